Context: an optimization exercise on an open-source flow, tuned for small area, a short achievable clock period and few clock cycles per item. The choices shown serve that exercise and are no tape-out recipe. Where RTL was checked, it was by simulation tests only, not by an equivalence proof against the original. Runs are listed by start time; runs that overlapped did not see each other's results, and the first one shown may already differ from the original design. Not every run is shown, and edits may drop behaviour that the tests do not exercise. Only the layout flow was run in runs 2 to 4; the RTL was not checked for function there.

### design/flow/config.mk
export PLATFORM = sky130hd
export DESIGN_NAME = strided_index_generator_top
export DESIGN_NICKNAME = strided_index_generator_top
export VERILOG_FILES = /design/flow/design.v
export SDC_FILE = /design/flow/constraint.sdc
export NUM_CORES = 4
export LEC_CHECK = 0
export CAP_MARGIN = 20
export CORE_MARGIN = 2
export CORE_UTILIZATION = 40
export SLEW_MARGIN = 20
### design/flow/constraint.sdc
create_clock -name core_clock -period 8.0 [get_ports {clk}]
set_input_delay 1.6000 -clock core_clock [delete_from_list [all_inputs] [get_ports {clk}]]
set_output_delay 1.6000 -clock core_clock [all_outputs]
set_load 0.01 [all_outputs]
### design/flow/design.v
package sig_pkg;
  localparam int MAX_DIMS  = 4;
  localparam int SIZE_BITS = 16;
  localparam int NDIM      = 4;
  localparam int SIZE_W    = 16;
  localparam int STRIDE_W  = 32;
  localparam int LIN_W     = 64;
  localparam int OFF_W     = 50;
  localparam int CFG_IDX_W = 3;
  localparam int CFG_W     = 32;
  localparam int PROD_W    = SIZE_BITS + STRIDE_W;
  localparam int HALF_DIMS = (MAX_DIMS + 1) / 2;
  localparam logic [CFG_IDX_W-1:0] REG_SIZE_DIM0   = 3'd0;
  localparam logic [CFG_IDX_W-1:0] REG_SIZE_DIM1   = 3'd1;
  localparam logic [CFG_IDX_W-1:0] REG_SIZE_DIM2   = 3'd2;
  localparam logic [CFG_IDX_W-1:0] REG_SIZE_DIM3   = 3'd3;
  localparam logic [CFG_IDX_W-1:0] REG_STRIDE_DIM0 = 3'd4;
  localparam logic [CFG_IDX_W-1:0] REG_STRIDE_DIM1 = 3'd5;
  localparam logic [CFG_IDX_W-1:0] REG_STRIDE_DIM2 = 3'd6;
  localparam logic [CFG_IDX_W-1:0] REG_STRIDE_DIM3 = 3'd7;
  typedef logic [SIZE_BITS-1:0] cnt_t;
  typedef logic [PROD_W-1:0]    prod_t;
  typedef logic [OFF_W-1:0]     off_t;
  typedef struct packed {
    logic [LIN_W-1:0] lin;
    logic             last;
  } side_t;
endpackage
module strided_index_generator_top (
  input  logic                            clk,
  input  logic                            rst_n,
  input  logic                            cfg_we,
  input  logic [sig_pkg::CFG_IDX_W-1:0]   cfg_index,
  input  logic [sig_pkg::CFG_W-1:0]       cfg_wdata,
  input  logic                            in_valid,
  output logic                            in_stall,
  input  logic                            in_restart,
  output logic                            out_valid,
  input  logic                            out_stall,
  output logic [sig_pkg::LIN_W-1:0]       out_linear_index,
  output logic [sig_pkg::OFF_W-1:0]       out_source_offset,
  output logic                            out_last
);
  logic [sig_pkg::SIZE_W-1:0]   size_r   [sig_pkg::NDIM];
  logic [sig_pkg::STRIDE_W-1:0] stride_r [sig_pkg::NDIM];
  sig_pkg::cnt_t              cnt_r [sig_pkg::MAX_DIMS];
  sig_pkg::cnt_t              cnt_nxt [sig_pkg::MAX_DIMS];
  logic [sig_pkg::LIN_W-1:0]  lin_r;
  logic [sig_pkg::LIN_W-1:0]  lin_nxt;
  sig_pkg::cnt_t              cur [sig_pkg::MAX_DIMS];
  logic [sig_pkg::MAX_DIMS-1:0] at_end;
  logic [sig_pkg::LIN_W-1:0]  lin_cur;
  logic                       last_c;
  logic                       v1_r, v2_r, v3_r, vo_r;
  logic                       rdy1, rdy2, rdy3, rdyo;
  logic                       in_acc;
  sig_pkg::cnt_t              s1_cnt_r [sig_pkg::MAX_DIMS];
  sig_pkg::side_t             s1_side_r, s2_side_r, s3_side_r;
  sig_pkg::prod_t             s2_prod_r [sig_pkg::MAX_DIMS];
  sig_pkg::off_t              s3_a_r, s3_b_r;
  sig_pkg::off_t              sum_a, sum_b;
  logic [sig_pkg::LIN_W-1:0]  out_lin_r;
  sig_pkg::off_t              out_off_r;
  logic                       out_last_r;
  assign rdyo     = !vo_r || !out_stall;
  assign rdy3     = !v3_r || rdyo;
  assign rdy2     = !v2_r || rdy3;
  assign rdy1     = !v1_r || rdy2;
  assign in_stall = !rdy1;
  assign in_acc   = in_valid && rdy1;
  always_comb begin
    logic                       carry;
    sig_pkg::cnt_t              eff;
    logic [sig_pkg::SIZE_BITS:0] inc;
    carry   = 1'b1;
    eff     = '0;
    inc     = '0;
    lin_cur = in_restart ? '0 : lin_r;
    for (int d = 0; d < sig_pkg::MAX_DIMS; d++) begin
      cur[d] = in_restart ? '0 : cnt_r[d];
      eff    = size_r[d][sig_pkg::SIZE_BITS-1:0];
      if (eff == '0) begin
        eff = sig_pkg::cnt_t'(1);
      end
      inc       = {1'b0, cur[d]} + (sig_pkg::SIZE_BITS+1)'(1);
      at_end[d] = inc >= {1'b0, eff};
    end
    last_c = &at_end;
    for (int d = sig_pkg::MAX_DIMS - 1; d >= 0; d--) begin
      if (carry) begin
        cnt_nxt[d] = at_end[d] ? '0 : cur[d] + sig_pkg::cnt_t'(1);
      end else begin
        cnt_nxt[d] = cur[d];
      end
      carry = carry && at_end[d];
    end
    lin_nxt = last_c ? '0 : lin_cur + sig_pkg::LIN_W'(1);
  end
  always_comb begin
    sum_a = '0;
    sum_b = '0;
    for (int d = 0; d < sig_pkg::MAX_DIMS; d++) begin
      if (d < sig_pkg::HALF_DIMS) begin
        sum_a = sum_a + sig_pkg::OFF_W'(s2_prod_r[d]);
      end else begin
        sum_b = sum_b + sig_pkg::OFF_W'(s2_prod_r[d]);
      end
    end
  end
  always_ff @(posedge clk) begin
    if (!rst_n) begin
      for (int d = 0; d < sig_pkg::NDIM; d++) begin
        size_r[d]   <= sig_pkg::SIZE_W'(1);
        stride_r[d] <= '0;
      end
      stride_r[sig_pkg::NDIM-1] <= sig_pkg::STRIDE_W'(1);
    end else if (cfg_we) begin
      unique case (cfg_index)
        sig_pkg::REG_SIZE_DIM0:   size_r[0]   <= cfg_wdata[sig_pkg::SIZE_W-1:0];
        sig_pkg::REG_SIZE_DIM1:   size_r[1]   <= cfg_wdata[sig_pkg::SIZE_W-1:0];
        sig_pkg::REG_SIZE_DIM2:   size_r[2]   <= cfg_wdata[sig_pkg::SIZE_W-1:0];
        sig_pkg::REG_SIZE_DIM3:   size_r[3]   <= cfg_wdata[sig_pkg::SIZE_W-1:0];
        sig_pkg::REG_STRIDE_DIM0: stride_r[0] <= cfg_wdata;
        sig_pkg::REG_STRIDE_DIM1: stride_r[1] <= cfg_wdata;
        sig_pkg::REG_STRIDE_DIM2: stride_r[2] <= cfg_wdata;
        sig_pkg::REG_STRIDE_DIM3: stride_r[3] <= cfg_wdata;
        default: ;
      endcase
    end
  end
  always_ff @(posedge clk) begin
    if (!rst_n) begin
      for (int d = 0; d < sig_pkg::MAX_DIMS; d++) begin
        cnt_r[d] <= '0;
      end
      lin_r <= '0;
    end else if (in_acc) begin
      for (int d = 0; d < sig_pkg::MAX_DIMS; d++) begin
        cnt_r[d] <= cnt_nxt[d];
      end
      lin_r <= lin_nxt;
    end
  end
  always_ff @(posedge clk) begin
    if (!rst_n) begin
      v1_r <= 1'b0;
      v2_r <= 1'b0;
      v3_r <= 1'b0;
      vo_r <= 1'b0;
    end else begin
      if (rdy1) v1_r <= in_valid;
      if (rdy2) v2_r <= v1_r;
      if (rdy3) v3_r <= v2_r;
      if (rdyo) vo_r <= v3_r;
    end
  end
  always_ff @(posedge clk) begin
    if (rdy1) begin
      for (int d = 0; d < sig_pkg::MAX_DIMS; d++) begin
        s1_cnt_r[d] <= cur[d];
      end
      s1_side_r.lin  <= lin_cur;
      s1_side_r.last <= last_c;
    end
    if (rdy2) begin
      for (int d = 0; d < sig_pkg::MAX_DIMS; d++) begin
        s2_prod_r[d] <= sig_pkg::PROD_W'(s1_cnt_r[d]) * sig_pkg::PROD_W'(stride_r[d]);
      end
      s2_side_r <= s1_side_r;
    end
    if (rdy3) begin
      s3_a_r    <= sum_a;
      s3_b_r    <= sum_b;
      s3_side_r <= s2_side_r;
    end
    if (rdyo) begin
      out_off_r  <= s3_a_r + s3_b_r;
      out_lin_r  <= s3_side_r.lin;
      out_last_r <= s3_side_r.last;
    end
  end
  assign out_valid         = vo_r;
  assign out_linear_index  = out_lin_r;
  assign out_source_offset = out_off_r;
  assign out_last          = out_last_r;
endmodule
### design/flow/run.sh
#!/bin/bash
# synth_recipe.tcl (not shown) runs the flow's synth.tcl, then flattens the netlist and writes it again
# the make line also repeats each setting of config.mk as NAME=value (left out here)
make -C /OpenROAD-flow-scripts/flow DESIGN_CONFIG=/design/flow/config.mk WORK_HOME=/design/flow/orfs CLKGATE_MAP_FILE= SYNTH_SCRIPT=/design/flow/synth_recipe.tcl finish
==> results of run 1 <==
## logic make-up after synthesis
family          Yosys count  share of synthesized area, %
xor+xnor                378                         3.058
buf+inv                2432                         8.490
fa+ha+maj              2369                         38.99
simple gates           3671                         16.31
compound gates         1428                         8.750
flops                   988                         24.41
## cell type report
class	count	area share (%)
clock inverter	66	0.7078
multi-input combinational	7846	61.32
timing repair buffer	441	3.266
tap	3570	3.766
clock buffer	146	2.581
sequential	988	22.28
antenna	11	0.02321
inverter	1912	6.055
## what timing repair did
item / 4_1_cts / 5_1_grt
hold buffers: 0 / 0
setup endpoints to repair: 0 / 10
setup buffers: 0 / 32
gates resized for setup: 0 / 4
## routing by layer
metal / vias up / track usage (%) / wire, µm
met3: 500 / 4.753 / 26990
met4: 14 / 8.432 / 13350
met1: 39720 / 32.43 / 138700
li1: 35500 / - / -
met5: - / 0 / 96
met2: 3103 / 36.03 / 140000
## flip-flops by register name, summed over array words and instances, names as in the netlist, 49 cells and up
name,cells
cnt_r,64
lin_r,64
size_r,64
s2_prod_r,192
stride_r,128
out_lin_r,64
s2_side_r,65
s1_cnt_r,64
s3_b_r,49
out_off_r,50
s3_side_r,65
s3_a_r,49
s1_side_r,65
## per-stage QoR
| stage | util (%) | instance area, µm² | instances | hold slack, ns | setup slack [ns] |
|---|---|---|---|---|---|
| final | 43.92 | 118600 | 14980 | 0.3925 | 0.3564 |
| after global routing | 43.91 | 118600 | 14970 | 0.4060 | 0.01286 |
| after CTS | 43.78 | 118200 | 14940 | 0.3881 | 0.2806 |
| after detailed placement | 42.33 | 114300 | 14730 | 0.4045 | 0.3216 |
| after global placement | 42.33 | 114300 | 14720 | 0.4031 | 0.3345 |
| after floorplan | - | 108300 | 11270 | 0.4003 | 0.01886 |
## placed cells by master (no fill, tap or decap), types with 64 or more instances in the layout
cell type	instances
a21oi_1	349
inv_1	1910
and2_1	860
dfxtp_1	321
ha_1	694
edfxtp_1	664
o21ai_1	67
nor3_1	64
xnor2_1	244
fa_1	1675
clkbuf_16	113
nor2b_1	225
nor2_1	230
buf_4	266
o21ai_0	182
clkdlybuf4s50_1	154
nand3_1	133
nand4_1	71
a21o_1	195
xor2_1	134
a21boi_0	208
nand2_1	1853
## path summary, 6_finish.rpt
path              depth (start not counted)  slack, ns           start                to
setup / recovery                         22       0.36  s1_cnt_r[3][3]  s2_prod_r[3][40]
hold reg to reg                           0       0.39   s1_side_r[54]     s2_side_r[54]
hold / removal                            0       0.39   s1_side_r[54]     s2_side_r[54]
setup reg to reg                         22       0.36  s1_cnt_r[3][3]  s2_prod_r[3][40]
==> impl_results.md, run 1 <==
- Period minus WS final: ~7.6 ns
- Syn Nets: 13680
- First-pass GRT wire length: a little under 500 mm
- Row cnt: 191
- Starting density of the core: roughly two fifths
- Num ports: 158
- Grt ovf: 0
- FILL cells: about 26000
- Synthesized flop and latch total: between 900 and 1000
- Cell types with the highest counts after synthesis: 1911 x inv_1, 1856 x nand2_1, 1675 x fa_1
- Top-area cell type share of the netlist area: 30.97%
- Routed Antenna Nets: 0
- P&R area growth vs syn: 9.544%
- Die area: roughly 270000 µm²
- CTS sink cnt: slightly below 1000
- Initial drt markers: just over 6000
- Drt via density: about 5.3
- Residual DRC: 0
- Clock slew at reported path FFs: about 0.060 ns
- Post-synth EDFFs: 664
- Slew Viols, Final: 0
- DR vias: slightly below 80000
- Final WL: 319.1 mm
- HP Class: flip-flop to flip-flop
- Max FO, Critical Path: 23
- Port Buffers: around 160
- WL/cell: ~21 µm
- Final GP Congestion: roughly 0.93
- CP Cell Sequence: nand2_1 > fa_1 > fa_1 > fa_1 > inv_1 > fa_1 > fa_1 > inv_1 > fa_1 > inv_1 > ha_1 > a21oi_1 > nor2_1 > a211oi_1 > o21ai_0 > a31oi_1 > a21boi_1 > o22ai_1 > o21ai_1 > a21boi_1 > o21ai_0 > xor2_1
- Skew-Pair Late Insertion Delay: just over 0.8 ns
- Ys Warns: 8
- Initial antenna violation count: 30
- Total track usage: 23.33%
- Mapped Area: 108300 µm²
- Final hold violations: 0
- Footprint of the multi-input gates: just over 70000 µm²
- Final setup vio count: 0
- CP max stage delay: about 1.1 ns
- CP required: between 8 and 9 ns
- Share of layout cells above drive strength 1: roughly 4.7%
- Slew margin rel.: 21.52%
- CP arrival: 8.14 ns
- Post-Synthesis Cells: 11270
- Detail Placement HPWL: 253.4 mm
- Unrepaired setup endpoints after global routing: no
- Fmax: approximately 130 MHz
- Vias in the first global route: 82570
- H-tree depth: 3
- Root buf cell: clkbuf_16
- Seq/Total Area, Yosys: between 20% and 30%
- Slowest stage cell, crit path: edfxtp_1
- Asr flop ratio synth: 0%
- Largest net degree at the start of global routing: about 130
- Clock Tree Buf Depth: 3
- Largest area contributor in the netlist: fa_1
- Most common cell in the netlist: inv_1
- Die X: approximately 520 µm
- Mean area per synthesized cell: between 9 and 10 µm²
- Startpoint types: flip-flop
- CORE AREA: approximately 270000 µm²
- CP endpoint kind: flip-flop
- Status: timing/DRC/antenna clean
- Worst-margin pin slew: about 1.2 ns
- Sequential standard cell area: 26430 µm²
- Largest delay share family, worst path: adder cells
- Iteration count of the initial detailed-routing pass: 7
- Post-route setup TNS: 0 ns
- CTS tree: built
- Synth cell types: 99
- Die Ht: 524.3 µm
- Final period util: approximately 96%
- Critical path class: flip-flop to flip-flop
- Final clock skew: 0.09907 ns
- Top FF cell, synth: edfxtp_1
- Final net count: about 14000
- CP dominant cell by count: fa_1
- Max Cap Viol: 0
- Number of buffers created by CTS: 113
- Buf+Inv Stages, Crit Path: 3
- Top cells by area, synth: fa_1 31%, edfxtp_1 18%, ha_1 8.0%
Testbench counts, summed over its fixed seeds: cycles 69,642, items 65,802.
Power of run 1 is not shown: the default activity estimate is doubtful for this run.
==> run 2, diff against run 1 <==
==> design/flow/design.v (replaced) <==
package sig_pkg;
  localparam int NDIM      = 4;
  localparam int SIZE_W    = 16;
  localparam int STRIDE_W  = 32;
  localparam int LIN_W     = 64;
  localparam int OFF_W     = 50;
  localparam int CFG_IDX_W = 3;
  localparam int CFG_W     = 32;
endpackage
module strided_index_generator_top (
  input  logic                            clk,
  input  logic                            rst_n,
  input  logic                            cfg_we,
  input  logic [sig_pkg::CFG_IDX_W-1:0]   cfg_index,
  input  logic [sig_pkg::CFG_W-1:0]       cfg_wdata,
  input  logic                            in_valid,
  output logic                            in_stall,
  input  logic                            in_restart,
  output logic                            out_valid,
  input  logic                            out_stall,
  output logic [sig_pkg::LIN_W-1:0]       out_linear_index,
  output logic [sig_pkg::OFF_W-1:0]       out_source_offset,
  output logic                            out_last
);
  logic [15:0] size_r   [4];
  logic [31:0] stride_r [4];
  logic [15:0] cur_r [4];
  logic [3:0]  ae_r;
  logic [63:0] lin_r;
  logic [47:0] b0_r;
  logic [48:0] b1_r;
  logic [49:0] b2_r;
  logic [49:0] b3_r;
  logic        ov_r;      
  logic        pv_r;      
  logic        pr_r;      
  logic        need_r;    
  logic        busy_r;    
  logic [3:0]  bit_r;     
  logic [2:0]  ph_r;      
  logic src_v, src_rs, restart, gen, start_rb, out_free;
  assign out_free = !ov_r || !out_stall;
  assign src_v    = pv_r || in_valid;
  assign src_rs   = pv_r ? pr_r : in_restart;
  assign restart  = src_rs || (&ae_r);
  assign gen      = src_v && out_free && !busy_r && (!need_r || restart);
  assign start_rb = src_v && !busy_r && need_r && !restart;
  logic [3:0]  sel;       
  logic [3:0]  wrap;      
  logic [3:0]  z;         
  logic [3:0]  ae_now;    
  logic [3:0]  ae_inc;    
  logic [15:0] cur_inc [4];
  assign sel[3]  = !ae_r[3];
  assign wrap[3] = ae_r[3];
  assign sel[2]  = ae_r[3] && !ae_r[2];
  assign wrap[2] = ae_r[3] && ae_r[2];
  assign sel[1]  = ae_r[3] && ae_r[2] && !ae_r[1];
  assign wrap[1] = ae_r[3] && ae_r[2] && ae_r[1];
  assign sel[0]  = ae_r[3] && ae_r[2] && ae_r[1] && !ae_r[0];
  assign wrap[0] = &ae_r;
  always_comb begin
    for (int d = 0; d < 4; d++) begin
      z[d]       = size_r[d] <= 16'd1;
      cur_inc[d] = cur_r[d] + 16'd1;
      ae_now[d]  = ({1'b0, cur_r[d]} + 17'd1) >= {1'b0, size_r[d]};
      ae_inc[d]  = ({1'b0, cur_r[d]} + 17'd2) >= {1'b0, size_r[d]};
    end
  end
  logic [47:0] s0;
  logic [48:0] s1;
  logic [49:0] s2;
  logic [49:0] s3;
  assign s0 = b0_r + 48'(stride_r[0]);
  assign s1 = b1_r + 49'(stride_r[1]);
  assign s2 = b2_r + 50'(stride_r[2]);
  assign s3 = b3_r + 50'(stride_r[3]);
  logic [3:0] cbit;
  logic [3:0] add_en;
  logic [1:0] rr;
  logic       rb_dbl, rb_add, rb_last;
  always_comb begin
    for (int d = 0; d < 4; d++) cbit[d] = cur_r[d][bit_r];
    rr = 2'(ph_r - 3'd1);
    for (int d = 0; d < 4; d++) begin
      add_en[d] = (32'(rr) <= d) && cbit[2'(d - int'(rr))];
    end
  end
  assign rb_dbl  = busy_r && (ph_r == 3'd0);
  assign rb_add  = busy_r && (ph_r != 3'd0);
  assign rb_last = busy_r && (ph_r == 3'd4) && (bit_r == 4'd0);
  always_ff @(posedge clk) begin
    if (!rst_n) begin
      for (int d = 0; d < 4; d++) begin
        size_r[d]   <= 16'd1;
        stride_r[d] <= '0;
      end
      stride_r[3] <= 32'd1;
    end else if (cfg_we) begin
      case (cfg_index)
        3'd0: size_r[0]   <= cfg_wdata[15:0];
        3'd1: size_r[1]   <= cfg_wdata[15:0];
        3'd2: size_r[2]   <= cfg_wdata[15:0];
        3'd3: size_r[3]   <= cfg_wdata[15:0];
        3'd4: stride_r[0] <= cfg_wdata;
        3'd5: stride_r[1] <= cfg_wdata;
        3'd6: stride_r[2] <= cfg_wdata;
        3'd7: stride_r[3] <= cfg_wdata;
        default: ;
      endcase
    end else if (rb_add) begin
      stride_r[0] <= stride_r[3];
      stride_r[1] <= stride_r[0];
      stride_r[2] <= stride_r[1];
      stride_r[3] <= stride_r[2];
    end
  end
  always_ff @(posedge clk) begin
    if (!rst_n) begin
      ov_r   <= 1'b0;
      pv_r   <= 1'b0;
      ae_r   <= 4'hf;
      need_r <= 1'b0;
      busy_r <= 1'b0;
    end else begin
      if (gen) ov_r <= 1'b1;
      else if (!out_stall) ov_r <= 1'b0;
      if (pv_r) begin
        if (gen) pv_r <= 1'b0;
      end else if (in_valid && !gen) begin
        pv_r <= 1'b1;
      end
      if (cfg_we && cfg_index[2] && !(&ae_r)) need_r <= 1'b1;
      else if ((gen && restart) || rb_last) need_r <= 1'b0;
      if (start_rb) busy_r <= 1'b1;
      else if (rb_last) busy_r <= 1'b0;
      if (gen) begin
        for (int d = 0; d < 4; d++) begin
          if (restart || wrap[d]) ae_r[d] <= z[d];
          else if (sel[d])        ae_r[d] <= ae_inc[d];
          else                    ae_r[d] <= ae_now[d];
        end
      end
    end
  end
  always_ff @(posedge clk) begin
    if (!pv_r) pr_r <= in_restart;
  end
  always_ff @(posedge clk) begin
    if (start_rb) begin
      bit_r <= 4'd15;
      ph_r  <= 3'd0;
    end else if (busy_r) begin
      if (ph_r == 3'd4) begin
        ph_r  <= 3'd0;
        bit_r <= bit_r - 4'd1;
      end else begin
        ph_r <= ph_r + 3'd1;
      end
    end
  end
  always_ff @(posedge clk) begin
    if (gen) begin
      for (int d = 0; d < 4; d++) begin
        if (restart || wrap[d]) cur_r[d] <= '0;
        else if (sel[d])        cur_r[d] <= cur_inc[d];
      end
      lin_r <= restart ? '0 : lin_r + 64'd1;
    end
  end
  always_ff @(posedge clk) begin
    if (gen) begin
      if (restart) begin
        b0_r <= '0;
        b1_r <= '0;
        b2_r <= '0;
        b3_r <= '0;
      end else begin
        if (sel[0]) b0_r <= s0;
        if (sel[1]) b1_r <= s1;
        else if (sel[0]) b1_r <= 49'(s0);
        if (sel[2]) b2_r <= s2;
        else if (sel[1]) b2_r <= 50'(s1);
        else if (sel[0]) b2_r <= 50'(s0);
        if (sel[3]) b3_r <= s3;
        else if (sel[2]) b3_r <= s2;
        else if (sel[1]) b3_r <= 50'(s1);
        else b3_r <= 50'(s0);
      end
    end else if (start_rb) begin
      b0_r <= '0;
      b1_r <= '0;
      b2_r <= '0;
      b3_r <= '0;
    end else if (rb_dbl) begin
      b0_r <= {b0_r[46:0], 1'b0};
      b1_r <= {b1_r[47:0], 1'b0};
      b2_r <= {b2_r[48:0], 1'b0};
      b3_r <= {b3_r[48:0], 1'b0};
    end else if (rb_add) begin
      if (add_en[0]) b0_r <= s0;
      if (add_en[1]) b1_r <= s1;
      if (add_en[2]) b2_r <= s2;
      if (add_en[3]) b3_r <= s3;
    end
  end
  assign in_stall          = pv_r;
  assign out_valid         = ov_r;
  assign out_linear_index  = lin_r;
  assign out_source_offset = b3_r;
  assign out_last          = &ae_r;
endmodule
==> impl_results.md, run 2 <==
- CP dominant cell by count: buf_4
- Most frequent cells in the layout: 608 x nand2_1, 325 x edfxtp_1, 268 x nor2_1
- Hold_ws: between 0.4 and 0.5 ns
- Mean area per synthesized cell: about 9 µm²
- Period minus WS final: about 5.7 ns
- Critical path class: primary input to flip-flop
- Routed Antenna Nets: 0
- Largest area contributor in the netlist: edfxtp_1
- Die X: 312.9 µm
- CP required: roughly 8.5 ns
- DR vias: ~33000
- Die Ht: between 300 and 400 µm
- Final period util: just over 70%
- Fin util: 45.64%
- Top FF cell, synth: edfxtp_1
- Post-synth EDFFs: approximately 330
- Syn Nets: ~4500
- Hold_buf cts: 0
- Final net count: between 4000 and 5000
- Slowest stage cell, crit path: nor2_2
- H-tree depth: 3
- CP Cell Sequence: clkdlybuf4s50_1 > mux2i_2 > buf_4 > inv_1 > nor2_2 > nand2_1 > nand3_1 > buf_4 > inv_2 > nor2_2 > nand2_1 > buf_4 > o21ai_4 > buf_4 > o21ai_1 > o31ai_1 > a32oi_1 > o21ai_0
- Top cells by area, synth: edfxtp_1 26%, dfxtp_1 11%, ha_1 8.4%
- Skew-Pair Late Insertion Delay: between 0.6 and 0.7 ns
- Port Buffers: ~160
- Commonest non-fill, non-tap cell in the layout: nand2_1
- Top reg by flops: stride_r
- Root buf cell: clkbuf_16
- Unrepaired setup endpoints after global routing: no
- Share of layout cells above drive strength 1: 5.531%
- First-pass GRT wire length: ~190 mm
- Initial antenna violation count: 0
- Post-route setup TNS: 0 ns
- Seq/Total Area, Yosys: roughly 36%
- Residual DRC: 0
- Startpoint types: primary input
- Post-cts sizing count: 0
- Mapped Area: between 30000 and 40000 µm²
- Slew Viols, Final: 0
- Final WL: 128.4 mm
- Iteration count of the initial detailed-routing pass: 6
- Synth cell types: 86
- Row cnt: between 100 and 150
- Most common cell in the netlist: nand2_1
- Reg2Reg Setup Slack: between 3 and 4 ns
- Grt ovf: 0
- CTS sink cnt: around 530
- Number of buffers created by CTS: 67
- Hold path depth: 2
- Hold Path End: size_r[2][11]
- CTS tree: built
- Final clock skew: roughly 0.034 ns
- Detail Placement HPWL: 94.44 mm
- CORE AREA: between 90000 and 100000 µm²
- Drt via density: 5.934
- Vias in the first global route: approximately 31000
- Inserted Diodes: 0
- Final GP Congestion: 0.9662
- Max FO, Critical Path: 35
- Final hold violations: 0
- CP max stage delay: approximately 0.76 ns
- Num ports: ~160
- WL/cell: 22.98 µm
- Max reg flops: 128
- P&R area growth vs syn: 13.29%
- Max Cap Viol: 0
- Buf+Inv Stages, Crit Path: 7
- Top-area cell type share of the netlist area: between 20% and 30%
- HP Class: flip-flop to flip-flop
- Synthesized flop and latch total: around 530
- Final setup vio count: 0
- Ys Warns: 5
- Reg2reg end: b3_r[45]
- Post-CTS Setup Bufs: 0
- Start point of the worst hold path: size_r[2][11]
- Initial drt markers: approximately 3100
- Starting density of the core: between 40% and 50%
- Clock Tree Buf Depth: 3
- Worst-margin pin slew: about 1.0 ns
- Die area: just under 100000 µm²
- CP endpoint kind: flip-flop
- CP arrival: between 6 and 7 ns
- Largest delay share family, worst path: buffers and inverters
- Largest net degree at the start of global routing: a little over 80
- Slew margin rel.: 29.85%
- Total track usage: 25.53%
- Status: timing/DRC/antenna clean
- Fmax: about 170 MHz
- Post-Synthesis Cells: ~4200
- Asr flop ratio synth: 0%
- FILL cells: between 9000 and 10000
- Clock slew at reported path FFs: 0.06 ns
- R2r worst-path depth: 17
- Cell types with the highest counts after synthesis: 610 x nand2_1, 325 x edfxtp_1, 274 x nor2_1
- FF-to-FF Start: pv_r
-- run 2: changes by cell type after synthesis, sizes merged, moves of 154 or more --
cell,delta
clkbuf,-275
fa,-1671
nor2b,-174
ha,-439
edfxtp,-339
nand2,-1248
a21boi,-157
and2,-807
inv,-1781
mux2i,+154
-- run 2: kinds of logic (layout without fill, tap and decap cells) --
group | Yosys count | in the layout | synth area share [%]
mux | 179 | 179 | 5.367
simple gates | 1440 | 1440 | 17.52
compound gates | 1107 | 1107 | 20.45
xor+xnor | 346 | 346 | 7.941
buf+inv | 371 | 457 | 3.659
flops | 533 | 533 | 36.49
fa+ha+maj | 259 | 259 | 8.571
-- run 2: how the worst max path moves through the flow --
stage                           from       end  slack [ns]  cells past startpoint
after floorplan           in_restart   b0_r[0]        1.21                      9
after global placement    in_restart  b3_r[43]        1.77                     18
after detailed placement  in_restart  b3_r[45]        1.69                     18
after CTS                 in_restart  b3_r[45]        2.34                     18
after global routing      in_restart  b3_r[45]        1.95                     18
final                     in_restart  b3_r[45]        2.26                     18
-- run 2: per-layer routing --
metal  track usage [%]  vias to the layer above  wire, µm
li1                  -                    15660         -
met2             41.84                     1149     59650
met1             34.51                    16110     56180
met3             3.493                      224      7757
met4             8.884                        0      4770
met5                 0                        -         0
-- run 2: area by class of cell --
cell class / instances / area [µm²] / area share [%]
clock buffer: 91 / 1952 / 4.515
clock inverter: 33 / 385.4 / 0.8914
inverter: 131 / 491.7 / 1.137
sequential: 533 / 13920 / 32.21
timing repair buffer: 202 / 1912 / 4.422
multi-input combinational: 3331 / 22990 / 53.17
tap: 1265 / 1583 / 3.661
-- run 2: worst register-to-register path, stage by stage (launching register included) --
cell and delay, ns:
dfxtp_1 0.45, mux2i_2 0.25, buf_4 0.26, inv_1 0.11
nor2_2 0.50, nand2_1 0.16, nand3_1 0.10, buf_4 0.24
inv_2 0.07, nor2_2 0.76, nand2_1 0.10, buf_4 0.32
o21ai_4 0.10, buf_4 0.52, o21ai_1 0.36, o31ai_1 0.28
a32oi_1 0.07, o21ai_0 0.10
-- run 2: stage by stage --
stage / setup slack (ns) / cell area (µm²) / cells
CTS: 2.340 / 43230 / 5585
detailed placement: 1.691 / 40890 / 5461
floorplan: 1.207 / 38160 / 4235
finish: 2.258 / 43230 / 5586
global placement: 1.766 / 40880 / 5460
global route: 1.953 / 43230 / 5586
Power of run 2 is not shown: the default activity estimate is doubtful for this run.
==> run 3, diff against run 2 <==
==> design/flow/design.v (replaced) <==
package sig_pkg;
  localparam int NDIM      = 4;
  localparam int SIZE_W    = 16;
  localparam int STRIDE_W  = 32;
  localparam int LIN_W     = 64;
  localparam int OFF_W     = 50;
  localparam int CFG_IDX_W = 3;
  localparam int CFG_W     = 32;
endpackage
module strided_index_generator_top (
  input  logic                            clk,
  input  logic                            rst_n,
  input  logic                            cfg_we,
  input  logic [sig_pkg::CFG_IDX_W-1:0]   cfg_index,
  input  logic [sig_pkg::CFG_W-1:0]       cfg_wdata,
  input  logic                            in_valid,
  output logic                            in_stall,
  input  logic                            in_restart,
  output logic                            out_valid,
  input  logic                            out_stall,
  output logic [sig_pkg::LIN_W-1:0]       out_linear_index,
  output logic [sig_pkg::OFF_W-1:0]       out_source_offset,
  output logic                            out_last
);
  logic [15:0] szm1_r   [4];   
  logic [31:0] stride_r [4];
  logic [15:0] cur_r [4];
  logic [3:0]  ae_r;
  logic [63:0] lin_r;
  logic [47:0] b0_r;
  logic [48:0] b1_r;
  logic [49:0] b2_r;
  logic [49:0] b3_r;
  logic [49:0] a_r;
  logic [47:0] y_r;
  logic        ov_r;      
  logic        pv_r;      
  logic        pr_r;      
  logic        need_r;    
  logic        busy_r;    
  logic        done_r;    
  logic        init_r;    
  logic        fin_r;     
  logic [1:0]  dim_r;     
  logic [4:0]  bit_r;     
  logic [3:0]  ge_r;      
  logic src_v, src_rs, restart, gen, start_rb, out_free;
  assign out_free = !ov_r || !out_stall;
  assign src_v    = pv_r || in_valid;
  assign src_rs   = pv_r ? pr_r : in_restart;
  assign restart  = src_rs || (&ae_r);
  assign gen      = src_v && out_free && !busy_r && (!need_r || done_r || restart);
  assign start_rb = src_v && !busy_r && need_r && !done_r && !restart;
  logic [3:0]  cr;        
  logic [3:0]  sel;       
  logic [3:0]  z;         
  logic [3:0]  ae_inc;    
  logic [3:0]  ae_nx;     
  logic [3:0]  ks_nx;     
  logic [3:0]  ks_z;      
  logic [15:0] cur_inc [4];
  logic [15:0] wsz;
  logic [49:0] sum;
  always_comb begin
    cr[3] = 1'b1;
    for (int d = 2; d >= 0; d--) cr[d] = cr[d+1] && ae_r[d+1];
    for (int d = 0; d < 4; d++) begin
      sel[d]     = cr[d] && !ae_r[d];
      z[d]       = szm1_r[d] == 16'd0;
      cur_inc[d] = cur_r[d] + 16'd1;
      ae_inc[d]  = (cur_inc[d] == szm1_r[d]) || (need_r && ge_r[d]);
      if (sel[d])      ae_nx[d] = ae_inc[d];
      else if (cr[d])  ae_nx[d] = z[d];
      else if (need_r) ae_nx[d] = ge_r[d];
      else             ae_nx[d] = ae_r[d];
    end
    ks_nx[3] = !ae_nx[3];
    ks_nx[2] = !ae_nx[2] && ae_nx[3];
    ks_nx[1] = !ae_nx[1] && ae_nx[3] && ae_nx[2];
    ks_nx[0] = !ae_nx[0] && ae_nx[3] && ae_nx[2] && ae_nx[1];
    ks_z[3]  = !z[3];
    ks_z[2]  = !z[2] && z[3];
    ks_z[1]  = !z[1] && z[3] && z[2];
    ks_z[0]  = !z[0] && z[3] && z[2] && z[1];
    wsz = cfg_wdata[15:0] - 16'(cfg_wdata[15:0] != 16'd0);
  end
  assign sum = a_r + 50'(y_r);
  logic [3:0] cbit, sbit;
  logic       cb;
  always_comb begin
    for (int d = 0; d < 4; d++) begin
      cbit[d] = cur_r[d][bit_r[3:0]];
      sbit[d] = szm1_r[d][bit_r[3:0]];
    end
    cb = cbit[dim_r];
  end
  logic rb_mul, rb_store, rb_init, rb_fin;
  assign rb_init  = busy_r && init_r;
  assign rb_fin   = busy_r && fin_r;
  assign rb_mul   = busy_r && !init_r && !fin_r && !bit_r[4];
  assign rb_store = busy_r && !init_r && !fin_r && bit_r[4];
  logic [49:0] a_nx;
  logic [47:0] y_nx, y_z;
  always_comb begin
    a_nx = '0;
    y_nx = '0;
    y_z  = '0;
    for (int d = 0; d < 4; d++) begin
      if (ks_nx[d]) y_nx = y_nx | 48'(stride_r[d]);
      if (ks_z[d])  y_z  = y_z  | 48'(stride_r[d]);
    end
    if (|(ks_nx & cr)) a_nx = sum;
    else if (ks_nx[0]) a_nx = 50'(b0_r);
    else if (ks_nx[1]) a_nx = 50'(b1_r);
    else if (ks_nx[2]) a_nx = b2_r;
  end
  always_ff @(posedge clk) begin
    if (!rst_n) begin
      for (int d = 0; d < 4; d++) begin
        szm1_r[d]   <= 16'd0;
        stride_r[d] <= '0;
      end
      stride_r[3] <= 32'd1;
    end else if (cfg_we) begin
      case (cfg_index)
        3'd0: szm1_r[0]   <= wsz;
        3'd1: szm1_r[1]   <= wsz;
        3'd2: szm1_r[2]   <= wsz;
        3'd3: szm1_r[3]   <= wsz;
        3'd4: stride_r[0] <= cfg_wdata;
        3'd5: stride_r[1] <= cfg_wdata;
        3'd6: stride_r[2] <= cfg_wdata;
        3'd7: stride_r[3] <= cfg_wdata;
        default: ;
      endcase
    end
  end
  always_ff @(posedge clk) begin
    if (!rst_n) begin
      ov_r   <= 1'b0;
      pv_r   <= 1'b0;
      ae_r   <= 4'hf;
      need_r <= 1'b0;
      busy_r <= 1'b0;
      done_r <= 1'b0;
    end else begin
      if (gen) ov_r <= 1'b1;
      else if (!out_stall) ov_r <= 1'b0;
      if (pv_r) begin
        if (gen) pv_r <= 1'b0;
      end else if (in_valid && !gen) begin
        pv_r <= 1'b1;
      end
      if (cfg_we && !(&ae_r)) need_r <= 1'b1;
      else if (gen) need_r <= 1'b0;
      if (start_rb) busy_r <= 1'b1;
      else if (rb_fin) busy_r <= 1'b0;
      if (gen) done_r <= 1'b0;
      else if (rb_fin) done_r <= 1'b1;
      if (gen) ae_r <= restart ? z : ae_nx;
    end
  end
  always_ff @(posedge clk) begin
    if (!pv_r) pr_r <= in_restart;
  end
  always_ff @(posedge clk) begin
    if (start_rb) begin
      init_r <= 1'b1;
      fin_r  <= 1'b0;
      dim_r  <= 2'd0;
      bit_r  <= 5'd0;
      ge_r   <= 4'hf;
    end else if (busy_r) begin
      init_r <= 1'b0;
      if (!init_r && !fin_r) begin
        if (bit_r[4]) begin
          bit_r <= 5'd0;
          dim_r <= dim_r + 2'd1;
          fin_r <= (dim_r == 2'd3);
        end else begin
          bit_r <= bit_r + 5'd1;
        end
        if (dim_r == 2'd0 && !bit_r[4]) begin
          for (int d = 0; d < 4; d++) begin
            if (cbit[d] != sbit[d]) ge_r[d] <= cbit[d];
          end
        end
      end
    end
  end
  always_ff @(posedge clk) begin
    if (gen) begin
      for (int d = 0; d < 4; d++) begin
        if (restart || (cr[d] && !sel[d])) cur_r[d] <= '0;
        else if (sel[d])                   cur_r[d] <= cur_inc[d];
      end
      lin_r <= restart ? '0 : lin_r + 64'd1;
    end
  end
  always_ff @(posedge clk) begin
    if (gen) begin
      if (restart) begin
        b0_r <= '0;
        b1_r <= '0;
        b2_r <= '0;
        b3_r <= '0;
      end else begin
        if (cr[0]) b0_r <= sum[47:0];
        if (cr[1]) b1_r <= sum[48:0];
        if (cr[2]) b2_r <= sum;
        b3_r <= sum;
      end
    end else if (rb_store) begin
      case (dim_r)
        2'd0: b0_r <= sum[47:0];
        2'd1: b1_r <= sum[48:0];
        2'd2: b2_r <= sum;
        2'd3: b3_r <= sum;
        default: ;
      endcase
    end
  end
  always_ff @(posedge clk) begin
    if (gen) begin
      a_r <= restart ? '0 : a_nx;
      y_r <= restart ? y_z : y_nx;
    end else if (rb_init) begin
      a_r <= '0;
      y_r <= 48'(stride_r[0]);
    end else if (rb_mul) begin
      if (cb) a_r <= sum;
      y_r <= (bit_r[3:0] == 4'd15) ? '0 : {y_r[46:0], 1'b0};
    end else if (rb_store) begin
      y_r <= 48'(stride_r[dim_r + 2'd1]);
    end else if (rb_fin) begin
      if (sel[0]) a_r <= 50'(b0_r);
      else if (sel[1]) a_r <= 50'(b1_r);
      else if (sel[2]) a_r <= b2_r;
      for (int d = 0; d < 4; d++) begin
        if (sel[d]) y_r <= 48'(stride_r[d]);
      end
    end
  end
  assign in_stall          = pv_r;
  assign out_valid         = ov_r;
  assign out_linear_index  = lin_r;
  assign out_source_offset = b3_r;
  assign out_last          = &ae_r;
endmodule
--- a/design/flow/config.mk
+++ b/design/flow/config.mk
@@ -6,6 +6,8 @@
 export NUM_CORES = 4
 export LEC_CHECK = 0
+export ABC_CLOCK_PERIOD_IN_PS = 3000
 export CAP_MARGIN = 20
 export CORE_MARGIN = 2
 export CORE_UTILIZATION = 40
+export SETUP_SLACK_MARGIN = 5.0
 export SLEW_MARGIN = 20
==> impl_results.md, run 3 <==
- Status: timing/DRC/antenna clean
- Final GP Congestion: ~0.89
- Met2 Routed Length: ~64 mm
- Reg2Reg Setup Slack: 4.36 ns
- Crit path from: cur_r[3][1]
- First-pass GRT wire length: between 200 and 250 mm
- Cell types with the highest counts after synthesis: 579 x nand2_1, 423 x edfxtp_1, 313 x nor2_1
- CORE AREA: slightly below 90000 µm²
- Starting density of the core: about two fifths
- Detail Placement HPWL: around 74 mm
- Final setup vio count: 0
- Clock slew at reported path FFs: approximately 0.060 ns
- Most common cell in the netlist: nand2_1
- Setup ws final: approximately 4.4 ns
- Synthesized flop and latch total: 638
- CP required: 8.36 ns
- Syn Nets: approximately 3800
- Final clock skew: between 0.05 and 0.06 ns
- Top-area cell type share of the netlist area: 35.38%
- Top reg by flops: stride_r
- HP Class: flip-flop to flip-flop
- Total track usage: 29.89%
- DR vias: roughly 34000
- Post-Synthesis Cells: roughly 3600
- Die area: roughly 90000 µm²
- H-tree depth: 3
- Vias in the first global route: 32340
- Unrepaired setup endpoints after global routing: yes
- Number of buffers created by CTS: 76
- Root buf cell: clkbuf_16
- Top cells by area, synth: edfxtp_1 35%, dfxtp_1 12%, nand2_1 6.1%
- Top Metal Used: met4
- WL/cell: about 28 µm
- Iteration count of the initial detailed-routing pass: 10
- FF-to-FF Start: cur_r[3][1]
- CTS sink cnt: around 640
- Port Buffers: 157
- Share of layout cells above drive strength 1: about 27%
- Grt ovf: 0
- Num ports: around 160
- Inserted Diodes: 0
- Hold path depth: 2
- Critical path class: flip-flop to flip-flop
- Mean area per synthesized cell: between 9 and 10 µm²
- Period minus WS final: between 3 and 4 ns
- CTS tree: built
- Final period util: 45.54%
- Hold_ws: 0.4955 ns
- Commonest non-fill, non-tap cell in the layout: nand2_1
- Drt via density: around 6.5
- CP arrival: 4.00 ns
- CP Cell Sequence: ha_4 > nand4_1 > buf_4 > nor3_4 > a31oi_2 > a211oi_2 > and3b_2 > buf_6 > a22o_4 > buf_6 > nand4_1 > nand4_1 > buf_6 > buf_12 > buf_16 > o221ai_1
- Clock Tree Buf Depth: 3
- Final hold violations: 0
- CP endpoint kind: flip-flop
- Critical path endpoint: a_r[36]
- Max FO, Critical Path: 6
- Top FF cell, synth: edfxtp_1
- P&R area growth vs syn: 35.31%
- Max reg flops: 128
- Startpoint types: flip-flop
- Synth cell types: 91
- Met1 WL: between 50 and 60 mm
- Max Cap Viol: 0
- Mapped Area: between 30000 and 40000 µm²
- Die X: between 300 and 400 µm
- Slew Viols, Final: 0
- Ys Warns: 5
- Initial drt markers: approximately 5500
- Most frequent cells in the layout: 519 x nand2_1, 423 x edfxtp_1, 301 x buf_4
- Routed Antenna Nets: 0
- Largest net degree at the start of global routing: 108
- DR WL met3: 18.08 mm
- Initial antenna violation count: 0
- Worst-margin pin slew: 1.165 ns
- Largest area contributor in the netlist: edfxtp_1
- Skew-Pair Late Insertion Delay: ~0.65 ns
- Reg2reg end: a_r[36]
- Start point of the worst hold path: stride_r[0][15]
- Die Ht: ~300 µm
- Slew margin rel.: 21.84%
- R2r worst-path depth: 16
- Dpl ws: 2.665 ns
- Post-synth EDFFs: 423
- Final WL: between 100 and 150 mm
- Slowest stage cell, crit path: edfxtp_1
- CP max stage delay: between 0.4 and 0.5 ns
- Post-route setup TNS: 0 ns
- Asr flop ratio synth: 0%
- Residual DRC: 0
- Fmax: 274.5 MHz
- Seq/Total Area, Yosys: 47.37%
- Final net count: ~4200
- Row cnt: roughly 110
run 3: cell count changes after synthesis, sizes merged, moves of 60 or more:
cell,delta
ha,-193
a21boi,+60
xnor2,-88
edfxtp,+98
mux2i,-137
o21ai,-110
inv,-79
a222oi,+83
run 3: logic make-up (layout without fill, tap and decap cells):
family,after synthesis,count (layout),share of synthesized area (%)
AND/OR/NAND/NOR,1322,1338,16.59
XOR/XNOR,224,224,5.890
flip-flops,638,638,47.37
buffers and inverters,322,790,3.534
multiplexers,63,64,3.213
adder cells (fa/ha/maj),63,63,2.216
AO/OA/AOI/OAI,1015,1031,21.19
run 3: how the worst min path moves through the flow:
stage	endpoint	slack [ns]
floorplan	stride_r[0][12]	0.46
global placement	stride_r[0][12]	0.48
detailed placement	stride_r[0][8]	0.48
CTS	stride_r[0][8]	0.49
global route	stride_r[0][26]	0.53
finish	stride_r[0][15]	0.50
run 3: worst max-delay path: cells and delay by family (launching register included):
kind	cells	cell delay, ns
compound gates	4	0.83
buf+inv	6	0.92
flops	1	0.47
fa+ha+maj	1	0.19
simple gates	5	0.95
run 3: layout make-up:
class | instances | area, µm²
Fill cell | 7494 | 40070
Tap cell | 1165 | 1458
Timing Repair Buffer | 598 | 6261
Inverter | 53 | 250.2
Sequential cell | 638 | 17030
Multi-Input combinational cell | 2720 | 21050
Timing Repair inverter | 6 | 76.32
Clock inverter | 27 | 240.2
Clock buffer | 106 | 2211
run 3: repair_timing:
item	4_1_cts	5_1_grt
cloned	55	19
hold buffers	0	0
resized for setup	623	239
setup endpoints to repair	1108	740
setup buffers	250	104
pin swaps	153	143
endpoints found under the hold margin	0	0
run 3: per-stage QoR:
step / util [%] / area [µm²] / cells
after floorplan: - / 37030 / 3647
after global placement: 44.03 / 39030 / 4751
after detailed placement: 44.03 / 39030 / 4751
after CTS: 52.40 / 46450 / 5189
after global routing: 54.80 / 48580 / 5313
final: 54.80 / 48580 / 5313
run 3: metal layers:
metal / track usage, % / up-vias
met4: 13.60 / 0
met5: 0 / -
met3: 7.168 / 553
li1: - / 14820
met2: 45.49 / 2312
met1: 40.31 / 16670
Power of run 3 is not shown: the default activity estimate is doubtful for this run.
==> run 4, diff against run 3 <==
--- a/design/flow/config.mk
+++ b/design/flow/config.mk
@@ -10,4 +10,4 @@
 export CORE_MARGIN = 2
 export CORE_UTILIZATION = 40
-export SETUP_SLACK_MARGIN = 5.0
+export SETUP_SLACK_MARGIN = 4.5
 export SLEW_MARGIN = 20
==> impl_results.md, run 4 <==
- Reg2Reg Setup Slack: about 4.2 ns
- Reg2reg end: y_r[5]
- Iteration count of the initial detailed-routing pass: 13
- Top FF cell, synth: edfxtp_1
- Mean area per synthesized cell: a little under 10 µm²
- CTS sink cnt: roughly 640
- Post-synth EDFFs: around 420
- Mapped Area: approximately 36000 µm²
- CP Cell Sequence: ha_4 > nand4_1 > or4_4 > a21oi_4 > a211oi_4 > and3b_2 > a22oi_2 > buf_12 > nor4_4 > buf_4 > buf_12 > mux2_4 > buf_12 > buf_8 > o41ai_4 > a21oi_1
- Syn Nets: 3751
- R2r worst-path depth: 16
- Initial antenna violation count: 0
- Port Buffers: between 150 and 200
- Fmax: 264.8 MHz
- WL/cell: between 20 and 30 µm
- Seq/Total Area, Yosys: between 40% and 50%
- CP required: roughly 8.4 ns
- Initial drt markers: ~4700
- Inst Count DP: 4753
- Fin util: just over 50%
- Final setup vio count: 0
- Clock Tree Buf Depth: 3
- P&R area growth vs syn: 27.21%
- Die area: 92170 µm²
- Top-area cell type share of the netlist area: 35.38%
- Critical path class: flip-flop to flip-flop
- Start point of the worst hold path: stride_r[0][15]
- Top reg by flops: stride_r
- CTS tree: built
- Routed Antenna Nets: 0
- Grt ovf: 0
- Hold_buf cts: 0
- Die X: 303.6 µm
- Slew margin rel.: about 25%
- Final GP Congestion: roughly 0.93
- Largest net degree at the start of global routing: ~130
- DR vias: ~33000
- Starting density of the core: about 40%
- Max FO, Critical Path: 4
- Final period util: 47.20%
- Synthesized flop and latch total: about 640
- Most common cell in the netlist: nand2_1
- Levels on crit path: 16
- Skew-Pair Late Insertion Delay: ~0.66 ns
- Worst-margin pin slew: 1.128 ns
- Largest area contributor in the netlist: edfxtp_1
- Vias in the first global route: around 31000
- Period minus WS final: around 3.8 ns
- Ys Warns: 5
- Drt via density: about 6.4
- Clock slew at reported path FFs: 0.07 ns
- Row cnt: 109
- FF-to-FF Start: cur_r[3][0]
- Final hold violations: 0
- Most frequent cells in the layout: 535 x nand2_1, 423 x edfxtp_1, 290 x nor2_1
- Buf+Inv Stages, Crit Path: 5
- Detail Placement HPWL: 75.19 mm
- Max Cap Viol: 0
- H-tree depth: 3
- Fin area: around 46000 µm²
- Post-Synthesis Cells: 3647
- Cell types with the highest counts after synthesis: 579 x nand2_1, 423 x edfxtp_1, 313 x nor2_1
- First-pass GRT wire length: just under 200 mm
- DP Area: between 30000 and 40000 µm²
- Hold path depth: 2
- Final net count: 4003
- Unrepaired setup endpoints after global routing: yes
- Final clock skew: roughly 0.034 ns
- Total track usage: roughly 28%
- Slowest stage cell, crit path: or4_4
- HP Class: flip-flop to flip-flop
- Post-route setup TNS: 0 ns
- Inserted Diodes: 0
- CP max stage delay: approximately 0.61 ns
- CP endpoint kind: flip-flop
- CORE AREA: slightly below 90000 µm²
- Share of layout cells above drive strength 1: 19.03%
- Top cells by area, synth: edfxtp_1 35%, dfxtp_1 12%, nand2_1 6.1%
- Number of buffers created by CTS: 75
- Asr flop ratio synth: 0%
- Synth cell types: just over 90
- CP dominant cell by count: buf_12
- Commonest non-fill, non-tap cell in the layout: nand2_1
- CP arrival: between 4 and 5 ns
- Max reg flops: 128
- Final WL: approximately 140 mm
- Num ports: roughly 160
- Startpoint types: flip-flop
- Slew Viols, Final: 0
- FILL cells: 7844
- Residual DRC: 0
- Die Ht: 303.6 µm
- Status: timing/DRC/antenna clean
- Layout Cells excl Fill: between 5000 and 6000
- Root buf cell: clkbuf_16
- Largest delay share family, worst path: simple AND/OR/NAND/NOR gates
- Hold Path End: stride_r[0][15]
-- run 4: metrics by stage --
| step | hold WS, ns | setup WS [ns] |
|---|---|---|
| floorplan | 0.4563 | 4.019 |
| global placement | 0.4687 | 2.506 |
| detailed placement | 0.4795 | 2.388 |
| CTS | 0.4868 | 4.333 |
| global route | 0.5110 | 4.111 |
| finish | 0.4947 | 4.224 |
-- run 4: final cells by class --
type | count | area [µm²] | share of cell area, %
Clock buffer | 95 | 2148 | 4.704
Tap cell | 1165 | 1458 | 3.192
Timing Repair Buffer | 432 | 4662 | 10.21
Timing Repair inverter | 2 | 25.02 | 0.05479
Sequential cell | 638 | 17020 | 37.27
Clock inverter | 45 | 504.2 | 1.104
Inverter | 53 | 235.2 | 0.5150
Multi-Input combinational cell | 2697 | 19620 | 42.96
-- run 4: layer usage --
metal | track usage (%) | up-vias | wire [µm]
met4 | 10.64 | 0 | 6222
met1 | 37.46 | 16070 | 53330
met3 | 6.126 | 421 | 15530
li1 | - | 14390 | -
met2 | 42.76 | 2060 | 60280
met5 | 0 | - | 0
-- run 4: what timing repair did --
action / in CTS / in global routing
gates cloned: 24 / 17
pin swaps: 70 / 151
setup buffers: 123 / 70
setup endpoints to repair: 787 / 241
resized for setup: 295 / 188
-- run 4: kinds of logic (layout without fill, tap and decap cells) --
logic type               Yosys count  after routing  share of synthesized area, %
multiplexers                      63             63                         3.213
buffers and inverters            322            627                         3.534
AND/OR/NAND/NOR                 1322           1323                         16.59
adder cells (fa/ha/maj)           63             63                         2.216
AO/OA/AOI/OAI                   1015           1024                         21.19
XOR/XNOR                         224            224                         5.890
flip-flops                       638            638                         47.37
-- run 4: how the worst max path moves through the flow --
stage	start	to	slack, ns
floorplan	cfg_wdata[7]	szm1_r[1][12]	4.02
global placement	in_restart	a_r[24]	2.51
detailed placement	in_restart	a_r[25]	2.39
CTS	cur_r[3][0]	y_r[18]	4.33
global route	cur_r[3][0]	y_r[5]	4.11
finish	cur_r[3][0]	y_r[5]	4.22
-- run 4: tightest hold or removal path, delay by kind of cell (launching register included) --
kind,cells,cell delay [ns]
flip-flops,1,0.32
AO/OA/AOI/OAI,1,0.07
AND/OR/NAND/NOR,1,0.05
Power of run 4 is not shown: the default activity estimate is doubtful for this run.
==> run 5, diff against run 4 <==
==> design/flow/design.v (replaced) <==
package sig_pkg;
  localparam int NDIM      = 4;
  localparam int SIZE_W    = 16;
  localparam int STRIDE_W  = 32;
  localparam int LIN_W     = 64;
  localparam int OFF_W     = 50;
  localparam int CFG_IDX_W = 3;
  localparam int CFG_W     = 32;
endpackage
module strided_index_generator_top (
  input  logic                            clk,
  input  logic                            rst_n,
  input  logic                            cfg_we,
  input  logic [sig_pkg::CFG_IDX_W-1:0]   cfg_index,
  input  logic [sig_pkg::CFG_W-1:0]       cfg_wdata,
  input  logic                            in_valid,
  output logic                            in_stall,
  input  logic                            in_restart,
  output logic                            out_valid,
  input  logic                            out_stall,
  output logic [sig_pkg::LIN_W-1:0]       out_linear_index,
  output logic [sig_pkg::OFF_W-1:0]       out_source_offset,
  output logic                            out_last
);
  logic [15:0] size_r   [4];
  logic [31:0] stride_r [4];
  logic [15:0] cur_r [4];
  logic [3:0]  ae_r;
  logic [3:0]  e_r;       
  logic        last_r;    
  logic [63:0] lin_r;
  logic [47:0] b0_r;
  logic [48:0] b1_r;
  logic [49:0] b2_r;
  logic [49:0] b3_r;
  logic [49:0] a_r;
  logic [47:0] y_r;
  logic        ov_r;      
  logic [1:0]  qn_r;      
  logic        full_r;    
  logic        q0_r;      
  logic        q1_r;      
  logic        need_r;    
  logic        busy_r;    
  logic        done_r;    
  logic        init_r;    
  logic        fin_r;     
  logic [1:0]  dim_r;     
  logic [4:0]  bit_r;     
  logic [3:0]  z_r;       
  logic [3:0]  two_r;     
  logic [3:0]  ge_r;      
  logic [3:0]  c1_r;      
  logic [3:0]  c2_r;      
  logic [3:0]  eq_r;      
  logic src_v, restart, gen, start_rb, out_free, push;
  assign out_free = !ov_r || !out_stall;
  assign src_v    = qn_r != 2'd0;
  assign push     = in_valid && !full_r;
  assign restart  = q0_r || last_r;
  assign gen      = src_v && out_free && !busy_r && (!need_r || done_r || restart);
  assign start_rb = src_v && !busy_r && need_r && !done_r && !restart;
  logic [3:0]  cr;        
  logic [3:0]  sel;       
  logic [3:0]  z;         
  logic [3:0]  two;       
  logic [3:0]  ae_inc;    
  logic [3:0]  ae_nx;     
  logic [3:0]  e_nx;      
  logic [3:0]  ks_nx;     
  logic [3:0]  ks_z;      
  logic [15:0] cur_inc [4];
  logic [49:0] sum;
  always_comb begin
    cr[3] = 1'b1;
    for (int d = 2; d >= 0; d--) cr[d] = cr[d+1] && ae_r[d+1];
    for (int d = 0; d < 4; d++) begin
      sel[d]     = cr[d] && !ae_r[d];
      z[d]       = z_r[d];
      two[d]     = two_r[d];
      cur_inc[d] = cur_r[d] + 16'd1;
      ae_inc[d]  = e_r[d] || (need_r && ge_r[d]);
      if (sel[d]) begin
        ae_nx[d] = ae_inc[d];
        e_nx[d]  = ({1'b0, cur_r[d]} + 17'd3) == {1'b0, size_r[d]};
      end else if (cr[d]) begin
        ae_nx[d] = z[d];
        e_nx[d]  = two[d];
      end else begin
        ae_nx[d] = need_r ? ge_r[d] : ae_r[d];
        e_nx[d]  = e_r[d];
      end
    end
    ks_nx[3] = !ae_nx[3];
    ks_nx[2] = !ae_nx[2] && ae_nx[3];
    ks_nx[1] = !ae_nx[1] && ae_nx[3] && ae_nx[2];
    ks_nx[0] = !ae_nx[0] && ae_nx[3] && ae_nx[2] && ae_nx[1];
    ks_z[3]  = !z[3];
    ks_z[2]  = !z[2] && z[3];
    ks_z[1]  = !z[1] && z[3] && z[2];
    ks_z[0]  = !z[0] && z[3] && z[2] && z[1];
  end
  always_comb begin
    logic [49:0] g, p, gg, pp, gn, pn;
    g  = a_r & 50'(y_r);
    p  = a_r ^ 50'(y_r);
    gg = g;
    pp = p;
    for (int l = 1; l < 50; l = l * 2) begin
      gn = gg;
      pn = pp;
      for (int i = l; i < 50; i++) begin
        gn[i] = gg[i] | (pp[i] & gg[i-l]);
        pn[i] = pp[i] & pp[i-l];
      end
      gg = gn;
      pp = pn;
    end
    sum = p ^ {gg[48:0], 1'b0};
  end
  logic [3:0] cbit, sbit;
  logic       cb_r;       
  logic       cb;
  logic [3:0] bsel_nx;    
  logic [1:0] dsel_nx;    
  always_comb begin
    for (int d = 0; d < 4; d++) begin
      cbit[d] = cur_r[d][bit_r[3:0]];
      sbit[d] = size_r[d][bit_r[3:0]];
    end
    cb = cb_r;
    if (start_rb || bit_r[4]) begin
      bsel_nx = 4'd0;
      dsel_nx = start_rb ? 2'd0 : dim_r + 2'd1;
    end else begin
      bsel_nx = (init_r && busy_r) ? 4'd0 : bit_r[3:0] + 4'd1;
      dsel_nx = dim_r;
    end
  end
  always_ff @(posedge clk) cb_r <= cur_r[dsel_nx][bsel_nx];
  logic rb_mul, rb_store, rb_init, rb_fin;
  assign rb_init  = busy_r && init_r;
  assign rb_fin   = busy_r && fin_r;
  assign rb_mul   = busy_r && !init_r && !fin_r && !bit_r[4];
  assign rb_store = busy_r && !init_r && !fin_r && bit_r[4];
  logic [49:0] a_nx;
  logic [47:0] y_nx, y_z;
  always_comb begin
    a_nx = '0;
    y_nx = '0;
    y_z  = '0;
    for (int d = 0; d < 4; d++) begin
      if (ks_nx[d]) y_nx = y_nx | 48'(stride_r[d]);
      if (ks_z[d])  y_z  = y_z  | 48'(stride_r[d]);
    end
    if (|(ks_nx & cr)) a_nx = sum;
    else if (ks_nx[0]) a_nx = 50'(b0_r);
    else if (ks_nx[1]) a_nx = 50'(b1_r);
    else if (ks_nx[2]) a_nx = b2_r;
  end
  always_ff @(posedge clk) begin
    if (!rst_n) begin
      for (int d = 0; d < 4; d++) begin
        size_r[d]   <= 16'd1;
        stride_r[d] <= '0;
      end
      stride_r[3] <= 32'd1;
    end else if (cfg_we) begin
      case (cfg_index)
        3'd0: size_r[0]   <= cfg_wdata[15:0];
        3'd1: size_r[1]   <= cfg_wdata[15:0];
        3'd2: size_r[2]   <= cfg_wdata[15:0];
        3'd3: size_r[3]   <= cfg_wdata[15:0];
        3'd4: stride_r[0] <= cfg_wdata;
        3'd5: stride_r[1] <= cfg_wdata;
        3'd6: stride_r[2] <= cfg_wdata;
        3'd7: stride_r[3] <= cfg_wdata;
        default: ;
      endcase
    end
  end
  always_ff @(posedge clk) begin
    if (!rst_n) begin
      ov_r   <= 1'b0;
      qn_r   <= 2'd0;
      full_r <= 1'b0;
      ae_r   <= 4'hf;
      last_r <= 1'b1;
      need_r <= 1'b0;
      busy_r <= 1'b0;
      done_r <= 1'b0;
    end else begin
      if (gen) ov_r <= 1'b1;
      else if (!out_stall) ov_r <= 1'b0;
      if (push && !gen) begin
        qn_r   <= qn_r + 2'd1;
        full_r <= qn_r == 2'd1;
      end else if (gen && !push) begin
        qn_r   <= qn_r - 2'd1;
        full_r <= 1'b0;
      end
      if (cfg_we && !last_r) need_r <= 1'b1;
      else if (gen) need_r <= 1'b0;
      if (start_rb) busy_r <= 1'b1;
      else if (rb_fin) busy_r <= 1'b0;
      if (gen) done_r <= 1'b0;
      else if (rb_fin) done_r <= 1'b1;
      if (gen) begin
        ae_r   <= restart ? z : ae_nx;
        last_r <= restart ? &z : &ae_nx;
      end
    end
  end
  always_ff @(posedge clk) begin
    if (gen) begin
      q0_r <= (qn_r == 2'd2) ? q1_r : in_restart;
    end else if (qn_r == 2'd0) begin
      q0_r <= in_restart;
    end
    if (qn_r == 2'd1 && !gen) q1_r <= in_restart;
    else if (qn_r == 2'd2 && gen) q1_r <= in_restart;
    if (gen || rb_fin) e_r <= busy_r ? (eq_r & ~c2_r) : (restart ? two : e_nx);
  end
  always_ff @(posedge clk) begin
    if (start_rb) begin
      init_r <= 1'b1;
      fin_r  <= 1'b0;
      dim_r  <= 2'd0;
      bit_r  <= 5'd0;
      ge_r   <= 4'hf;
      c1_r   <= 4'hf;
      c2_r   <= 4'h0;
      eq_r   <= 4'hf;
    end else if (busy_r) begin
      init_r <= 1'b0;
      if (fin_r) ge_r <= ge_r | c1_r;
      if (!init_r && !fin_r) begin
        if (bit_r[4]) begin
          bit_r <= 5'd0;
          dim_r <= dim_r + 2'd1;
          fin_r <= (dim_r == 2'd3);
        end else begin
          bit_r <= bit_r + 5'd1;
        end
        if (dim_r == 2'd0 && !bit_r[4]) begin
          for (int d = 0; d < 4; d++) begin
            if ((cbit[d] ^ c1_r[d]) != sbit[d]) ge_r[d] <= cbit[d] ^ c1_r[d];
            c1_r[d] <= cbit[d] & c1_r[d];
            if (bit_r[3:0] == 4'd0) begin
              if (cbit[d] != sbit[d]) eq_r[d] <= 1'b0;
              c2_r[d] <= 1'b1;
            end else begin
              if ((cbit[d] ^ c2_r[d]) != sbit[d]) eq_r[d] <= 1'b0;
              c2_r[d] <= cbit[d] & c2_r[d];
            end
          end
        end
      end
    end
  end
  logic [3:0]  c_inc, c_hold;
  logic        l_inc, l_hold;
  logic [15:0] cur_d [4];
  logic [63:0] lin_d;
  always_comb begin
    for (int d = 0; d < 4; d++) begin
      c_inc[d]  = gen && !restart && sel[d];
      c_hold[d] = !gen || (!restart && !cr[d]);
      cur_d[d]  = ({16{c_inc[d]}} & cur_inc[d]) | ({16{c_hold[d]}} & cur_r[d]);
    end
    l_inc  = gen && !restart;
    l_hold = !gen;
    lin_d  = ({64{l_inc}} & (lin_r + 64'd1)) | ({64{l_hold}} & lin_r);
  end
  always_ff @(posedge clk) begin
    for (int d = 0; d < 4; d++) cur_r[d] <= cur_d[d];
    lin_r <= lin_d;
  end
  logic [49:0] b_d;
  logic [3:0]  b_en;
  always_comb begin
    b_d = (restart && !busy_r) ? '0 : sum;
    for (int d = 0; d < 4; d++)
      b_en[d] = (gen && (restart || cr[d])) || (rb_store && dim_r == 2'(d));
  end
  always_ff @(posedge clk) begin
    if (b_en[0]) b0_r <= b_d[47:0];
    if (b_en[1]) b1_r <= b_d[48:0];
    if (b_en[2]) b2_r <= b_d;
    if (b_en[3]) b3_r <= b_d;
  end
  logic [5:0]  asel;      
  logic [3:0]  ysel;      
  logic        yshl;      
  logic [49:0] a_d;
  logic [47:0] y_d;
  always_comb begin
    asel = 6'b000000;
    ysel = 4'b0000;
    yshl = 1'b0;
    if (busy_r) begin
      if (rb_init) begin
        ysel = 4'b0001;
      end else if (rb_mul) begin
        asel = {!cb, 4'b0000, cb};
        yshl = bit_r[3:0] != 4'd15;
      end else if (rb_store) begin
        asel = 6'b100000;
        for (int d = 0; d < 3; d++) ysel[d+1] = dim_r == 2'(d);
      end else begin
        asel = {1'b0, sel, 1'b0};
        ysel = sel;
      end
    end else if (gen) begin
      if (restart) begin
        ysel = ks_z;
      end else begin
        asel = {2'b00, ks_nx[2:0] & ~cr[2:0], |(ks_nx & cr)};
        ysel = ks_nx;
      end
    end else begin
      asel = {1'b0, sel, 1'b0};
      ysel = sel;
    end
    a_d = ({50{asel[0]}} & sum) | ({50{asel[1]}} & 50'(b0_r)) |
          ({50{asel[2]}} & 50'(b1_r)) | ({50{asel[3]}} & b2_r) |
          ({50{asel[4]}} & b3_r) | ({50{asel[5]}} & a_r);
    y_d = {y_r[46:0], 1'b0} & {48{yshl}};
    for (int d = 0; d < 4; d++) y_d = y_d | ({48{ysel[d]}} & 48'(stride_r[d]));
  end
  always_ff @(posedge clk) begin
    a_r <= a_d;
    y_r <= y_d;
  end
  always_ff @(posedge clk) begin
    for (int d = 0; d < 4; d++) begin
      z_r[d]   <= size_r[d][15:1] == 15'd0;
      two_r[d] <= size_r[d] == 16'd2;
    end
  end
  assign in_stall          = full_r;
  assign out_valid         = ov_r;
  assign out_linear_index  = lin_r;
  assign out_source_offset = b3_r;
  assign out_last          = last_r;
endmodule
==> design/flow/flow/run.sh (new file) <==
#!/bin/bash
export BUFFER_PORTS_ARGS="-buffer_cell sky130_fd_sc_hd__buf_4"
bash standard.sh MATCH_CELL_FOOTPRINT=0 finish > standard.log 2>&1
==> design/flow/standard.sh (new file) <==
#!/bin/bash
# synth_recipe.tcl (not shown) runs the flow's synth.tcl, then flattens the netlist and writes it again
# the make line also repeats each setting of config.mk as NAME=value (left out here)
make -C /OpenROAD-flow-scripts/flow DESIGN_CONFIG=/design/flow/config.mk WORK_HOME=/design/flow/orfs CLKGATE_MAP_FILE= SYNTH_SCRIPT=/design/flow/synth_recipe.tcl "${@:-finish}"
--- a/design/flow/config.mk
+++ b/design/flow/config.mk
@@ -9,5 +9,5 @@
 export CAP_MARGIN = 20
 export CORE_MARGIN = 2
-export CORE_UTILIZATION = 40
-export SETUP_SLACK_MARGIN = 4.5
+export CORE_UTILIZATION = 60
+export SETUP_SLACK_MARGIN = 5.0
 export SLEW_MARGIN = 20
removed: design/flow/run.sh
==> impl_results.md, run 5 <==
- Status: timing/DRC/antenna clean
- Top reg by flops: stride_r
- Final WL: 108.0 mm
- Hold_buf cts: 0
- Top-area cell type share of the netlist area: between 20% and 30%
- Clock slew at reported path FFs: around 0.060 ns
- P&R area growth vs syn: 19.52%
- Most common cell in the netlist: nand2_1
- Worst-margin pin slew: 1.250 ns
- FILL cells: ~4100
- Ys Warns: 6
- CP required: just over 8 ns
- Fin util: ~72%
- Syn Nets: 3743
- Vias in the first global route: between 20000 and 30000
- CTS tree: built
- Number of buffers created by CTS: 72
- Die Ht: about 240 µm
- CP endpoint kind: flip-flop
- Seq/Total Area, Yosys: 47.56%
- Starting density of the core: between 60% and 70%
- DR vias: between 20000 and 30000
- Max Cap Viol: 0
- Largest area contributor in the netlist: dfxtp_1
- Commonest non-fill, non-tap cell in the layout: nand2_1
- WL/cell: roughly 24 µm
- Met1 WL: between 40 and 50 mm
- Fmax: around 320 MHz
- Critical path class: flip-flop to flip-flop
- Startpoint types: flip-flop
- Post-Synthesis Cells: ~3600
- Footprint of the multi-input gates: between 15000 and 20000 µm²
- Start point of the worst hold path: stride_r[1][0]
- Most frequent cells in the layout: 745 x nand2_1, 437 x dfxtp_1, 300 x a21oi_1
- Sequential standard cell area: between 15000 and 20000 µm²
- Drt via density: 6.587
- Top Metal Used: met5
- Asr flop ratio synth: 0%
- Synthesized flop and latch total: about 670
- Post-route setup TNS: 0 ns
- FF-to-FF Start: a_r[16]
- DR WL met3: approximately 10 mm
- Post-synth EDFFs: 203
- Dpl ws: ~3 ns
- Clock Tree Buf Depth: 3
- Total track usage: a little over a third
- Port Buffers: ~160
- CP arrival: between 3 and 4 ns
- Die area: approximately 56000 µm²
- Root buf cell: clkbuf_16
- Skew-Pair Late Insertion Delay: around 0.63 ns
- H-tree depth: 3
- Final hold violations: 0
- Mean area per synthesized cell: a little under 9 µm²
- Period minus WS final: between 3 and 4 ns
- Die X: approximately 240 µm
- Final GP Congestion: around 0.96
- Largest net degree at the start of global routing: around 120
- Top cells by area, synth: dfxtp_1 29%, edfxtp_1 19%, nand2_1 8.9%
- Num ports: around 160
- Met2 Routed Length: between 50 and 60 mm
- Final period util: approximately 39%
- Final net count: roughly 3800
- CORE AREA: about 54000 µm²
- Crit path from: a_r[16]
- Row cnt: 85
- Iteration count of the initial detailed-routing pass: 7
- Max reg flops: about 130
- Unrepaired setup endpoints after global routing: yes
- First-pass GRT wire length: 157.9 mm
- CTS sink cnt: 667
- Slew margin rel.: around 17%
- Initial antenna violation count: 3
- Max FO, Critical Path: 10
- Routed Antenna Nets: 0
- Mapped Area: 32350 µm²
- Grt ovf: 0
- HP Class: flip-flop to flip-flop
- Setup ws final: 4.903 ns
- Slew Viols, Final: 0
- Hold_ws: around 0.45 ns
- Share of layout cells above drive strength 1: between 15 and 20%
- Final setup vio count: 0
- Detail Placement HPWL: 65.70 mm
- Final clock skew: roughly 0.022 ns
- Cell types with the highest counts after synthesis: 770 x nand2_1, 464 x dfxtp_1, 315 x a21oi_1
- Synth cell types: 80
- Top FF cell, synth: dfxtp_1
- Initial drt markers: 3846
- Residual DRC: 0
run 5: changes by cell type in the layout (fill, tap and decap cells not counted), sizes merged, moves of 47 or more:
| cell | before | now |
|---|---|---|
| o21ai | 107 | 250 |
| edfxtp | 423 | 203 |
| a221oi | 59 | 8 |
| o221ai | 54 | 7 |
| nand2 | 580 | 772 |
| clkdlybuf4s50 | 139 | 0 |
| a21boi | 129 | 4 |
| a21oi | 178 | 315 |
| dfxtp | 215 | 464 |
| o211a | 73 | 1 |
| nor2 | 314 | 244 |
run 5: stage by stage:
| stage | instance area (µm²) | instances |
|---|---|---|
| CTS | 37390 | 4430 |
| floorplan | 32650 | 3626 |
| global route | 38660 | 4477 |
| detailed placement | 33930 | 4252 |
| global placement | 33910 | 4251 |
| finish | 38660 | 4477 |
run 5: area by class of cell:
class | instances | share of cell area (%)
inverter | 49 | 0.5566
antenna | 1 | 0.006472
sequential | 667 | 39.90
timing repair inverter | 2 | 0.05825
timing repair buffer | 273 | 6.638
multi-input combinational | 2656 | 43.89
tap | 696 | 2.252
clock inverter | 36 | 1.382
clock buffer | 97 | 5.320
run 5: worst max-delay path, cell delays in order (launching register included):
cell	delay (ns)
dfxtp_1	0.45
ha_4	0.28
a21oi_1	0.32
o21ai_0	0.26
a31oi_1	0.22
o21ai_0	0.19
nor2_2	0.24
o21bai_4	0.12
a211oi_1	0.25
xor2_1	0.31
nor2_1	0.15
run 5: cells by family after synthesis:
kind of cell / share of synthesized area (%)
xor+xnor: 4.603
buf+inv: 3.698
fa+ha+maj: 2.963
mux: 3.725
compound gates: 18.33
simple gates: 19.12
flops: 47.56
run 5: what timing repair did:
action,4_1_cts,5_1_grt
setup buffers,35,31
setup endpoints to repair,481,460
gates resized for setup,108,178
gates cloned,10,15
pin swaps,24,67
run 5: path summary, 6_finish.rpt:
path / slack [ns] / endpoint / depth (start not counted)
worst max-delay path: 4.90 / b2_r[33] / 10
worst min-delay path: 0.45 / y_r[0] / 2
worst min register to register: 0.45 / y_r[0] / 2
worst max register to register: 4.90 / b2_r[33] / 10
run 5: layer usage:
| layer | track usage (%) | up-vias |
|---|---|---|
| li1 | - | 13310 |
| met1 | 49.52 | 14320 |
| met2 | 58.81 | 1570 |
| met4 | 14.00 | 2 |
| met3 | 4.424 | 282 |
| met5 | 0 | - |
Testbench counts for the RTL of run 5, summed over its fixed seeds: cycles 69,002, items 65,802.
Power of run 5 is not shown: the default activity estimate is doubtful for this run.
==> run 6, diff against run 5 <==
--- a/design/flow/design.v
+++ b/design/flow/design.v
@@ -35,5 +35,5 @@
   logic [49:0] b3_r;
   logic [49:0] a_r;
-  logic [47:0] y_r;
+  logic [31:0] y_r;
   logic        ov_r;      
   logic [1:0]  qn_r;      
@@ -47,11 +47,13 @@
   logic        fin_r;     
   logic [1:0]  dim_r;     
-  logic [4:0]  bit_r;     
+  logic [5:0]  bit_r;     
   logic [3:0]  z_r;       
   logic [3:0]  two_r;     
   logic [3:0]  ge_r;      
-  logic [3:0]  c1_r;      
-  logic [3:0]  c2_r;      
-  logic [3:0]  eq_r;      
+  logic        sge_r;     
+  logic        c1_r;      
+  logic        c2_r;      
+  logic        seq_r;     
+  logic        sb_r;      
   logic src_v, restart, gen, start_rb, out_free, push;
   assign out_free = !ov_r || !out_stall;
@@ -119,5 +121,4 @@
     sum = p ^ {gg[48:0], 1'b0};
   end
-  logic [3:0] cbit, sbit;
   logic       cb_r;       
   logic       cb;
@@ -125,10 +126,6 @@
   logic [1:0] dsel_nx;    
   always_comb begin
-    for (int d = 0; d < 4; d++) begin
-      cbit[d] = cur_r[d][bit_r[3:0]];
-      sbit[d] = size_r[d][bit_r[3:0]];
-    end
     cb = cb_r;
-    if (start_rb || bit_r[4]) begin
+    if (start_rb || rb_store) begin
       bsel_nx = 4'd0;
       dsel_nx = start_rb ? 2'd0 : dim_r + 2'd1;
@@ -138,25 +135,14 @@
     end
   end
-  always_ff @(posedge clk) cb_r <= cur_r[dsel_nx][bsel_nx];
-  logic rb_mul, rb_store, rb_init, rb_fin;
+  always_ff @(posedge clk) begin
+    cb_r <= cur_r[dsel_nx][bsel_nx];
+    sb_r <= size_r[dsel_nx][bsel_nx];
+  end
+  logic rb_mul, rb_rot, rb_store, rb_init, rb_fin;
   assign rb_init  = busy_r && init_r;
   assign rb_fin   = busy_r && fin_r;
-  assign rb_mul   = busy_r && !init_r && !fin_r && !bit_r[4];
-  assign rb_store = busy_r && !init_r && !fin_r && bit_r[4];
-  logic [49:0] a_nx;
-  logic [47:0] y_nx, y_z;
-  always_comb begin
-    a_nx = '0;
-    y_nx = '0;
-    y_z  = '0;
-    for (int d = 0; d < 4; d++) begin
-      if (ks_nx[d]) y_nx = y_nx | 48'(stride_r[d]);
-      if (ks_z[d])  y_z  = y_z  | 48'(stride_r[d]);
-    end
-    if (|(ks_nx & cr)) a_nx = sum;
-    else if (ks_nx[0]) a_nx = 50'(b0_r);
-    else if (ks_nx[1]) a_nx = 50'(b1_r);
-    else if (ks_nx[2]) a_nx = b2_r;
-  end
+  assign rb_mul   = busy_r && !init_r && !fin_r && bit_r < 6'd16;
+  assign rb_rot   = busy_r && !init_r && !fin_r && bit_r >= 6'd16 && bit_r < 6'd50;
+  assign rb_store = busy_r && !init_r && !fin_r && bit_r == 6'd50;
   always_ff @(posedge clk) begin
     if (!rst_n) begin
@@ -220,5 +206,6 @@
     if (qn_r == 2'd1 && !gen) q1_r <= in_restart;
     else if (qn_r == 2'd2 && gen) q1_r <= in_restart;
-    if (gen || rb_fin) e_r <= busy_r ? (eq_r & ~c2_r) : (restart ? two : e_nx);
+    if (gen) e_r <= restart ? two : e_nx;
+    else if (rb_store) e_r[dim_r] <= seq_r && !c2_r;
   end
   always_ff @(posedge clk) begin
@@ -227,35 +214,34 @@
       fin_r  <= 1'b0;
       dim_r  <= 2'd0;
-      bit_r  <= 5'd0;
-      ge_r   <= 4'hf;
-      c1_r   <= 4'hf;
-      c2_r   <= 4'h0;
-      eq_r   <= 4'hf;
+      bit_r  <= 6'd0;
     end else if (busy_r) begin
       init_r <= 1'b0;
-      if (fin_r) ge_r <= ge_r | c1_r;
       if (!init_r && !fin_r) begin
-        if (bit_r[4]) begin
-          bit_r <= 5'd0;
+        if (rb_store) begin
+          bit_r <= 6'd0;
           dim_r <= dim_r + 2'd1;
           fin_r <= (dim_r == 2'd3);
         end else begin
-          bit_r <= bit_r + 5'd1;
-        end
-        if (dim_r == 2'd0 && !bit_r[4]) begin
-          for (int d = 0; d < 4; d++) begin
-            if ((cbit[d] ^ c1_r[d]) != sbit[d]) ge_r[d] <= cbit[d] ^ c1_r[d];
-            c1_r[d] <= cbit[d] & c1_r[d];
-            if (bit_r[3:0] == 4'd0) begin
-              if (cbit[d] != sbit[d]) eq_r[d] <= 1'b0;
-              c2_r[d] <= 1'b1;
-            end else begin
-              if ((cbit[d] ^ c2_r[d]) != sbit[d]) eq_r[d] <= 1'b0;
-              c2_r[d] <= cbit[d] & c2_r[d];
-            end
-          end
+          bit_r <= bit_r + 6'd1;
         end
       end
     end
+    if (start_rb || rb_store) begin
+      sge_r <= 1'b1;
+      c1_r  <= 1'b1;
+      c2_r  <= 1'b0;
+      seq_r <= 1'b1;
+    end else if (rb_mul) begin
+      if ((cb ^ c1_r) != sb_r) sge_r <= cb ^ c1_r;
+      c1_r <= cb & c1_r;
+      if (bit_r[3:0] == 4'd0) begin
+        if (cb != sb_r) seq_r <= 1'b0;
+        c2_r <= 1'b1;
+      end else begin
+        if ((cb ^ c2_r) != sb_r) seq_r <= 1'b0;
+        c2_r <= cb & c2_r;
+      end
+    end
+    if (rb_store) ge_r[dim_r] <= sge_r || c1_r;
   end
   logic [3:0]  c_inc, c_hold;
@@ -271,9 +257,9 @@
     l_inc  = gen && !restart;
     l_hold = !gen;
-    lin_d  = ({64{l_inc}} & (lin_r + 64'd1)) | ({64{l_hold}} & lin_r);
+    lin_d  = restart ? '0 : lin_r + 64'd1;
   end
   always_ff @(posedge clk) begin
     for (int d = 0; d < 4; d++) cur_r[d] <= cur_d[d];
-    lin_r <= lin_d;
+    if (gen) lin_r <= lin_d;
   end
   logic [49:0] b_d;
@@ -290,24 +276,24 @@
     if (b_en[3]) b3_r <= b_d;
   end
-  logic [5:0]  asel;      
+  logic [6:0]  asel;      
   logic [3:0]  ysel;      
-  logic        yshl;      
   logic [49:0] a_d;
-  logic [47:0] y_d;
+  logic [31:0] y_d;
   always_comb begin
-    asel = 6'b000000;
+    asel = 7'b0000000;
     ysel = 4'b0000;
-    yshl = 1'b0;
     if (busy_r) begin
       if (rb_init) begin
         ysel = 4'b0001;
       end else if (rb_mul) begin
-        asel = {!cb, 4'b0000, cb};
-        yshl = bit_r[3:0] != 4'd15;
+        asel = {!cb, cb, 5'b00000};
+        for (int d = 0; d < 4; d++) ysel[d] = dim_r == 2'(d);
+      end else if (rb_rot) begin
+        asel = 7'b1000000;
       end else if (rb_store) begin
-        asel = 6'b100000;
+        asel = 7'b0000001;
         for (int d = 0; d < 3; d++) ysel[d+1] = dim_r == 2'(d);
       end else begin
-        asel = {1'b0, sel, 1'b0};
+        asel = {2'b00, sel, 1'b0};
         ysel = sel;
       end
@@ -316,16 +302,17 @@
         ysel = ks_z;
       end else begin
-        asel = {2'b00, ks_nx[2:0] & ~cr[2:0], |(ks_nx & cr)};
+        asel = {3'b000, ks_nx[2:0] & ~cr[2:0], |(ks_nx & cr)};
         ysel = ks_nx;
       end
     end else begin
-      asel = {1'b0, sel, 1'b0};
+      asel = {2'b00, sel, 1'b0};
       ysel = sel;
     end
     a_d = ({50{asel[0]}} & sum) | ({50{asel[1]}} & 50'(b0_r)) |
           ({50{asel[2]}} & 50'(b1_r)) | ({50{asel[3]}} & b2_r) |
-          ({50{asel[4]}} & b3_r) | ({50{asel[5]}} & a_r);
-    y_d = {y_r[46:0], 1'b0} & {48{yshl}};
-    for (int d = 0; d < 4; d++) y_d = y_d | ({48{ysel[d]}} & 48'(stride_r[d]));
+          ({50{asel[4]}} & b3_r) | ({50{asel[5]}} & {sum[0], sum[49:1]}) |
+          ({50{asel[6]}} & {a_r[0], a_r[49:1]});
+    y_d = '0;
+    for (int d = 0; d < 4; d++) y_d = y_d | ({32{ysel[d]}} & stride_r[d]);
   end
   always_ff @(posedge clk) begin
--- a/design/flow/config.mk
+++ b/design/flow/config.mk
@@ -10,4 +10,6 @@
 export CORE_MARGIN = 2
 export CORE_UTILIZATION = 60
+export CTS_CLUSTER_DIAMETER = 80
+export CTS_CLUSTER_SIZE = 25
 export SETUP_SLACK_MARGIN = 5.0
 export SLEW_MARGIN = 20
==> impl_results.md, run 6 <==
- Final clock skew: approximately 0.029 ns
- Post-synth EDFFs: roughly 270
- Top cells by area, synth: edfxtp_1 25%, dfxtp_1 23%, nand2_1 9.3%
- Final GP Congestion: roughly 0.99
- CP endpoint kind: flip-flop
- Reg2Reg Setup Slack: between 4 and 5 ns
- Final WL: ~100 mm
- Start point of the worst hold path: stride_r[0][6]
- HP Class: flip-flop to flip-flop
- P&R area growth vs syn: 14.98%
- Dpl ws: ~3.0 ns
- Max FO, Critical Path: 12
- Clock Tree Buf Depth: 3
- DR vias: between 20000 and 30000
- Clock slew at reported path FFs: about 0.10 ns
- Row cnt: between 80 and 90
- Total track usage: between 30 and 40%
- CP arrival: roughly 3.6 ns
- Mapped Area: roughly 32000 µm²
- Post-route setup TNS: 0 ns
- H-tree depth: 2
- Unrepaired setup endpoints after global routing: yes
- Detail Placement HPWL: 62.88 mm
- Top reg by flops: stride_r
- R2r worst-path depth: 9
- Most common cell in the netlist: nand2_1
- Ys Warns: 6
- Hold path depth: 2
- Hold_buf cts: 0
- Max Cap Viol: 0
- Seq/Total Area, Yosys: about half
- CTS tree: built
- Die Ht: about 230 µm
- Fmax: approximately 320 MHz
- Asr flop ratio synth: 0%
- Port Buffers: 157
- DP Area: 33510 µm²
- Number of buffers created by CTS: 36
- Syn Nets: about 3600
- Startpoint types: flip-flop
- Cell types with the highest counts after synthesis: 791 x nand2_1, 374 x dfxtp_1, 271 x edfxtp_1
- CP required: about 8.5 ns
- Critical path class: flip-flop to flip-flop
- Synth cell types: 90
- First-pass GRT wire length: 148.8 mm
- Root buf cell: clkbuf_16
- Hold Path End: y_r[6]
- Mean area per synthesized cell: approximately 9.0 µm²
- Worst-margin pin slew: just over 1 ns
- Final hold violations: 0
- Residual DRC: 0
- Most frequent cells in the layout: 777 x nand2_1, 342 x dfxtp_1, 271 x edfxtp_1
- Final period util: between 30% and 40%
- Final setup vio count: 0
- Status: timing/DRC/antenna clean
- Routed Antenna Nets: 0
- WL/cell: roughly 23 µm
- Period minus WS final: just over 3 ns
- Share of layout cells above drive strength 1: around 15%
- Starting density of the core: roughly 61%
- Max reg flops: between 100 and 150
- Slew Viols, Final: 0
- Final net count: about 3700
- Slew margin rel.: around a third
- Post-Synthesis Cells: 3550
- CORE AREA: ~53000 µm²
- Largest net degree at the start of global routing: approximately 110
- Initial drt markers: 3295
- Setup ws final: roughly 4.9 ns
- Die area: ~55000 µm²
- Die X: 235.0 µm
- CTS sink cnt: 645
- Num ports: about 160
- Commonest non-fill, non-tap cell in the layout: nand2_1
- Top-area cell type share of the netlist area: 25.42%
- Largest area contributor in the netlist: edfxtp_1
- Fin area: ~37000 µm²
- Drt via density: approximately 6.5
- Top FF cell, synth: dfxtp_1
- Initial antenna violation count: 0
- Grt ovf: 0
- FF-to-FF Start: bit_r[3]
- Synthesized flop and latch total: roughly 650
- Reg2reg end: cb_r
- Skew-Pair Late Insertion Delay: 0.61 ns
- Vias in the first global route: 26080
- Iteration count of the initial detailed-routing pass: 9
- FILL cells: approximately 4000
## run 6: area by class of cell
type	instances	area, µm²	share of cell area [%]
timing repair inverter	2	16.27	0.04420
sequential	645	15690	42.62
timing repair buffer	270	2375	6.453
clock buffer	48	1018	2.767
inverter	59	249.0	0.6765
clock inverter	14	162.7	0.4420
multi-input combinational	2609	16430	44.65
antenna	1	2.502	0.006799
tap	688	860.8	2.339
## run 6: per-layer routing
metal	vias to the layer above	track usage, %	share of wire, %
li1	12850	-	-
met5	-	0	0
met1	13800	46.30	41
met3	238	6.180	9.7
met4	0	10.49	3.0
met2	1395	54.39	46
## run 6: logic make-up (layout without fill, tap and decap cells)
kind of cell,Yosys count,in the layout,share of synthesized area [%]
DFF,645,645,48.81
muxes,24,25,0.7895
and+or+nand+nor,1464,1465,20.41
other,0,1,0
AOI/OAI and AO/OA,867,867,18.54
adders and majority gates,56,56,2.212
buffers and inverters,298,393,3.870
xor gates and xnor gates,196,196,5.363
## run 6: timing repair
| action | in CTS | in global routing |
|---|---|---|
| gates cloned | 7 | 7 |
| hold endpoints to repair | 0 | 0 |
| setup endpoints to repair | 430 | 233 |
| pin swaps | 26 | 57 |
| setup buffers | 36 | 35 |
| gates resized for setup | 111 | 186 |
## run 6: worst max path at each step
stage | startpoint | endpoint | slack (ns) | cells after the start
global route | a_r[2] | a_r[17] | 4.87 | 12
finish | bit_r[3] | cb_r | 4.92 | 9
CTS | y_r[0] | a_r[18] | 4.96 | 14
global placement | out_stall | a_r[20] | 3.10 | 10
floorplan | out_stall | a_r[10] | 4.94 | 11
detailed placement | out_stall | a_r[18] | 3.00 | 10
## run 6: worst max-delay path, cell delays in order (launching register included)
cell,delay (ns)
dfxtp_4,0.39
and4bb_2,0.35
buf_4,0.14
nand3_1,0.15
o2111ai_1,0.36
buf_4,0.30
nand2_1,0.11
a2111oi_0,0.66
nor4_1,0.18
nor4_4,0.33
## run 6: through the flow
stage	hold WS (ns)	cells	util (%)
floorplan	0.4184	3550	-
global placement	0.4275	4187	63.58
detailed placement	0.4326	4188	63.63
CTS	0.4468	4293	67.43
global route	0.4563	4335	69.89
finish	0.4421	4336	69.90
Testbench counts for the RTL of run 6, summed over its fixed seeds: cycles 69,002, items 65,802.
Power of run 6 is not shown: the default activity estimate is doubtful for this run.
==> run 7, diff against run 6 <==
--- a/design/flow/design.v
+++ b/design/flow/design.v
@@ -123,46 +123,30 @@
   logic       cb_r;       
   logic       cb;
-  logic [3:0] bsel_nx;    
-  logic [1:0] dsel_nx;    
-  always_comb begin
-    cb = cb_r;
-    if (start_rb || rb_store) begin
-      bsel_nx = 4'd0;
-      dsel_nx = start_rb ? 2'd0 : dim_r + 2'd1;
-    end else begin
-      bsel_nx = (init_r && busy_r) ? 4'd0 : bit_r[3:0] + 4'd1;
-      dsel_nx = dim_r;
-    end
-  end
+  always_comb cb = cb_r;
   always_ff @(posedge clk) begin
-    cb_r <= cur_r[dsel_nx][bsel_nx];
-    sb_r <= size_r[dsel_nx][bsel_nx];
+    cb_r <= cur_r[dim_r][bit_r[3:0]];
+    sb_r <= size_r[dim_r][bit_r[3:0]];
   end
   logic rb_mul, rb_rot, rb_store, rb_init, rb_fin;
   assign rb_init  = busy_r && init_r;
   assign rb_fin   = busy_r && fin_r;
-  assign rb_mul   = busy_r && !init_r && !fin_r && bit_r < 6'd16;
-  assign rb_rot   = busy_r && !init_r && !fin_r && bit_r >= 6'd16 && bit_r < 6'd50;
-  assign rb_store = busy_r && !init_r && !fin_r && bit_r == 6'd50;
+  assign rb_mul   = busy_r && !init_r && !fin_r && bit_r >= 6'd1 && bit_r <= 6'd16;
+  assign rb_rot   = busy_r && !init_r && !fin_r && bit_r >= 6'd17 && bit_r <= 6'd50;
+  assign rb_store = busy_r && !init_r && !fin_r && bit_r == 6'd51;
+  logic [31:0] cfg_d0, cfg_d1;    
+  logic [7:0]  cfg_en;
+  always_comb begin
+    cfg_d0 = rst_n ? cfg_wdata : 32'd0;
+    cfg_d1 = rst_n ? cfg_wdata : 32'd1;
+    for (int i = 0; i < 8; i++) cfg_en[i] = !rst_n || (cfg_we && cfg_index == 3'(i));
+  end
   always_ff @(posedge clk) begin
-    if (!rst_n) begin
-      for (int d = 0; d < 4; d++) begin
-        size_r[d]   <= 16'd1;
-        stride_r[d] <= '0;
-      end
-      stride_r[3] <= 32'd1;
-    end else if (cfg_we) begin
-      case (cfg_index)
-        3'd0: size_r[0]   <= cfg_wdata[15:0];
-        3'd1: size_r[1]   <= cfg_wdata[15:0];
-        3'd2: size_r[2]   <= cfg_wdata[15:0];
-        3'd3: size_r[3]   <= cfg_wdata[15:0];
-        3'd4: stride_r[0] <= cfg_wdata;
-        3'd5: stride_r[1] <= cfg_wdata;
-        3'd6: stride_r[2] <= cfg_wdata;
-        3'd7: stride_r[3] <= cfg_wdata;
-        default: ;
-      endcase
+    for (int d = 0; d < 4; d++) begin
+      if (cfg_en[d]) size_r[d] <= cfg_d1[15:0];
+    end
+    for (int d = 0; d < 3; d++) begin
+      if (cfg_en[4+d]) stride_r[d] <= cfg_d0;
     end
+    if (cfg_en[7]) stride_r[3] <= cfg_d1;
   end
   always_ff @(posedge clk) begin
@@ -235,5 +219,5 @@
       if ((cb ^ c1_r) != sb_r) sge_r <= cb ^ c1_r;
       c1_r <= cb & c1_r;
-      if (bit_r[3:0] == 4'd0) begin
+      if (bit_r == 6'd1) begin
         if (cb != sb_r) seq_r <= 1'b0;
         c2_r <= 1'b1;
@@ -293,8 +277,10 @@
       end else if (rb_store) begin
         asel = 7'b0000001;
-        for (int d = 0; d < 3; d++) ysel[d+1] = dim_r == 2'(d);
-      end else begin
+      end else if (rb_fin) begin
         asel = {2'b00, sel, 1'b0};
         ysel = sel;
+      end else begin
+        for (int d = 0; d < 3; d++) asel[d+1] = dim_r == 2'(d+1);
+        for (int d = 0; d < 4; d++) ysel[d] = dim_r == 2'(d);
       end
     end else if (gen) begin
==> impl_results.md, run 7 <==
- Detail Placement HPWL: 56.01 mm
- Die Ht: 230.2 µm
- Top FF cell, synth: edfxtp_1
- Buf+Inv Stages, Crit Path: 4
- Vias in the first global route: roughly 23000
- Die area: 52980 µm²
- Final GP Congestion: 0.9344
- Share of layout cells above drive strength 1: between 10% and 20%
- Initial drt markers: ~3200
- Sequential standard cell area: ~18000 µm²
- Synth cell types: 83
- Asr flop ratio synth: 0%
- Layout Cells excl Fill: between 3000 and 4000
- Fmax: 334.0 MHz
- CP required: 8.46 ns
- Startpoint types: flip-flop
- Inserted Diodes: 0
- FILL cells: ~3600
- Slew margin rel.: 29.59%
- CP arrival: roughly 3.5 ns
- Max Cap Viol: 0
- Mapped Area: a little over 30000 µm²
- Total track usage: approximately a third
- Clock slew at reported path FFs: ~0.1 ns
- Final clock skew: between 0.02 and 0.025 ns
- CTS sink cnt: roughly 650
- Status: timing/DRC/antenna clean
- Period minus WS final: ~3 ns
- Footprint of the multi-input gates: 13650 µm²
- CP max stage delay: between 0.4 and 0.5 ns
- Commonest non-fill, non-tap cell in the layout: edfxtp_1
- Ys Warns: 6
- Critical path class: flip-flop to flip-flop
- CP endpoint kind: flip-flop
- Grt ovf: 0
- Routed Antenna Nets: 0
- Final net count: roughly 3100
- Most common cell in the netlist: edfxtp_1
- WL/cell: between 20 and 30 µm
- Final period util: between 30% and 40%
- Starting density of the core: about three fifths
- Number of buffers created by CTS: 37
- Port Buffers: between 150 and 200
- Levels on crit path: 13
- Row cnt: 82
- Met1 GRT Util: approximately 48%
- Reg2Reg Setup Slack: between 5 and 6 ns
- P&R area growth vs syn: 17.54%
- H-tree depth: 2
- Busiest grt layer: met2
- Worst-margin pin slew: around 1.1 ns
- Final setup vio count: 0
- First-pass GRT wire length: roughly 140 mm
- Largest net degree at the start of global routing: 70
- Max FO, Critical Path: 7
- Critical path endpoint: a_r[29]
- Cell types with the highest counts after synthesis: 463 x edfxtp_1, 373 x nand2_1, 234 x nor2_1
- FF-to-FF Start: bit_r[1]
- Max reg flops: 128
- GR met2 Demand/Resource: 53.71%
- CORE AREA: ~50000 µm²
- Initial antenna violation count: 1
- Largest area contributor in the netlist: edfxtp_1
- Most frequent cells in the layout: 463 x edfxtp_1, 355 x nand2_1, 239 x buf_4
- Skew-Pair Late Insertion Delay: around 0.60 ns
- Reg2reg end: a_r[29]
- Post-Synthesis Cells: between 2000 and 3000
- Slowest stage cell, crit path: or3_4
- Final hold violations: 0
- Syn Nets: 2919
- Clock Tree Buf Depth: 3
- Largest delay share family, worst path: compound AO/OA/AOI/OAI gates
- CTS tree: built
- GRT met3 Usage: under 10%
- Inst Count DP: roughly 3500
- CP dominant cell by count: buf_12
- Synthesized flop and latch total: 645
- Unrepaired setup endpoints after global routing: yes
- Mean area per synthesized cell: 10.88 µm²
- DR vias: around 25000
- Post-route setup TNS: 0 ns
- Top cells by area, synth: edfxtp_1 45%, dfxtp_1 12%, nand2_1 4.6%
- Seq/Total Area, Yosys: 57.17%
- Top reg by flops: stride_r
- Num ports: around 160
- Die X: around 230 µm
- Crit path from: bit_r[1]
- CP Cell Sequence: buf_12 > clkinvlp_4 > ha_4 > or4b_4 > buf_6 > o22ai_4 > or3_4 > a22o_4 > buf_12 > o2bb2ai_2 > a221o_1 > a221oi_2 > o221ai_1
- Residual DRC: 0
- Post-synth EDFFs: 463
- R2r worst-path depth: 13
- Top-area cell type share of the netlist area: a little under half
- Iteration count of the initial detailed-routing pass: 7
- HP Class: flip-flop to flip-flop
- Drt via density: roughly 6.7
- Final WL: roughly 95 mm
- Root buf cell: clkbuf_16
- Slew Viols, Final: 0
[run 7: changes by cell type after synthesis, moves of 17 or more]
cell / delta
a21boi_0: -185
clkbuf_1: -43
a22oi_1: -19
dfxtp_1: -192
nand3_1: -26
nand2_1: -418
clkbuf_2: -17
edfxtp_1: +192
o21ai_0: -34
and2_1: +46
[run 7: how the worst min path moves through the flow]
stage	cells after the start	endpoint	slack, ns	from
floorplan	2	y_r[0]	0.41	stride_r[2][0]
global placement	2	y_r[4]	0.41	stride_r[2][4]
detailed placement	2	y_r[30]	0.42	stride_r[2][30]
CTS	2	y_r[30]	0.44	stride_r[2][30]
global route	2	y_r[18]	0.46	stride_r[2][18]
finish	2	y_r[21]	0.44	stride_r[2][21]
[run 7: worst register-to-register path, delay by kind of cell (launching register included)]
kind / cells / cell delay (ns)
buffers and inverters: 4 / 0.50
AOI/OAI and AO/OA: 6 / 1.15
DFF: 1 / 0.38
adders and majority gates: 1 / 0.18
and+or+nand+nor: 2 / 0.65
[run 7: logic make-up (layout without fill, tap and decap cells)]
family | after synthesis | after routing | synth area share [%]
AOI/OAI and AO/OA | 629 | 632 | 14.29
xor gates and xnor gates | 200 | 200 | 5.707
and+or+nand+nor | 1030 | 1039 | 15.79
buffers and inverters | 223 | 397 | 3.041
DFF | 645 | 645 | 57.17
adders and majority gates | 58 | 58 | 2.389
muxes | 35 | 35 | 1.618
[run 7: through the flow]
stage	setup slack, ns	hold WS, ns	cell area (µm²)	utilization, %
after detailed placement	3.558	0.4178	32480	64.47
after global routing	4.908	0.4571	36080	71.62
after floorplan	4.612	0.4081	30950	-
final	5.006	0.4373	36080	71.62
after CTS	4.967	0.4415	34880	69.24
after global placement	3.672	0.4106	32480	64.47
[run 7: area by class of cell]
type / count / share of cell area [%]
Sequential cell: 645 / 48.75
Clock inverter: 14 / 0.5167
Clock buffer: 54 / 2.920
Tap cell: 672 / 2.330
Multi-Input combinational cell: 1964 / 37.82
Inverter: 52 / 0.6416
Timing Repair Buffer: 275 / 6.960
Timing Repair inverter: 2 / 0.06242
[run 7: layer usage]
layer  wire (µm)  up-vias
met2       43670     1394
met5          13        -
met4        3838        2
li1            -    10900
met3        9727      213
met1       37850    12000
[run 7: what timing repair did]
action                     in CTS  in global routing
hold buffers                    0                  0
setup buffers                  29                 47
cloned                         18                 10
setup endpoints to repair     457                301
pin swaps                      25                 89
resized for setup             134                134
Testbench counts for the RTL of run 7, summed over its fixed seeds: cycles 69,002, items 65,802.
Power of run 7 is not shown: the default activity estimate is doubtful for this run.
==> run 8, diff against run 7 <==
==> design/flow/flow/run.sh (replaced) <==
#!/bin/bash
export BUFFER_PORTS_ARGS="-buffer_cell sky130_fd_sc_hd__buf_2"
bash standard.sh MATCH_CELL_FOOTPRINT=0 finish > standard.log 2>&1
==> impl_results.md, run 8 <==
- CTS sink cnt: ~650
- Post-route setup TNS: 0 ns
- Die area: roughly 53000 µm²
- Largest area contributor in the netlist: edfxtp_1
- Ys Warns: 6
- Final WL: roughly 94 mm
- Setup ws final: ~4.9 ns
- CTS tree: built
- Asr flop ratio synth: 0%
- Initial antenna violation count: 0
- WL/cell: around 26 µm
- Hold path depth: 2
- Die X: 230.2 µm
- Skew-Pair Late Insertion Delay: ~0.6 ns
- Die Ht: 230.2 µm
- Synth cell types: between 80 and 90
- Top FF cell, synth: edfxtp_1
- Dpl ws: roughly 3.3 ns
- Vias in the first global route: 22560
- Seq/Total Area, Yosys: 57.17%
- HP Class: flip-flop to flip-flop
- Slew margin rel.: 28.58%
- P&R area growth vs syn: 14.89%
- Drt via density: 6.699
- Fin area: approximately 35000 µm²
- Final hold violations: 0
- Hold_buf cts: 0
- Routed Antenna Nets: 0
- Total track usage: about 33%
- DR vias: 24470
- Period minus WS final: ~3 ns
- Max FO, Critical Path: 4
- Number of buffers created by CTS: 35
- Unrepaired setup endpoints after global routing: yes
- Top reg by flops: stride_r
- Grt ovf: 0
- Detail Placement HPWL: about 56 mm
- Num ports: 158
- Worst-margin pin slew: about 1.1 ns
- Initial drt markers: ~3400
- R2r worst-path depth: 11
- Slew Viols, Final: 0
- Max reg flops: 128
- Share of layout cells above drive strength 1: approximately 18%
- Critical path class: flip-flop to flip-flop
- Cell types with the highest counts after synthesis: 463 x edfxtp_1, 373 x nand2_1, 234 x nor2_1
- Starting density of the core: 60.93%
- Inserted Diodes: 0
- Final clock skew: between 0.02 and 0.03 ns
- Final net count: 3055
- Mapped Area: a little over 30000 µm²
- Final setup vio count: 0
- Post-synth EDFFs: approximately 460
- Mean area per synthesized cell: roughly 11 µm²
- Top-area cell type share of the netlist area: approximately 45%
- Commonest non-fill, non-tap cell in the layout: edfxtp_1
- Startpoint types: flip-flop
- Synthesized flop and latch total: 645
- Most frequent cells in the layout: 463 x edfxtp_1, 353 x nand2_1, 221 x nor2_1
- Most common cell in the netlist: edfxtp_1
- Fmax: around 330 MHz
- Reg2Reg Setup Slack: approximately 5 ns
- Port Buffers: 157
- CP arrival: 3.43 ns
- CORE AREA: 50380 µm²
- DP Area: ~32000 µm²
- Largest net degree at the start of global routing: 70
- Root buf cell: clkbuf_16
- Final period util: between 30% and 40%
- Top cells by area, synth: edfxtp_1 45%, dfxtp_1 12%, nand2_1 4.6%
- CP endpoint kind: flip-flop
- Row cnt: 82
- Clock slew at reported path FFs: about 0.10 ns
- Status: timing/DRC/antenna clean
- Residual DRC: 0
- Final GP Congestion: about 0.97
- First-pass GRT wire length: 135.5 mm
- Clock Tree Buf Depth: 3
- Iteration count of the initial detailed-routing pass: 9
- Post-Synthesis Cells: 2820
- Syn Nets: 2919
- H-tree depth: 2
- CP required: approximately 8.4 ns
- Max Cap Viol: 0
-- run 8: cell count changes in the layout (fill, tap and decap cells not counted), sizes merged --
| cell | previous run | this run |
|---|---|---|
| nand3 | 98 | 100 |
| clkinv | 4 | 3 |
| inv | 62 | 57 |
| buf | 263 | 249 |
| clkbuf | 66 | 62 |
| nand2 | 382 | 379 |
-- run 8: worst max-delay path, stage by stage, from the launching register on --
cell,delay [ns]
dfxtp_4,0.40
ha_1,0.18
inv_1,0.06
fa_2,0.36
nand2b_4,0.17
a21oi_4,0.19
a21oi_4,0.11
a21oi_1,0.33
o22ai_2,0.21
nor4b_1,0.46
nor2b_2,0.11
a21oi_1,0.28
-- run 8: final timing paths --
path | start | end
setup reg to reg | y_r[0] | b2_r[30]
hold / removal | stride_r[2][26] | y_r[26]
setup / recovery | y_r[0] | b2_r[30]
hold reg to reg | stride_r[2][26] | y_r[26]
-- run 8: cell families after synthesis --
logic type,share of synthesized area [%]
adders and majority gates,2.389
muxes,1.618
DFF,57.17
buffers and inverters,3.041
AOI/OAI and AO/OA,14.29
xor gates and xnor gates,5.707
and+or+nand+nor,15.79
-- run 8: area by class of cell --
class                           count  area (µm²)
Clock buffer                       53        1039
Sequential cell                   645       17590
Timing Repair Buffer              258        1947
Inverter                           52       231.5
Clock inverter                      9       113.9
Timing Repair inverter              1       11.26
Multi-Input combinational cell   1963       13490
Fill cell                        3712       15110
Tap cell                          672       840.8
-- run 8: what timing repair did --
| action | in CTS | in global routing |
|---|---|---|
| pin swaps | 21 | 73 |
| resized for setup | 122 | 117 |
| setup buffers | 27 | 35 |
| cloned | 13 | 9 |
| setup endpoints to repair | 469 | 341 |
-- run 8: routing by layer --
metal  routed length (µm)  track usage [%]  up-vias
li1                     -                -    10860
met1                37870            48.32    12060
met2                43760            52.53     1376
met3                 9234            4.613      175
met4                 2925            10.40        0
met5                    0                0        -
-- run 8: per-stage QoR --
step	util [%]	hold slack (ns)	std cells
2_1_floorplan	-	0.4081	2820
3_3_place_gp	63.72	0.4100	3507
3_5_place_dp	63.72	0.4226	3507
4_1_cts	67.95	0.4340	3609
5_1_grt	70.01	0.4600	3653
6_report	70.01	0.4392	3653
Power of run 8 is not shown: the default activity estimate is doubtful for this run.
==> run 9, diff against run 8 <==
--- a/design/flow/design.v
+++ b/design/flow/design.v
@@ -247,16 +247,21 @@
     if (gen) lin_r <= lin_d;
   end
-  logic [49:0] b_d;
-  logic [3:0]  b_en;
+  logic [3:0]  b_ld, b_hold;
+  logic [49:0] b_nx [4];
   always_comb begin
-    b_d = (restart && !busy_r) ? '0 : sum;
-    for (int d = 0; d < 4; d++)
-      b_en[d] = (gen && (restart || cr[d])) || (rb_store && dim_r == 2'(d));
+    for (int d = 0; d < 4; d++) begin
+      b_ld[d]   = (gen && !restart && cr[d]) || (rb_store && dim_r == 2'(d));
+      b_hold[d] = !(gen && (restart || cr[d])) && !(rb_store && dim_r == 2'(d));
+    end
+    b_nx[0] = 50'(({48{b_ld[0]}} & sum[47:0]) | ({48{b_hold[0]}} & b0_r));
+    b_nx[1] = 50'(({49{b_ld[1]}} & sum[48:0]) | ({49{b_hold[1]}} & b1_r));
+    b_nx[2] = ({50{b_ld[2]}} & sum) | ({50{b_hold[2]}} & b2_r);
+    b_nx[3] = ({50{b_ld[3]}} & sum) | ({50{b_hold[3]}} & b3_r);
   end
   always_ff @(posedge clk) begin
-    if (b_en[0]) b0_r <= b_d[47:0];
-    if (b_en[1]) b1_r <= b_d[48:0];
-    if (b_en[2]) b2_r <= b_d;
-    if (b_en[3]) b3_r <= b_d;
+    b0_r <= b_nx[0][47:0];
+    b1_r <= b_nx[1][48:0];
+    b2_r <= b_nx[2];
+    b3_r <= b_nx[3];
   end
   logic [6:0]  asel;      
==> impl_results.md, run 9 <==
- Status: timing/DRC/antenna clean
- Final GP Congestion: between 0.9 and 1
- Post-Synthesis Cells: between 3000 and 4000
- FILL cells: about 3800
- Share of layout cells above drive strength 1: roughly 17%
- CTS sink cnt: about 650
- Portion of netlist area occupied by mux cells: ~1.9%
- Top reg by flops: stride_r
- Clock Tree Buf Depth: 3
- Synthesized flop and latch total: 645
- Max reg flops: 128
- Initial drt markers: about 3600
- Max Cap Viol: 0
- Routed Antenna Nets: 0
- Final setup vio count: 0
- Syn Nets: about 3100
- CP max stage delay: about 0.30 ns
- Post-synthesis xor/xnor area fraction: under 10%
- Post-route setup TNS: 0 ns
- Busiest grt layer: met2
- Slew Viols, Final: 0
- P&R area growth vs syn: 13.62%
- Slowest stage cell, crit path: a221o_1
- First-pass GRT wire length: 140.7 mm
- Compound-Gate Fraction of Synth Area: between 20% and 30%
- Period minus WS final: approximately 3 ns
- Iteration count of the initial detailed-routing pass: 9
- Worst-margin pin slew: between 0.8 and 0.9 ns
- Commonest non-fill, non-tap cell in the layout: dfxtp_1
- DR vias: roughly 26000
- Fin area: between 30000 and 40000 µm²
- Critical path class: primary input to flip-flop
- Total track usage: between 30 and 40%
- Starting density of the core: between 60 and 70%
- H-tree depth: 2
- Root buf cell: clkbuf_16
- Largest net degree at the start of global routing: 77
- Num ports: ~160
- GR met2 Demand/Resource: ~53%
- Initial antenna violation count: 3
- Final WL: 93.17 mm
- Startpoint types: primary input
- Met1 GRT Util: 46.69%
- Vias in the first global route: about 24000
- Final clock skew: around 0.039 ns
- Final hold violations: 0
- Slew margin rel.: a little over two fifths
- Fin util: 69.31%
- Drt via density: a little under 7
- Synth cell types: 91
- Reg2Reg Setup Slack: between 5 and 6 ns
- HP Class: flip-flop to flip-flop
- Port Buffers: ~160
- Asr flop ratio synth: 0%
- Max FO, Critical Path: 32
- Number of buffers created by CTS: 37
- Die X: about 230 µm
- Top cells by area, synth: edfxtp_1 26%, dfxtp_1 25%, a22o_1 3.6%
- CP Cell Sequence: buf_8 > nand2_8 > o211ai_4 > buf_12 > clkinv_16 > clkbuf_4 > buf_4 > nand2_1 > nand4_1 > buf_6 > o2bb2ai_1 > a221o_1
- Mapped Area: a little over 30000 µm²
- Seq/Total Area, Yosys: around 51%
- Grt ovf: 0
- Footprint of the multi-input gates: between 10000 and 15000 µm²
- Residual DRC: 0
- DP Area: 32060 µm²
- WL/cell: 24.47 µm
- Top-area cell type share of the netlist area: 25.99%
- Adder-cell area share of the yosys netlist: under 10%
- CORE AREA: roughly 50000 µm²
- Die Ht: between 200 and 250 µm
- Die area: roughly 53000 µm²
- Most common cell in the netlist: dfxtp_1
- Ys Warns: 7
- Largest family of logic cells by synthesized area: compound AO/OA/AOI/OAI gates
- CTS tree: built
- CP arrival: 3.47 ns
- Largest area contributor in the netlist: edfxtp_1
- Mean area per synthesized cell: 10.21 µm²
- Post-synth EDFFs: around 270
- Skew-Pair Late Insertion Delay: slightly above 0.6 ns
- Top FF cell, synth: dfxtp_1
- CP endpoint kind: flip-flop
- Sequential standard cell area: ~16000 µm²
- Row cnt: 82
- Detail Placement HPWL: between 50 and 60 mm
- Final net count: between 3000 and 4000
- Cell types with the highest counts after synthesis: 379 x dfxtp_1, 290 x nand2_1, 266 x edfxtp_1
- Unrepaired setup endpoints after global routing: yes
- Fmax: approximately 330 MHz
- Post-synthesis simple-gate area fraction: between 10% and 20%
- GRT met3 Usage: under 10%
- Final period util: ~38%
- CP required: approximately 8.5 ns
- Most frequent cells in the layout: 362 x dfxtp_1, 286 x nand2_1, 266 x edfxtp_1
- Clock slew at reported path FFs: 0.09 ns
- Hold_buf cts: 0
## run 9: cell count changes after synthesis, sizes merged, moves of 55 or more
cell	change
nor2	-55
o21ai	+64
a22o	+117
nand2	-80
dfxtp	+197
edfxtp	-197
## run 9: path summary, 6_finish.rpt
| path | from | end | cells after the start |
|---|---|---|---|
| setup / recovery | out_stall | y_r[1] | 12 |
| hold reg to reg | b2_r[49] | b2_r[49] | 2 |
| setup reg to reg | a_r[3] | a_r[29] | 9 |
| hold / removal | b2_r[49] | b2_r[49] | 2 |
## run 9: cell type report
| class | instances | area share [%] |
|---|---|---|
| inverter | 106 | 1.279 |
| multi-input combinational | 2059 | 42.37 |
| timing repair inverter | 1 | 0.02509 |
| clock inverter | 15 | 0.5555 |
| tap | 672 | 2.408 |
| timing repair buffer | 259 | 5.673 |
| antenna | 1 | 0.007167 |
| sequential | 645 | 44.70 |
| clock buffer | 49 | 2.989 |
## run 9: timing repair
item | 4_1_cts | 5_1_grt
resized for setup | 117 | 84
endpoints found under the hold margin | 0 | 0
setup endpoints to repair | 367 | 242
cloned | 11 | 7
setup buffers | 19 | 24
pin swaps | 14 | 22
## run 9: metrics by stage
stage	std cells	setup WS [ns]	hold WS (ns)
floorplan	3011	4.612	0.4201
global placement	3681	3.095	0.4295
detailed placement	3681	2.922	0.4444
CTS	3775	4.983	0.4592
global route	3806	4.925	0.4854
finish	3807	4.999	0.4597
## run 9: cell families (layout without fill, tap and decap cells)
group                    count (synthesis)  count (layout)
buffers and inverters                  308             430
other                                    0               1
multiplexers                            36              36
flip-flops                             645             645
adder cells (fa/ha/maj)                 58              58
XOR/XNOR                               199             199
AND/OR/NAND/NOR                        895             896
AO/OA/AOI/OAI                          870             870
## run 9: layer usage
metal | share of wire, % | wire length (µm)
met3 | 9.5 | 8808
met2 | 45 | 42240
met5 | 0.029 | 27
met1 | 41 | 37970
met4 | 4.4 | 4122
## run 9: worst max-delay path, delay by kind of cell
family / cells / cell delay (ns)
buffers and inverters: 6 / 0.98
and+or+nand+nor: 3 / 0.28
AOI/OAI and AO/OA: 3 / 0.59
Testbench counts for the RTL of run 9, summed over its fixed seeds: cycles 69,002, items 65,802.
Power of run 9 is not shown: the default activity estimate is doubtful for this run.
==> run 10, diff against run 9 <==
--- a/design/flow/config.mk
+++ b/design/flow/config.mk
@@ -9,5 +9,5 @@
 export CAP_MARGIN = 20
 export CORE_MARGIN = 2
-export CORE_UTILIZATION = 60
+export CORE_UTILIZATION = 70
 export CTS_CLUSTER_DIAMETER = 80
 export CTS_CLUSTER_SIZE = 25
==> impl_results.md, run 10 <==
- Startpoint types: primary input
- Largest net degree at the start of global routing: just over 70
- Root buf cell: clkbuf_16
- Port Buffers: 157
- Routed Antenna Nets: 0
- DR vias: between 20000 and 30000
- Final setup vio count: 0
- WL/cell: approximately 25 µm
- Seq/Total Area, Yosys: 50.69%
- CTS tree: built
- FILL cells: approximately 2800
- CP arrival: about 3.6 ns
- Final hold violations: 0
- Status: timing/DRC/antenna clean
- Residual DRC: 0
- R2r worst-path depth: 9
- Synth cell types: between 90 and 100
- Die area: around 46000 µm²
- Die Ht: 213.5 µm
- CP max stage delay: 0.32 ns
- Die X: between 200 and 250 µm
- Max Cap Viol: 0
- Num ports: around 160
- Post-route setup TNS: 0 ns
- Top FF cell, synth: dfxtp_1
- Largest delay share family, worst path: compound AO/OA/AOI/OAI gates
- Iteration count of the initial detailed-routing pass: 11
- Portion of netlist area occupied by mux cells: about 1.9%
- Share of layout cells above drive strength 1: between 10% and 20%
- Levels on crit path: 12
- Starting density of the core: between 70 and 80%
- Final period util: 38.69%
- CP Cell Sequence: buf_8 > nand2_8 > o211ai_4 > buf_6 > buf_12 > nand3_4 > o211ai_4 > buf_6 > buf_8 > a222oi_1 > nand2_1 > a221o_1
- Compound-Gate Fraction of Synth Area: a little over a fifth
- Initial antenna violation count: 5
- Reg2Reg Setup Slack: 4.95 ns
- First-pass GRT wire length: around 140 mm
- Critical path class: primary input to flip-flop
- Vias in the first global route: between 20000 and 25000
- Drt via density: ~7
- Inserted Diodes: 0
- CP endpoint kind: flip-flop
- Final net count: about 3200
- Syn Nets: 3110
- Post-synthesis xor/xnor area fraction: 5.672%
- Skew-Pair Late Insertion Delay: around 0.6 ns
- Fmax: 323.1 MHz
- Max FO, Critical Path: 6
- Total track usage: between 30% and 40%
- Max reg flops: around 130
- Ys Warns: 7
- Clock slew at reported path FFs: ~0.10 ns
- Top cells by area, synth: edfxtp_1 26%, dfxtp_1 25%, a22o_1 3.6%
- Post-synth EDFFs: 266
- Top reg by flops: stride_r
- Initial drt markers: a little over 4000
- Period minus WS final: 3.095 ns
- Commonest non-fill, non-tap cell in the layout: dfxtp_1
- Mapped Area: 30730 µm²
- Most frequent cells in the layout: 360 x dfxtp_1, 286 x nand2_1, 266 x edfxtp_1
- Post-Synthesis Cells: between 3000 and 4000
- CP required: between 8 and 9 ns
- Slowest stage cell, crit path: a221o_1
- Final clock skew: roughly 0.032 ns
- HP Class: flip-flop to flip-flop
- Largest area contributor in the netlist: edfxtp_1
- Most common cell in the netlist: dfxtp_1
- Adder-cell area share of the yosys netlist: roughly 2.4%
- Worst-margin pin slew: 0.9811 ns
- Clock Tree Buf Depth: 3
- Number of buffers created by CTS: 35
- Row cnt: 76
- Detail Placement HPWL: just under 60 mm
- Post-synthesis simple-gate area fraction: approximately 14%
- Hold path depth: 1
- Synthesized flop and latch total: 645
- CORE AREA: roughly 43000 µm²
- Final GP Congestion: between 0.9 and 1
- P&R area growth vs syn: 12.08%
- Unrepaired setup endpoints after global routing: yes
- Buf+Inv Stages, Crit Path: 5
- CTS sink cnt: roughly 650
- Asr flop ratio synth: 0%
- Largest family of logic cells by synthesized area: compound AO/OA/AOI/OAI gates
- H-tree depth: 2
- Slew Viols, Final: 0
- Slew margin rel.: about a third
- Grt ovf: 0
- Final WL: between 90 and 100 mm
- Mean area per synthesized cell: ~10 µm²
- Top-area cell type share of the netlist area: 25.99%
- Cell types with the highest counts after synthesis: 379 x dfxtp_1, 290 x nand2_1, 266 x edfxtp_1
==> run 10: cell counts after synthesis <==
Identical to the previous run, type by type.
==> run 10: logic make-up (layout without fill, tap and decap cells) <==
kind of cell | Yosys count | after routing
buffers and inverters | 308 | 413
AOI/OAI and AO/OA | 870 | 871
muxes | 36 | 36
and+or+nand+nor | 895 | 899
adders and majority gates | 58 | 58
DFF | 645 | 645
xor gates and xnor gates | 199 | 199
==> run 10: stage by stage <==
step	cells	hold WS (ns)	cell area [µm²]	setup slack (ns)	util, %
4_1_cts	3679	0.4618	33770	4.989	78.22
3_3_place_gp	3592	0.4330	31920	3.888	73.95
5_1_grt	3706	0.4868	34440	4.883	79.78
2_1_floorplan	3011	0.4201	30930	4.612	-
3_5_place_dp	3592	0.4454	31920	3.774	73.95
6_report	3706	0.4663	34440	4.905	79.78
==> run 10: path summary, 6_finish.rpt <==
kind | end | startpoint
setup / recovery | a_r[13] | out_stall
setup reg to reg | a_r[40] | a_r[15]
hold reg to reg | y_r[24] | stride_r[0][24]
hold / removal | y_r[24] | stride_r[0][24]
==> run 10: final cells by class <==
type	count	area, µm²	area share, %
well taps	585	732.0	2.125
inverters	106	427.9	1.242
repair buffers	249	1740	5.053
clock inverters	13	155.1	0.4505
flip-flops and latches	645	15610	45.32
clock buffers	45	913.4	2.652
multi-input cells	2063	14860	43.16
==> run 10: layer usage <==
metal  global-route usage, %  vias to the layer above  share of wire [%]
li1                        -                    11470                  -
met1                   54.92                    12750                 38
met2                   61.83                     1905                 45
met3                   7.176                      325                 12
met4                   16.86                       10                4.8
met5                       0                        -              0.057
==> run 10: what timing repair did <==
action | CTS | global route
endpoints found under the setup margin | 302 | 184
gates resized for setup | 111 | 100
hold buffers | 0 | 0
setup buffers | 20 | 22
gates cloned | 9 | 5
pin swaps | 16 | 45
==> run 10: worst register-to-register path: cells and delay by family (launching register included) <==
family,cells,cell delay [ns]
flops,1,0.41
xor+xnor,1,0.29
simple gates,2,0.69
compound gates,5,1.16
fa+ha+maj,1,0.35
Power of run 10 is not shown: the default activity estimate is doubtful for this run.
==> run 11, diff against run 10 <==
==> design/flow/flow/run.sh (replaced) <==
#!/bin/bash
export BUFFER_PORTS_ARGS="-buffer_cell sky130_fd_sc_hd__buf_1"
bash standard.sh MATCH_CELL_FOOTPRINT=0 finish > standard.log 2>&1
--- a/design/flow/config.mk
+++ b/design/flow/config.mk
@@ -9,5 +9,5 @@
 export CAP_MARGIN = 20
 export CORE_MARGIN = 2
-export CORE_UTILIZATION = 70
+export CORE_UTILIZATION = 60
 export CTS_CLUSTER_DIAMETER = 80
 export CTS_CLUSTER_SIZE = 25
==> impl_results.md, run 11 <==
- Worst-margin pin slew: ~0.9 ns
- Grt ovf: 0
- Mean area per synthesized cell: a little over 10 µm²
- Hold_ws: 0.4657 ns
- Max reg flops: ~130
- CTS sink cnt: between 600 and 700
- Reg2Reg Setup Slack: approximately 5.0 ns
- Status: timing/DRC/antenna clean
- Final clock skew: between 0.02 and 0.03 ns
- Initial drt markers: approximately 3800
- DR vias: 25820
- Number of buffers created by CTS: 38
- Seq/Total Area, Yosys: approximately 51%
- Root buf cell: clkbuf_16
- Iteration count of the initial detailed-routing pass: 13
- Top FF cell, synth: dfxtp_1
- CP arrival: 3.48 ns
- Largest net degree at the start of global routing: 77
- Synthesized flop and latch total: around 650
- Skew-Pair Late Insertion Delay: 0.61 ns
- Post-Synthesis Cells: around 3000
- Row cnt: 82
- Max FO, Critical Path: 5
- H-tree depth: 2
- CORE AREA: slightly above 50000 µm²
- Max Cap Viol: 0
- Port Buffers: about 160
- CP endpoint kind: flip-flop
- Final GP Congestion: ~0.95
- Asr flop ratio synth: 0%
- Post-route setup TNS: 0 ns
- Syn Nets: 3110
- Unrepaired setup endpoints after global routing: yes
- Routed Antenna Nets: 0
- Total track usage: 34.25%
- Final net count: about 3200
- Vias in the first global route: between 20000 and 25000
- Residual DRC: 0
- Most frequent cells in the layout: 358 x dfxtp_1, 286 x nand2_1, 266 x edfxtp_1
- Die area: 53040 µm²
- Cell types with the highest counts after synthesis: 379 x dfxtp_1, 290 x nand2_1, 266 x edfxtp_1
- Most common cell in the netlist: dfxtp_1
- Starting density of the core: about 60%
- WL/cell: 24.82 µm
- HP Class: flip-flop to flip-flop
- First-pass GRT wire length: 142.4 mm
- Post-synth EDFFs: about 270
- Final WL: 94.83 mm
- Die X: 230.3 µm
- Final hold violations: 0
- Mapped Area: about 31000 µm²
- P&R area growth vs syn: 13.72%
- Slew Viols, Final: 0
- Final setup vio count: 0
- Fmax: ~340 MHz
- Slew margin rel.: 38.69%
- Top cells by area, synth: edfxtp_1 26%, dfxtp_1 25%, a22o_1 3.6%
- Detail Placement HPWL: 59.76 mm
- Share of layout cells above drive strength 1: 12.74%
- Clock slew at reported path FFs: approximately 0.1 ns
- Commonest non-fill, non-tap cell in the layout: dfxtp_1
- CTS tree: built
- Initial antenna violation count: 2
- Final period util: a little under two fifths
- Die Ht: between 200 and 250 µm
- Synth cell types: 91
- Critical path class: flip-flop to flip-flop
- Largest area contributor in the netlist: edfxtp_1
- Num ports: 158
- Top reg by flops: stride_r
- Top-area cell type share of the netlist area: ~26%
- Clock Tree Buf Depth: 3
- Period minus WS final: around 3.0 ns
- FILL cells: roughly 3800
- Drt via density: between 6 and 7
- CP required: around 8.5 ns
- Ys Warns: 7
- Startpoint types: flip-flop
==> run 11: kinds of logic after synthesis <==
| logic type | synth area share [%] |
|---|---|
| xor gates and xnor gates | 5.672 |
| buffers and inverters | 4.027 |
| AOI/OAI and AO/OA | 21.06 |
| DFF | 50.69 |
| muxes | 1.889 |
| and+or+nand+nor | 14.28 |
| adders and majority gates | 2.386 |
==> run 11: repair_timing <==
| action | 4_1_cts | 5_1_grt |
|---|---|---|
| pin swaps | 12 | 39 |
| gates cloned | 9 | 8 |
| gates resized for setup | 129 | 108 |
| hold buffers | 0 | 0 |
| endpoints found under the setup margin | 372 | 250 |
| setup buffers | 21 | 34 |
==> run 11: per-stage QoR <==
step	utilization [%]	setup WS, ns	std cells	cell area (µm²)
detailed placement	63.28	2.950	3682	31880
finish	69.37	5.019	3821	34940
CTS	67.72	4.989	3778	34120
global route	69.36	4.922	3820	34940
floorplan	-	4.612	3011	30930
global placement	63.28	3.040	3682	31880
==> run 11: path summary, 6_finish.rpt <==
check	from	endpoint	cells after the start
worst min register to register	stride_r[3][4]	y_r[4]	1
worst max register to register	a_r[1]	a_r[29]	9
worst min-delay path	stride_r[3][4]	y_r[4]	1
worst max-delay path	a_r[1]	a_r[29]	9
==> run 11: metal layers <==
layer | global-route usage (%) | wire length (µm) | vias to the layer above
met5 | 0 | 0 | -
met4 | 13.51 | 4504 | 0
met3 | 4.923 | 9293 | 266
met2 | 53.50 | 42760 | 1501
met1 | 48.28 | 38260 | 12530
li1 | - | - | 11530
==> run 11: worst max-delay path, cell delays in order, from the launching register on <==
cell and delay (ns):
dfxtp_1 0.35, ha_1 0.32, a21oi_2 0.22, o211ai_1 0.18
and4_1 0.30, o311ai_1 0.38, o211ai_1 0.24, mux2i_1 0.21
or2_2 0.36, a221o_1 0.31
==> run 11: area by class of cell <==
class                           count  area [µm²]  share of cell area, %
Sequential cell                   645       15620                  44.69
Multi-Input combinational cell   2062       14890                  42.62
Timing Repair Buffer              267        1822                  5.213
Clock buffer                       50        1070                  3.061
Tap cell                          672       840.8                  2.406
Inverter                          106       446.7                  1.278
Clock inverter                     16       231.5                 0.6624
Timing Repair inverter              2       20.02                0.05729
Antenna cell                        1       2.502               0.007161
Power of run 11 is not shown: the default activity estimate is doubtful for this run.

[port drivers added, routing unchanged]
The flow's constraints put no driver on any port. The routed layouts listed below were extracted and timed again, unchanged, in two steps. Step 1 sets driving cells, clkbuf_16 on the clock port and buf_2 on the other inputs (assumed; they add their load-dependent delay and slew). Step 2 also shifts input and output timing later by t, the mid clock arrival at the registers, as if the neighbouring blocks saw the same clock. a / b / c = no drivers / after step 1 / after step 2; a / b = the first two.
run | t, ns | setup slack, ns | worst setup path at the end | clock arrival spread, ns
run 1 | 0.871 | 0.356 / 0.356 / 0.356 | register to register | 0.099 / 0.099
run 2 | 0.710 | 2.258 / 2.307 / 1.598 | input to register | 0.035 / 0.035
run 3 | 0.691 | 4.357 / 4.357 / 3.747 | input to register | 0.050 / 0.050
run 4 | 0.710 | 4.224 / 4.224 / 3.626 | input to register | 0.034 / 0.034
run 5 | 0.678 | 4.903 / 4.903 / 4.289 | input to register | 0.022 / 0.022
run 6 | 0.657 | 4.920 / 4.920 / 4.409 | input to register | 0.029 / 0.029
run 7 | 0.647 | 5.006 / 5.006 / 4.404 | input to register | 0.025 / 0.025
run 8 | 0.647 | 4.947 / 4.947 / 4.376 | input to register | 0.027 / 0.027
run 9 | 0.651 | 4.999 / 5.000 / 4.349 | input to register | 0.042 / 0.043
run 10 | 0.645 | 4.905 / 4.925 / 4.279 | input to register | 0.033 / 0.033
run 11 | 0.653 | 5.019 / 4.986 / 4.425 | input to register | 0.030 / 0.031
After both steps setup and hold are still met in every run listed. The setup slack of run 2, which loses most, moves by +0.049 ns with the drivers and by -0.660 ns with both steps.
